This design comes from an exercise in tuning for small area and a short achievable clock period on the open sky130 flow, not from production work.
Function was checked by simulation only, so behaviour that the tests miss may differ from the original.
Runs are listed by start time; runs that overlapped did not see each other's results, and the first one shown may already differ from the original design.
Not every run is shown, and edits may drop behaviour that the tests do not exercise.
No activity file was given, so power comes from the tool's default toggle rates.

--- flow/design.v ---
module uart_rx_recorder #(
  parameter int unsigned DEPTH      = 512,
  parameter logic [7:0]  TERMINATOR = 8'h00
) (
  input  logic       clk,
  input  logic       rst,
  input  logic       i_valid,
  input  logic [7:0] i_data,
  input  logic       i_clear,
  input  logic [8:0] i_raddr,
  output logic [7:0] o_rdata,
  output logic [9:0] o_count,
  output logic       o_busy,
  output logic       o_done,
  output logic       o_full,
  output logic [7:0] o_checksum
);
  localparam int unsigned AW       = $clog2(DEPTH);
  localparam logic [9:0]  DepthCnt = 10'(DEPTH);
  typedef enum logic [1:0] {StIdle, StRecord, StDone} state_e;
  state_e     state_q, state_d;
  logic [9:0] count_q, count_d;
  logic       we;
  logic [7:0] mem [DEPTH];
  always_comb begin
    state_d = state_q;
    count_d = count_q;
    we      = 1'b0;
    if (i_clear) begin
      state_d = StIdle;
      count_d = '0;
    end else if (i_valid && (state_q != StDone)) begin
      we      = 1'b1;
      count_d = count_q + 10'd1;
      if ((i_data == TERMINATOR) || (count_d == DepthCnt)) begin
        state_d = StDone;
      end else begin
        state_d = StRecord;
      end
    end
  end
  always_ff @(posedge clk) begin
    if (rst) begin
      state_q <= StIdle;
      count_q <= '0;
      o_busy  <= 1'b0;
      o_done  <= 1'b0;
      o_full  <= 1'b0;
    end else begin
      state_q <= state_d;
      count_q <= count_d;
      o_busy  <= (state_d == StRecord);
      o_done  <= (state_d == StDone);
      o_full  <= (count_d == DepthCnt);
    end
  end
  assign o_count = count_q;
  always_ff @(posedge clk) begin
    if (we) begin
      mem[count_q[AW-1:0]] <= i_data;
    end
  end
  always_ff @(posedge clk) begin
    if (rst) begin
      o_rdata <= 8'h00;
    end else begin
      o_rdata <= mem[i_raddr[AW-1:0]];
    end
  end
  logic [7:0] checksum_q;
  always_ff @(posedge clk) begin
    if (rst || i_clear) begin
      checksum_q <= 8'h00;
    end else if (we) begin
      checksum_q <= checksum_q + i_data;
    end
  end
  assign o_checksum = checksum_q;
endmodule
--- flow/run.sh ---
#!/bin/bash
# synth_recipe.tcl (not shown) runs the flow's synth.tcl, then flattens the netlist and writes it again
# the make line also repeats each setting of config.mk as NAME=value (left out here)
make -C /OpenROAD-flow-scripts/flow DESIGN_CONFIG=/design/flow/config.mk WORK_HOME=/design/flow/orfs CLKGATE_MAP_FILE= SYNTH_SCRIPT=/design/flow/synth_recipe.tcl finish
--- flow/config.mk ---
export PLATFORM = sky130hd
export DESIGN_NAME = uart_rx_recorder
export DESIGN_NICKNAME = uart_rx_recorder
export VERILOG_FILES = /design/flow/design.v
export SDC_FILE = /design/flow/constraint.sdc
export NUM_CORES = 4
export LEC_CHECK = 0
export CAP_MARGIN = 20
export CORE_MARGIN = 2
export CORE_UTILIZATION = 40
export SLEW_MARGIN = 20
--- flow/constraint.sdc ---
create_clock -name core_clock -period 3.5 [get_ports {clk}]
set_input_delay 0.7000 -clock core_clock [delete_from_list [all_inputs] [get_ports {clk}]]
set_output_delay 0.7000 -clock core_clock [all_outputs]
set_load 0.01 [all_outputs]
==> results_dict.tcl, run 1 <==
set metrics [dict create \
    areaGrowthSynthToFinish_pct 18.7 \
    placed_area_um2 177000 \
    grt_max_degree 204 \
    layout_common_cells "edfxtp_1, buf_4, mux4_2, nor2_1, clkbuf_16" \
    drtPass1Iterations 5 \
    syn_area_um2 160000 \
    cts_hold_buf 0 \
    ys_ff_latch 4127 \
    fillers 32402 \
    vias 84240 \
    final.min_clock_period_ns 3.31 \
    synth-edff-count 4096 \
    overflow 0 \
    setup_viol 0 \
    cts-root-buf "clkbuf_16" \
    irDropWorstVdd_mv 0.423 \
    drc 0 \
    clock-skew-final_ns 0.0662 \
    first_iter_violations 10575 \
    io_pins 50 \
    seq_area_frac_synth_pct 77.1 \
    clock.fmax_mhz 302 \
    hold_class "in -> reg" \
    cp_data_required_time_ns 4.35 \
    start_util_pct 40.2 \
    final_antenna_net_count 0 \
    clk_pin_slew_ns 0.06 \
    power.static_leakage_nw 61.8 \
    met2WireLength_mm 218 \
    final-seq-area_um2 124000 \
    routed_wl_mm 451 \
    endpoint_kind "flip-flop" \
    cts_sinks 4127 \
    clockBufferDepth 4 \
    port_buffers 49 \
    netlist.area_leader.share_pct 76.7 \
    syn_avg_cell_area_um2 21.0 \
    gp_congestion 0.903 \
    insertion_delay_ns 0.99 \
    path_class "in -> reg" \
    place_ws_ns -0.685 \
    drive_gt1_share_pct 31.4 \
    power.density_nw_per_um2 547 \
    synth.area.top_cells "edfxtp_1, mux4_2, mux2i_1, nor2_1, mux4_1" \
    post_cts_buffers 0 \
    cts_resized 0 \
    die-height_um 637 \
    dominantRegCellSynth "edfxtp_1" \
    top_layer "met5" \
    coreArea_um2 399000 \
    wl_per_cell_um 30.9 \
    ys.warnings.count 1 \
    grt_pass1_vias 85399 \
    maxCapViolCount 0 \
    h-tree-depth 5 \
    grt_pass1_wl_mm 640 \
    via_per_inst 5.76 \
    m1WireLength_mm 179 \
    synthDistinctLibCells 90 \
    num-nets-final 9029 \
    wl_met3_mm 35.8 \
    cts_tree "done" \
    final_hold_viol_count 0 \
    worstPathArrival_ns 4.16 \
    slew_violations 0 \
    antenna_found_initial 21 \
    dieWidth_um 637 \
    final.period_utilization_pct 94.6 \
    fin_ws_ns 0.189 \
    relSlewSlack_pct 8.98 \
    async_flop_share_pct 0 \
    stdcell_area_um2 190000 \
    worst-path-max-fanout 10 \
    grt_use_total_pct 21.9 \
    synth_cells 7652 \
    cts_inserted_buffers 414 \
    cp-start-kind "primary input" \
    multi_input_area_um2 34100 \
    yosysTopAreaCell "edfxtp_1" \
    die_area_um2 406000 \
    tightest_slew_ns 1.37 \
    rsz0062_at_grt "no" \
    std_cell_rows 232 \
    dpl.hpwl_mm 296 \
    final_common_cell "edfxtp_1" \
    status "complete, no violations" \
]
## state kept, by name (all words and copies together) (netlist names)
name	flops
mem	4096
count_q	10
checksum_q	8
o_rdata	8
state_q	2
o_busy	1
o_done	1
o_full	1
## per-stage QoR
step                      std cells  setup TNS [ns]  hold WS [ns]  util [%]  total power, W
final                         14626               0        0.0986      47.7           0.104
after CTS                     14617               0        0.0472      47.7           0.105
after global placement        13841           -7.91         0.474      44.3          0.0606
after floorplan                7652               0         0.491         -          0.0578
after detailed placement      13845           -4.18         0.473      44.3          0.0606
after global routing          14623               0        0.0640      47.7           0.107
## worst max-delay path: stages
cell             delay (ns)
clkdlybuf4s50_1        0.51
buf_12                 0.20
buf_4                  0.18
nand4bb_1              0.28
buf_4                  0.24
nor2_1                 0.15
a22o_1                 0.28
a21oi_1                0.44
o2111ai_1              0.64
o41ai_1                0.51
## cell usage after synthesis (33+ instances only)
library cell / number
edfxtp_1: 4096
mux4_2: 883
nor2_1: 619
mux2i_1: 294
nand2_1: 205
clkbuf_1: 174
buf_2: 135
a22oi_1: 112
o21ai_0: 109
a21oi_1: 99
o22ai_1: 99
buf_4: 67
nor3_1: 62
a211oi_1: 61
buf_6: 56
nand3_1: 38
mux4_1: 37
o211ai_1: 34
a22o_1: 33
## metal layers
layer | vias up | global-route usage, %
met5 | - | 0
met4 | 8 | 7.93
met3 | 722 | 3.32
met2 | 3962 | 35.8
met1 | 44933 | 30.0
li1 | 34615 | -
## area by class of cell
cell class / count / area share [%]
Tap cell: 5265 / 3.46
Timing Repair Buffer: 1407 / 6.50
Inverter: 15 / 0.0329
Clock buffer: 525 / 5.74
Antenna cell: 9 / 0.0118
Clock inverter: 247 / 1.40
Multi-Input combinational cell: 3031 / 17.9
Sequential cell: 4127 / 65.0
## cells by family (layout without fill, tap and decap cells)
| group | after synthesis | after routing | share of synthesized area, % |
|---|---|---|---|
| simple gates | 1081 | 1081 | 2.97 |
| compound gates | 689 | 689 | 2.96 |
| mux | 1236 | 1236 | 15.0 |
| buf+inv | 494 | 2194 | 1.84 |
| fa+ha+maj | 12 | 12 | 0.0983 |
| flops | 4127 | 4127 | 77.1 |
| xor+xnor | 13 | 13 | 0.0710 |
| other cells | 0 | 9 | 0 |
## power by group
group	internal [W]	total [W]	switching (W)	leakage [nW]
logic	0.00196	0.00519	0.00323	18.2
registers	0.0543	0.0544	0.0000602	37.1
clock network	0.0256	0.0446	0.0190	6.59
total	0.0819	0.104	0.0222	61.8
## path summary, 6_finish.rpt
path	from	to	slack, ns	cells after the start
max	i_raddr[7]	o_rdata[5]	0.19	10
min	i_data[2]	mem[127][2]	0.1	1
min reg2reg	checksum_q[5]	checksum_q[5]	0.49	2
max reg2reg	count_q[8]	mem[183][5]	0.55	5
==> run 2, diff against run 1 <==
==> flow/design.v (replaced) <==
module uart_rx_recorder (
  input  logic       clk,
  input  logic       rst,
  input  logic       i_valid,
  input  logic [7:0] i_data,
  input  logic       i_clear,
  input  logic [8:0] i_raddr,
  output logic [7:0] o_rdata,
  output logic [9:0] o_count,
  output logic       o_busy,
  output logic       o_done,
  output logic       o_full,
  output logic [7:0] o_checksum
);
  logic       busy_q, done_q;
  logic [9:0] count_q;
  logic [7:0] sum_q;
  logic       we;
  logic [9:0] count_inc;
  logic       last;
  assign we        = i_valid & ~i_clear & ~done_q;
  assign count_inc = count_q + 10'd1;
  assign last      = (i_data == 8'h00) | count_q[9] | (&count_q[8:0]);
  always_ff @(posedge clk) begin
    if (rst || i_clear) begin
      busy_q  <= 1'b0;
      done_q  <= 1'b0;
      count_q <= '0;
      sum_q   <= '0;
    end else if (we) begin
      busy_q  <= ~last;
      done_q  <= last;
      count_q <= count_inc;
      sum_q   <= sum_q + i_data;
    end
  end
  assign o_count    = count_q;
  assign o_busy     = busy_q;
  assign o_done     = done_q;
  assign o_full     = count_q[9];
  assign o_checksum = sum_q;
  logic [511:0] wsel;
  logic [511:0] rsel;
  always_comb begin
    for (int r = 0; r < 512; r++) begin
      wsel[r] = (count_q[8:0] == 9'(r));
      rsel[r] = (i_raddr == 9'(r));
    end
  end
  logic [7:0] mem [512];
  for (genvar r = 0; r < 512; r++) begin : g_row
    always_ff @(posedge clk) begin
      if (we && wsel[r]) mem[r] <= i_data;
    end
  end
  localparam int NG = 171;
  logic [7:0] rd;
  logic [NG-1:0] part_n [8];
  for (genvar b = 0; b < 8; b++) begin : g_bit
    for (genvar g = 0; g < NG; g++) begin : g_grp
      localparam int R0 = 3 * g;
      localparam int R1 = (3 * g + 1 < 512) ? 3 * g + 1 : 511;
      localparam int R2 = (3 * g + 2 < 512) ? 3 * g + 2 : 511;
      uart_rx_recorder_aoi222 u_aoi (
        .a0(rsel[R0]), .b0(mem[R0][b]),
        .a1(rsel[R1]), .b1(mem[R1][b]),
        .a2(rsel[R2]), .b2(mem[R2][b]),
        .y (part_n[b][g])
      );
    end
    assign rd[b] = ~(&part_n[b]);
  end
  always_ff @(posedge clk) begin
    if (rst) o_rdata <= '0;
    else     o_rdata <= rd;
  end
endmodule
module uart_rx_recorder_aoi222 (
  input  logic a0, b0, a1, b1, a2, b2,
  output logic y
);
  assign y = ~((a0 & b0) | (a1 & b1) | (a2 & b2));
endmodule
--- a/flow/config.mk
+++ b/flow/config.mk
@@ -9,3 +9,4 @@
 export CORE_MARGIN = 2
 export CORE_UTILIZATION = 40
 export SLEW_MARGIN = 20
+export SYNTH_HIERARCHICAL = 1
==> results_dict.tcl, run 2 <==
set metrics [dict create \
    p_int_w 0.0800 \
    so_faults "setup timing" \
    power.static_leakage_nw 58.6 \
    routed_wl_mm 452 \
    dominantRegCellSynth "edfxtp_1" \
    first_iter_violations 18211 \
    power.density_nw_per_um2 552 \
    clk_pin_slew_ns 0.06 \
    synth_cells 7416 \
    std_cell_rows 221 \
    ys_top_cells_by_count "edfxtp_1, a222oi_1, nor2_1" \
    wl_per_cell_um 31.1 \
    endpoint_kind "flip-flop" \
    h-tree-depth 5 \
    slew_violations 0 \
    dieWidth_um 608 \
    met3_usage_pct 4.38 \
    synth-edff-count 4096 \
    dpl.hpwl_mm 289 \
    p_sw_share_pct 20.0 \
    seq_area_frac_synth_pct 84.6 \
    areaGrowthSynthToFinish_pct 24.0 \
    fin_setup_tns_ns -0.0999 \
    rsz0062_at_grt "yes" \
    comb_power_share_pct 2.2 \
    path_class "in -> reg" \
    drive_gt1_share_pct 25.0 \
    final.min_clock_period_ns 3.57 \
    worst-path-max-fanout 6 \
    final_common_cell "edfxtp_1" \
    clock.fmax_mhz 280 \
    p_clk_share_pct 43.3 \
    fin_ws_ns -0.0690 \
    cts-root-buf "clkbuf_16" \
    die-height_um 608 \
    cts_tree "done" \
    hp-start "i_data[4]" \
    clockBufferDepth 4 \
    status "failed layout checks" \
    num-nets-final 9450 \
    worstHoldEndpoint "mem[152][4]" \
    grt_use_total_pct 23.6 \
    port_buffers 49 \
    final_hold_viol_count 0 \
    synth_most_common_cell "edfxtp_1" \
    start_util_pct 40.2 \
    syn_avg_cell_area_um2 19.7 \
    relSlewSlack_pct 18.1 \
    vias 90249 \
    drc 0 \
    final.period_utilization_pct 102 \
    cts_inserted_buffers 400 \
    min_path_cells 1 \
    rrSetupSlack_ns 0.49 \
    layout_common_cells "edfxtp_1, buf_4, a222oi_1, nor2_1, clkbuf_16" \
    yosysTopAreaCell "edfxtp_1" \
    ys_ff_latch 4124 \
    hold_class "in -> reg" \
    place_ws_ns -1.71 \
    antenna_found_initial 25 \
    irDropWorstVdd_mv 0.458 \
    cts_sinks 4124 \
    coreArea_um2 363000 \
    cp-start-kind "primary input" \
    insertion_delay_ns 0.94 \
    setup_viol 4 \
    maxCapViolCount 0 \
    grt_pass1_vias 87616 \
    via_per_inst 6.21 \
    cp_data_required_time_ns 4.31 \
    io_pins 50 \
    largest_reg_flops 4096 \
    p_switching_w 0.0200 \
    synth.area.top_cells "edfxtp_1, a222oi_1, nor2_1, nand4_1, dfxtp_1" \
    timing.rr.start "count_q[2]" \
    async_flop_share_pct 0 \
    tightest_slew_ns 1.23 \
    clock-skew-final_ns 0.0679 \
    share_seq_of_total_power_pct 54.4 \
    rr_endpoint "mem[453][5]" \
    worstPathArrival_ns 4.38 \
    grt_pass1_wl_mm 635 \
    synthDistinctLibCells 47 \
    grt_use_met1_pct 32.2 \
    netlist.area_leader.share_pct 84.2 \
    ys.warnings.count 10 \
    grt_max_degree 199 \
    ff2ff_path_depth 6 \
    busiest_layer "met2" \
    syn_area_um2 146000 \
    gp_congestion 0.937 \
    grtUsageMet2_pct 37.3 \
    final_antenna_net_count 0 \
    drtPass1Iterations 12 \
    die_area_um2 370000 \
    overflow 0 \
]
## run 2: cell types whose count changed in the layout (fill, tap and decap cells not counted), moves of 294 or more
cell / delta
a222oi_1: +1368
buf_4: +321
mux4_2: -883
nand4_1: +330
mux2i_1: -294
nor2_1: +413
## run 2: worst max-delay path: stages
cell	delay, ns
clkdlybuf4s50_1	0.43
buf_6	0.16
nor2b_2	0.23
nand3_4	0.19
buf_12	0.19
nor2_1	0.12
buf_4	0.16
a222oi_1	0.46
nand4_1	0.52
nor4_4	0.50
nand4_1	0.38
nor3_2	0.24
nor2_1	0.06
## run 2: area by class of cell
class | instances | area, µm²
Inverter | 8 | 30.0
Tap cell | 4794 | 6000
Clock buffer | 474 | 10400
Antenna cell | 8 | 20.0
Multi-Input combinational cell | 3107 | 22700
Fill cell | 29009 | 182000
Clock inverter | 252 | 2720
Sequential cell | 4124 | 124000
Timing Repair Buffer | 1774 | 15600
## run 2: repair_timing
item	CTS	global route
hold buffers	0	0
pin swaps	32	71
gates cloned	0	3
setup buffers	11	26
setup endpoints to repair	8	8
gates resized for setup	64	78
## run 2: worst max-delay path by stage
stage | start | end | slack [ns] | cells past startpoint
6_report | i_raddr[2] | o_rdata[3] | -0.07 | 13
3_3_place_gp | i_raddr[5] | o_rdata[3] | -1.78 | 15
2_1_floorplan | i_raddr[5] | o_rdata[0] | 0.73 | 11
5_1_grt | i_raddr[2] | o_rdata[1] | -0.04 | 16
3_5_place_dp | i_raddr[5] | o_rdata[7] | -1.71 | 16
4_1_cts | i_raddr[1] | o_rdata[7] | -0.02 | 15
## run 2: per-module statistics from Yosys, one instance, submodules excluded
module	cells	copies in the design	area [µm²]	flops+latches
uart_rx_recorder_aoi222	1	1368	10.0	0
uart_rx_recorder	6048	1	132000	4124
## run 2: layer usage
metal | share of wire, % | wire [µm]
met5 | 0.0060 | 27
met4 | 4.6 | 20600
met1 | 38 | 171000
met2 | 47 | 211000
met3 | 11 | 50700
## run 2: metrics by stage
step	utilization [%]	hold WS [ns]	instances	area (µm²)	total power [W]
5_1_grt	49.9	0.0925	14538	181000	0.102
3_5_place_dp	45.9	0.483	13768	167000	0.0575
6_report	49.9	0.125	14541	181000	0.0999
3_3_place_gp	45.9	0.465	13768	167000	0.0575
4_1_cts	49.7	0.0760	14504	180000	0.100
2_1_floorplan	-	0.491	7416	146000	0.0556
## run 2: cell families (layout without fill, tap and decap cells)
logic type	Yosys count	after routing	share of synthesized area, %
XOR/XNOR	8	8	0.0480
buffers and inverters	185	2508	0.501
flip-flops	4124	4124	84.6
adder cells (fa/ha/maj)	14	14	0.125
other	0	8	0
AND/OR/NAND/NOR	1690	1690	5.25
AO/OA/AOI/OAI	1395	1395	9.49
## run 2: power groups by stage
stage          registers, W  logic, W  clock network [W]
2_1_floorplan        0.0554  0.000267                  0
3_3_place_gp         0.0554   0.00208                  0
3_5_place_dp         0.0554   0.00213                  0
4_1_cts              0.0544   0.00216             0.0437
5_1_grt              0.0543   0.00230             0.0456
6_report             0.0544   0.00225             0.0433
==> run 3, diff against run 2 <==
--- a/flow/config.mk
+++ b/flow/config.mk
@@ -8,5 +8,8 @@
 export CAP_MARGIN = 20
 export CORE_MARGIN = 2
 export CORE_UTILIZATION = 40
+export CTS_CLUSTER_DIAMETER = 60
+export CTS_CLUSTER_SIZE = 30
+export SETUP_SLACK_MARGIN = 1.0
 export SLEW_MARGIN = 20
 export SYNTH_HIERARCHICAL = 1
==> results_dict.tcl, run 3 <==
set metrics [dict create \
    drive_gt1_share_pct 27.6 \
    seq_area_frac_synth_pct 84.6 \
    dpl.cell_count 13828 \
    largest_reg_flops 4096 \
    p_int_w 0.0694 \
    clock-skew-final_ns 0.0895 \
    drtPass1Iterations 13 \
    cp_common_cell "nand4_1" \
    yosysTopAreaCell "edfxtp_1" \
    p_sw_share_pct 22.4 \
    drc 0 \
    p_clk_share_pct 36.5 \
    synth-edff-count 4096 \
    tightest_slew_ns 1.24 \
    routed_wl_mm 457 \
    io_pins 50 \
    comb_power_share_pct 2.7 \
    wl_per_cell_um 31.6 \
    first_iter_violations 18762 \
    areaGrowthSynthToFinish_pct 22.9 \
    stdcell_count 14445 \
    rr_endpoint "o_rdata[6]" \
    cp_data_required_time_ns 4.33 \
    via_per_inst 6.26 \
    h-tree-depth 4 \
    grt_pass1_vias 86290 \
    cp_top_family "simple AND/OR/NAND/NOR gates" \
    final_hold_viol_count 0 \
    cp.depth 15 \
    synth_most_common_cell "edfxtp_1" \
    antenna_found_initial 30 \
    ys_top_cells_by_count "edfxtp_1, a222oi_1, nor2_1" \
    maxCapViolCount 0 \
    dieWidth_um 608 \
    endpoint_kind "flip-flop" \
    irDropWorstVdd_mv 0.538 \
    hp-start "i_data[1]" \
    power.density_nw_per_um2 498 \
    final.period_utilization_pct 90.2 \
    cts_sinks 4124 \
    port_buffers 49 \
    insertion_delay_ns 0.99 \
    slew_violations 0 \
    share_seq_of_total_power_pct 60.8 \
    hold_ws_ns 0.0797 \
    synthDistinctLibCells 47 \
    die_area_um2 370000 \
    clk_pin_slew_ns 0.10 \
    cp-start-kind "primary input" \
    ys.warnings.count 10 \
    cp_cell_sequence "buf_2 > buf_6 > nand4_1 > buf_6 > buf_12 > buf_12 > nor2_4 > buf_4 > a222oi_1 > nand4_1 > nor4_4 > buf_4 > nand4_1 > nor3_2 > nor2_1" \
    syn_area_um2 146000 \
    clockBufferDepth 4 \
    critPathCapture "o_rdata[0]" \
    status "complete, no violations" \
    path_buf_inv 7 \
    stdcell_area_um2 179000 \
    cts-root-buf "clkbuf_16" \
    vias 90390 \
    grt_use_total_pct 23.8 \
    dpl.hpwl_mm 295 \
    cts_inserted_buffers 229 \
    syn_avg_cell_area_um2 19.7 \
    rsz0062_at_grt "yes" \
    final_antenna_net_count 0 \
    synth.area.top_cells "edfxtp_1, a222oi_1, nor2_1, nand4_1, dfxtp_1" \
    num-nets-final 9438 \
    die-height_um 608 \
    start_util_pct 40.2 \
    worst-path-max-fanout 7 \
    p_switching_w 0.0200 \
    rrSetupSlack_ns 0.68 \
    grt_max_degree 158 \
    ys_ff_latch 4124 \
    startpoint "i_raddr[3]" \
    dominantRegCellSynth "edfxtp_1" \
    placed_area_um2 167000 \
    path_class "in -> reg" \
    grt_pass1_wl_mm 637 \
    clock.fmax_mhz 317 \
    relSlewSlack_pct 17.6 \
    timing.rr.start "mem[366][6]" \
    fillers 29191 \
    setup_viol 0 \
    final_common_cell "edfxtp_1" \
    netlist.area_leader.share_pct 84.2 \
    max_stage_delay_ns 0.44 \
    async_flop_share_pct 0 \
    hold_class "in -> reg" \
    std_cell_rows 221 \
    slowest_stage "a222oi_1" \
    coreArea_um2 363000 \
    final.min_clock_period_ns 3.16 \
    cts_tree "done" \
    synth_cells 7416 \
    gp_congestion 0.921 \
    worstPathArrival_ns 3.98 \
    layout_common_cells "edfxtp_1, buf_4, a222oi_1, nor2_1, nand4_1" \
    ff2ff_path_depth 9 \
    overflow 0 \
    power.static_leakage_nw 57.8 \
]
-- run 3: worst min-delay path by stage --
| stage | slack [ns] | to | depth (start not counted) |
|---|---|---|---|
| 2_1_floorplan | 0.49 | sum_q[2] | 2 |
| 3_3_place_gp | 0.46 | sum_q[7] | 2 |
| 3_5_place_dp | 0.48 | sum_q[5] | 2 |
| 4_1_cts | 0.01 | mem[255][1] | 1 |
| 5_1_grt | 0.03 | mem[317][1] | 1 |
| 6_report | 0.08 | mem[317][1] | 1 |
-- run 3: area by class of cell --
cell class	count	area, µm²	share of cell area [%]
clock buffer	241	5840	3.25
multi-input combinational	3109	23800	13.3
antenna	47	118	0.0655
tap	4794	6000	3.34
sequential	4124	124000	68.9
timing repair buffer	1931	17300	9.62
clock inverter	191	2780	1.55
inverter	8	30.0	0.0167
-- run 3: modules after synthesis, one instance, submodules excluded --
| module | cells inside | flops+latches | area (µm²) |
|---|---|---|---|
| uart_rx_recorder_aoi222 | 1 | 0 | 10.0 |
| uart_rx_recorder | 6048 | 4124 | 132000 |
-- run 3: stage by stage --
step,utilization (%),TNS (ns),total power [W],setup slack (ns)
after floorplan,-,0,0.0557,1.00
after global placement,46.0,-15.41,0.0576,-2.12
after detailed placement,46.0,-15.06,0.0576,-2.20
after CTS,49.2,0,0.0896,0.443
after global routing,49.4,0,0.0914,0.286
final,49.4,0,0.0894,0.345
-- run 3: repair_timing --
action	CTS	global route
setup buffers	104	23
resized for setup	475	117
endpoints found under the hold margin	1	0
pin swaps	210	131
hold buffers	1	0
gates cloned	8	2
endpoints found under the setup margin	2693	534
-- run 3: cells by family (layout without fill, tap and decap cells) --
family,Yosys count,in the layout,synth area share (%)
AOI/OAI and AO/OA,1395,1395,9.49
other,0,47,0
buffers and inverters,185,2371,0.501
DFF,4124,4124,84.6
xor gates and xnor gates,8,8,0.0480
and+or+nand+nor,1690,1692,5.25
adders and majority gates,14,14,0.125
-- run 3: layer usage --
metal,part of all wire [%],GRT usage (%)
met5,0.026,0
met4,4.3,8.98
met3,11,3.89
met2,47,38.3
met1,38,32.6
-- run 3: power by group through the flow --
| stage | sequential, W | combinational [W] | clock (W) |
|---|---|---|---|
| finish | 0.0543 | 0.00244 | 0.0326 |
| global route | 0.0543 | 0.00249 | 0.0346 |
| CTS | 0.0543 | 0.00237 | 0.0329 |
| detailed placement | 0.0554 | 0.00217 | 0 |
| global placement | 0.0554 | 0.00211 | 0 |
| floorplan | 0.0554 | 0.000296 | 0 |
==> run 4, diff against run 3 <==
--- a/flow/design.v
+++ b/flow/design.v
@@ -68,7 +68,33 @@
         .y (part_n[b][g])
       );
     end
-    assign rd[b] = ~(&part_n[b]);
+    logic [171:0] p_n;
+    logic [42:0]  l1;
+    logic [21:0]  l2_n;
+    logic [5:0]   l3;
+    logic [2:0]   l4_n;
+    assign p_n = {1'b1, part_n[b]};
+    for (genvar i = 0; i < 43; i++) begin : g_l1
+      uart_rx_recorder_nand4 u (.a(p_n[4*i]), .b(p_n[4*i+1]), .c(p_n[4*i+2]), .d(p_n[4*i+3]), .y(l1[i]));
+    end
+    for (genvar i = 0; i < 22; i++) begin : g_l2
+      if (2 * i + 1 < 43) begin : g_2
+        uart_rx_recorder_nor2 u (.a(l1[2*i]), .b(l1[2*i+1]), .y(l2_n[i]));
+      end else begin : g_1
+        assign l2_n[i] = ~l1[2*i];
+      end
+    end
+    for (genvar i = 0; i < 6; i++) begin : g_l3
+      if (i < 5) begin : g_4
+        uart_rx_recorder_nand4 u (.a(l2_n[4*i]), .b(l2_n[4*i+1]), .c(l2_n[4*i+2]), .d(l2_n[4*i+3]), .y(l3[i]));
+      end else begin : g_2
+        assign l3[i] = ~(l2_n[20] & l2_n[21]);
+      end
+    end
+    for (genvar i = 0; i < 3; i++) begin : g_l4
+      uart_rx_recorder_nor2 u (.a(l3[2*i]), .b(l3[2*i+1]), .y(l4_n[i]));
+    end
+    assign rd[b] = ~(&l4_n);
   end
   always_ff @(posedge clk) begin
     if (rst) o_rdata <= '0;
@@ -81,3 +107,15 @@
 );
   assign y = ~((a0 & b0) | (a1 & b1) | (a2 & b2));
 endmodule
+module uart_rx_recorder_nand4 (
+  input  logic a, b, c, d,
+  output logic y
+);
+  assign y = ~(a & b & c & d);
+endmodule
+module uart_rx_recorder_nor2 (
+  input  logic a, b,
+  output logic y
+);
+  assign y = ~(a | b);
+endmodule
--- a/flow/config.mk
+++ b/flow/config.mk
@@ -7,9 +7,9 @@
 export LEC_CHECK = 0
 export CAP_MARGIN = 20
 export CORE_MARGIN = 2
-export CORE_UTILIZATION = 40
+export CORE_UTILIZATION = 55
 export CTS_CLUSTER_DIAMETER = 60
 export CTS_CLUSTER_SIZE = 30
-export SETUP_SLACK_MARGIN = 1.0
+export SETUP_SLACK_MARGIN = 1.5
 export SLEW_MARGIN = 20
 export SYNTH_HIERARCHICAL = 1
==> results_dict.tcl, run 4 <==
set metrics [dict create \
    status "complete, no violations" \
    final.min_clock_period_ns 3.15 \
    cp_common_cell "nor2_4" \
    share_seq_of_total_power_pct 60.8 \
    ys.warnings.count 10 \
    routed_wl_mm 458 \
    areaGrowthSynthToFinish_pct 23.7 \
    largest_reg_flops 4096 \
    synth_cells 7538 \
    dominantRegCellSynth "edfxtp_1" \
    endpoint_kind "flip-flop" \
    start_util_pct 55.2 \
    power.static_leakage_nw 56.5 \
    cp_data_required_time_ns 4.32 \
    dpl.cell_count 12163 \
    layout_common_cells "edfxtp_1, a222oi_1, buf_4, nor2_4, nor2_1" \
    grt_max_degree 175 \
    p_sw_share_pct 22.1 \
    first_iter_violations 16813 \
    cts_inserted_buffers 232 \
    ff2ff_path_depth 8 \
    dpl.hpwl_mm 290 \
    overflow 0 \
    synth_comb_area_leader "compound AO/OA/AOI/OAI gates" \
    ys_ff_latch 4124 \
    multi_input_area_um2 28200 \
    syn_area_um2 146000 \
    final_hold_viol_count 0 \
    drive_gt1_share_pct 31.0 \
    worstHoldEndpoint "mem[441][5]" \
    power_w 0.0893 \
    clock.fmax_mhz 318 \
    p_int_w 0.0695 \
    h-tree-depth 4 \
    clk_pin_slew_ns 0.09 \
    clockBufferDepth 4 \
    rsz0062_at_grt "yes" \
    max_stage_delay_ns 0.63 \
    hold_class "in -> reg" \
    stdcell_count 12904 \
    dieWidth_um 520 \
    cts-root-buf "clkbuf_16" \
    final-seq-area_um2 124000 \
    final_antenna_net_count 0 \
    drtPass1Iterations 12 \
    antenna_found_initial 3 \
    maxCapViolCount 0 \
    grt_use_total_pct 32.5 \
    synth-edff-count 4096 \
    p_switching_w 0.0197 \
    cts_sinks 4124 \
    via_per_inst 6.90 \
    synth.area.top_cells "edfxtp_1, a222oi_1, nor2_1, nand4_1, dfxtp_1" \
    std_cell_rows 189 \
    final.period_utilization_pct 89.9 \
    relSlewSlack_pct 26.5 \
    async_flop_share_pct 0 \
    final_common_cell "edfxtp_1" \
    ys_top_cells_by_count "edfxtp_1, a222oi_1, nor2_1" \
    clock-skew-final_ns 0.0442 \
    cts_hold_buf 0 \
    p_clk_share_pct 36.5 \
    drc 0 \
    synth_mux_area_share_pct 0 \
    comb_power_share_pct 2.7 \
    worst-path-max-fanout 9 \
    num-nets-final 9199 \
    synth_compound_area_share_pct 9.51 \
    synth_fa_ha_area_share_pct 0.125 \
    cp-start-kind "primary input" \
    synthSimpleGateAreaFrac_pct 5.44 \
    grt_pass1_wl_mm 626 \
    irDropWorstVdd_mv 0.451 \
    gp_congestion 0.910 \
    hp-start "i_data[5]" \
    path_class "in -> reg" \
    fillers 17009 \
    io_pins 50 \
    netlist.area_leader.share_pct 84.0 \
    rrSetupSlack_ns 0.65 \
    cts_tree "done" \
    power.density_nw_per_um2 493 \
    syn_avg_cell_area_um2 19.4 \
    grt_pass1_vias 84828 \
    min_path_cells 1 \
    timing.rr.start "mem[381][4]" \
    insertion_delay_ns 0.95 \
    synth_xor_area_share_pct 0.0478 \
    worstPathArrival_ns 3.96 \
    die-height_um 520 \
    vias 88981 \
    slowest_stage "a222oi_1" \
    rr_endpoint "o_rdata[4]" \
    cp_cell_sequence "buf_2 > buf_12 > nand2_2 > nor2_4 > buf_6 > buf_4 > nand2_4 > nor2_1 > a222oi_1 > nand4_1 > nor2_4 > nand4_1 > nor2_4 > a31oi_1" \
    yosysTopAreaCell "edfxtp_1" \
    fin_setup_tns_ns 0 \
    die_area_um2 270000 \
    slew_violations 0 \
    seq_area_frac_synth_pct 84.4 \
    setup_viol 0 \
    synthDistinctLibCells 44 \
    tightest_slew_ns 1.10 \
    port_buffers 49 \
    wl_per_cell_um 35.5 \
    synth_most_common_cell "edfxtp_1" \
    coreArea_um2 265000 \
]
-- run 4: changes by cell type after synthesis, moves of 3 or more --
cell / delta
nor2_1: +165
nor4_1: -77
nand4_1: +33
nand3_1: -22
nor2_2: +20
nor3_1: -15
buf_2: -14
nand2b_1: +10
a31oi_1: +8
clkbuf_1: +8
buf_1: +7
and3_1: -5
nand2_1: +3
-- run 4: power groups by stage --
stage               clock network (W)  logic, W  registers, W
floorplan                           0  0.000356        0.0554
global placement                    0   0.00212        0.0554
detailed placement                  0   0.00217        0.0554
CTS                            0.0329   0.00232        0.0542
global route                   0.0345   0.00247        0.0542
finish                         0.0326   0.00242        0.0542
-- run 4: Yosys stat by module, one instance, submodules excluded --
module                   cell area (µm²)  flip-flops and latches  times used  cells
uart_rx_recorder                  130000                    4124           1   5594
uart_rx_recorder_aoi222             10.0                       0        1368      1
uart_rx_recorder_nand4              6.26                       0         384      1
uart_rx_recorder_nor2               3.75                       0         192      1
-- run 4: cell type report --
type | instances | share of cell area (%)
flip-flops and latches | 4124 | 68.3
multi-input cells | 3239 | 15.6
repair buffers | 1559 | 8.96
clock buffers | 244 | 3.30
well taps | 3533 | 2.44
clock inverters | 192 | 1.45
inverters | 8 | 0.0193
diodes | 5 | 0.00691
-- run 4: kinds of logic after synthesis --
family	Yosys count
fa+ha+maj	14
xor+xnor	8
buf+inv	187
flops	4124
simple gates	1800
other cells	1
compound gates	1404
-- run 4: worst max-delay path by stage --
| stage | startpoint | endpoint | slack [ns] |
|---|---|---|---|
| global placement | i_raddr[2] | o_rdata[7] | -1.95 |
| floorplan | i_clear | mem[240][0] | 1.15 |
| global route | i_raddr[3] | o_rdata[7] | 0.40 |
| CTS | i_raddr[8] | o_rdata[7] | 0.51 |
| finish | i_raddr[6] | o_rdata[4] | 0.35 |
| detailed placement | i_raddr[0] | o_rdata[4] | -1.94 |
-- run 4: stage by stage --
| stage | worst slack [ns] | hold slack [ns] | area [µm²] | utilization, % |
|---|---|---|---|---|
| 4_1_cts | 0.510 | 0.0765 | 178000 | 67.0 |
| 6_report | 0.354 | 0.126 | 181000 | 68.3 |
| 3_3_place_gp | -1.95 | 0.493 | 166000 | 62.7 |
| 5_1_grt | 0.397 | 0.0882 | 181000 | 68.3 |
| 2_1_floorplan | 1.15 | 0.492 | 152000 | - |
| 3_5_place_dp | -1.94 | 0.487 | 166000 | 62.7 |
-- run 4: layer usage --
metal / up-vias / GRT usage, % / wire length, µm / share of wire, %
met5: - / 0 / 0 / 0
met4: 0 / 13.0 / 22800 / 5.0
met3: 764 / 4.94 / 47000 / 10
met2: 5420 / 51.7 / 216000 / 47
met1: 45988 / 45.6 / 172000 / 38
li1: 36809 / - / - / -
-- run 4: what timing repair did --
action,4_1_cts,5_1_grt
gates cloned,10,28
resized for setup,533,335
setup buffers,131,131
setup endpoints to repair,4144,3399
endpoints found under the hold margin,0,0
pin swaps,194,174
-- run 4: worst max-delay path: cells and delay by family --
kind	cells	cell delay [ns]
buf+inv	4	0.54
simple gates	8	1.91
compound gates	2	0.76
==> run 5, diff against run 4 <==
--- a/flow/config.mk
+++ b/flow/config.mk
@@ -7,7 +7,7 @@
 export LEC_CHECK = 0
 export CAP_MARGIN = 20
 export CORE_MARGIN = 2
-export CORE_UTILIZATION = 55
+export CORE_UTILIZATION = 40
 export CTS_CLUSTER_DIAMETER = 60
 export CTS_CLUSTER_SIZE = 30
 export SETUP_SLACK_MARGIN = 1.5
==> results_dict.tcl, run 5 <==
set metrics [dict create \
    die_area_um2 371000 \
    gp_congestion 0.892 \
    synth-edff-count 4096 \
    clock.fmax_mhz 335 \
    rsz0062_at_grt "yes" \
    vias 90641 \
    syn_area_um2 146000 \
    dpl.hpwl_mm 285 \
    final-seq-area_um2 124000 \
    share_seq_of_total_power_pct 60.2 \
    power.static_leakage_nw 58.8 \
    cts-root-buf "clkbuf_16" \
    wl_per_cell_um 32.0 \
    fin_util_pct 51.2 \
    startpoint "i_raddr[5]" \
    grt_max_degree 166 \
    final_antenna_net_count 0 \
    stdcell_area_um2 187000 \
    grt_pass1_wl_mm 631 \
    synth_most_common_cell "edfxtp_1" \
    status "complete, no violations" \
    clockBufferDepth 4 \
    start_util_pct 40.1 \
    drtPass1Iterations 10 \
    placed_area_um2 169000 \
    endpoint_kind "flip-flop" \
    final.min_clock_period_ns 2.98 \
    num-nets-final 9580 \
    insertion_delay_ns 0.99 \
    p_sw_share_pct 22.6 \
    worst-path-max-fanout 8 \
    grt_use_total_pct 23.4 \
    rrSetupSlack_ns 0.86 \
    routed_wl_mm 467 \
    ff2ff_path_depth 7 \
    yosysTopAreaCell "edfxtp_1" \
    clk_pin_slew_ns 0.10 \
    cts_inserted_buffers 240 \
    ys_ff_latch 4124 \
    io_pins 50 \
    cts_hold_buf 0 \
    first_iter_violations 16933 \
    h-tree-depth 4 \
    hold_class "in -> reg" \
    async_flop_share_pct 0 \
    cts_tree "done" \
    path_class "in -> reg" \
    synth.area.top_cells "edfxtp_1, a222oi_1, nor2_1, nand4_1, dfxtp_1" \
    die-height_um 609 \
    areaGrowthSynthToFinish_pct 27.7 \
    power.density_nw_per_um2 482 \
    min_path_cells 1 \
    dieWidth_um 609 \
    netlist.area_leader.share_pct 84.0 \
    multi_input_area_um2 28300 \
    final.period_utilization_pct 85.3 \
    hp-start "i_data[3]" \
    cts_sinks 4124 \
    via_per_inst 6.22 \
    overflow 0 \
    syn_avg_cell_area_um2 19.4 \
    p_int_w 0.0698 \
    drc 0 \
    largest_reg_flops 4096 \
    p_clk_share_pct 37.1 \
    layout_common_cells "edfxtp_1, a222oi_1, buf_4, nor2_4, nor2_1" \
    drive_gt1_share_pct 33.7 \
    cp-start-kind "primary input" \
    clock-skew-final_ns 0.0578 \
    tightest_slew_ns 1.04 \
    fillers 28729 \
    seq_area_frac_synth_pct 84.4 \
    std_cell_rows 222 \
    slew_violations 0 \
    setup_viol 0 \
    grt_pass1_vias 86583 \
    synth_cells 7538 \
    ys.warnings.count 10 \
    relSlewSlack_pct 30.4 \
    irDropWorstVdd_mv 0.487 \
    worstHoldEndpoint "mem[387][3]" \
    cp_data_required_time_ns 4.35 \
    coreArea_um2 365000 \
    worstPathArrival_ns 3.83 \
    timing.rr.start "mem[321][5]" \
    rr_endpoint "o_rdata[5]" \
    ys_top_cells_by_count "edfxtp_1, a222oi_1, nor2_1" \
    final_common_cell "edfxtp_1" \
    maxCapViolCount 0 \
    p_switching_w 0.0203 \
    synthDistinctLibCells 44 \
    comb_power_share_pct 2.7 \
    dominantRegCellSynth "edfxtp_1" \
    final_hold_viol_count 0 \
    port_buffers 49 \
    antenna_found_initial 9 \
]
## run 5: cell counts after synthesis
No cell type changed its count.
## run 5: power by group through the flow
stage | clock network [W] | logic [W] | registers [W]
2_1_floorplan | 0 | 0.000356 | 0.0554
3_3_place_gp | 0 | 0.00211 | 0.0554
3_5_place_dp | 0 | 0.00217 | 0.0554
4_1_cts | 0.0338 | 0.00233 | 0.0543
5_1_grt | 0.0355 | 0.00248 | 0.0543
6_report | 0.0335 | 0.00243 | 0.0543
## run 5: worst max-delay path, cell delays in order
cell	delay [ns]
buf_2	0.11
buf_12	0.13
nor3b_4	0.17
buf_6	0.15
nand2_8	0.12
buf_16	0.13
buf_4	0.10
nor2_2	0.03
buf_4	0.15
a222oi_1	0.43
nand4_1	0.29
nor2_2	0.22
nand4_1	0.51
buf_6	0.34
nor2_4	0.11
a31oi_1	0.08
## run 5: how the worst max path moves through the flow
stage / endpoint / slack (ns) / cells past startpoint
floorplan: mem[240][0] / 1.15 / 6
global placement: o_rdata[5] / -1.44 / 14
detailed placement: o_rdata[5] / -1.41 / 14
CTS: o_rdata[0] / 0.73 / 14
global route: o_rdata[0] / 0.58 / 15
finish: o_rdata[5] / 0.52 / 16
## run 5: modules after synthesis, one instance, submodules excluded
module / cells / copies in the design / flip-flops and latches
uart_rx_recorder: 5594 / 1 / 4124
uart_rx_recorder_aoi222: 1 / 1368 / 0
uart_rx_recorder_nand4: 1 / 384 / 0
uart_rx_recorder_nor2: 1 / 192 / 0
## run 5: kinds of logic after synthesis
| group | share of synthesized area, % |
|---|---|
| adders and majority gates | 0.125 |
| AOI/OAI and AO/OA | 9.51 |
| buffers and inverters | 0.501 |
| xor gates and xnor gates | 0.0479 |
| DFF | 84.4 |
| and+or+nand+nor | 5.44 |
| other | 0.00256 |
## run 5: repair_timing
action | in CTS | in global routing
endpoints found under the setup margin | 4137 | 4129
resized for setup | 385 | 537
setup buffers | 143 | 276
gates cloned | 12 | 36
pin swaps | 188 | 267
hold endpoints to repair | 0 | 0
## run 5: final cells by class
| type | instances | share of cell area (%) |
|---|---|---|
| sequential | 4124 | 66.1 |
| multi-input combinational | 3240 | 15.1 |
| timing repair buffer | 1931 | 10.7 |
| clock buffer | 252 | 3.27 |
| tap | 4816 | 3.22 |
| clock inverter | 200 | 1.54 |
| inverter | 8 | 0.0201 |
| antenna | 4 | 0.00535 |
## run 5: stage by stage
| step | setup slack [ns] | power, W | TNS, ns | instances | hold WS, ns |
|---|---|---|---|---|---|
| floorplan | 1.15 | 0.0557 | 0 | 7545 | 0.492 |
| global placement | -1.44 | 0.0575 | -10.14 | 13652 | 0.482 |
| detailed placement | -1.41 | 0.0576 | -9.97 | 13652 | 0.496 |
| CTS | 0.734 | 0.0904 | 0 | 14259 | 0.0223 |
| global route | 0.577 | 0.0922 | 0 | 14574 | 0.0360 |
| finish | 0.516 | 0.0902 | 0 | 14575 | 0.0852 |
## run 5: per-layer routing
metal	vias up	wire length, µm	track usage, %
li1	37601	-	-
met1	46941	174000	31.7
met2	5278	221000	38.3
met3	819	47400	3.39
met4	2	24000	9.17
met5	-	13	0
==> run 6, diff against run 5 <==
--- a/flow/design.v
+++ b/flow/design.v
@@ -53,45 +53,24 @@
       if (we && wsel[r]) mem[r] <= i_data;
     end
   end
-  localparam int NG = 171;
   logic [7:0] rd;
-  logic [NG-1:0] part_n [8];
   for (genvar b = 0; b < 8; b++) begin : g_bit
-    for (genvar g = 0; g < NG; g++) begin : g_grp
-      localparam int R0 = 3 * g;
-      localparam int R1 = (3 * g + 1 < 512) ? 3 * g + 1 : 511;
-      localparam int R2 = (3 * g + 2 < 512) ? 3 * g + 2 : 511;
-      uart_rx_recorder_aoi222 u_aoi (
-        .a0(rsel[R0]), .b0(mem[R0][b]),
-        .a1(rsel[R1]), .b1(mem[R1][b]),
-        .a2(rsel[R2]), .b2(mem[R2][b]),
-        .y (part_n[b][g])
-      );
+    logic [63:0]  l1;
+    logic [31:0]  l2_n;
+    logic [7:0]   l3;
+    logic [3:0]   l4_n;
+    for (genvar i = 0; i < 64; i++) begin : g_l1
+      uart_rx_recorder_or8 u (.s(rsel[8*i +: 8]), .d({mem[8*i+7][b], mem[8*i+6][b], mem[8*i+5][b], mem[8*i+4][b],
+                                                   mem[8*i+3][b], mem[8*i+2][b], mem[8*i+1][b], mem[8*i][b]}),
+                              .y(l1[i]));
     end
-    logic [171:0] p_n;
-    logic [42:0]  l1;
-    logic [21:0]  l2_n;
-    logic [5:0]   l3;
-    logic [2:0]   l4_n;
-    assign p_n = {1'b1, part_n[b]};
-    for (genvar i = 0; i < 43; i++) begin : g_l1
-      uart_rx_recorder_nand4 u (.a(p_n[4*i]), .b(p_n[4*i+1]), .c(p_n[4*i+2]), .d(p_n[4*i+3]), .y(l1[i]));
+    for (genvar i = 0; i < 32; i++) begin : g_l2
+      uart_rx_recorder_nor2 u (.a(l1[2*i]), .b(l1[2*i+1]), .y(l2_n[i]));
     end
-    for (genvar i = 0; i < 22; i++) begin : g_l2
-      if (2 * i + 1 < 43) begin : g_2
-        uart_rx_recorder_nor2 u (.a(l1[2*i]), .b(l1[2*i+1]), .y(l2_n[i]));
-      end else begin : g_1
-        assign l2_n[i] = ~l1[2*i];
-      end
+    for (genvar i = 0; i < 8; i++) begin : g_l3
+      uart_rx_recorder_nand4 u (.a(l2_n[4*i]), .b(l2_n[4*i+1]), .c(l2_n[4*i+2]), .d(l2_n[4*i+3]), .y(l3[i]));
     end
-    for (genvar i = 0; i < 6; i++) begin : g_l3
-      if (i < 5) begin : g_4
-        uart_rx_recorder_nand4 u (.a(l2_n[4*i]), .b(l2_n[4*i+1]), .c(l2_n[4*i+2]), .d(l2_n[4*i+3]), .y(l3[i]));
-      end else begin : g_2
-        assign l3[i] = ~(l2_n[20] & l2_n[21]);
-      end
-    end
-    for (genvar i = 0; i < 3; i++) begin : g_l4
+    for (genvar i = 0; i < 4; i++) begin : g_l4
       uart_rx_recorder_nor2 u (.a(l3[2*i]), .b(l3[2*i+1]), .y(l4_n[i]));
     end
     assign rd[b] = ~(&l4_n);
@@ -101,11 +80,12 @@
     else     o_rdata <= rd;
   end
 endmodule
-module uart_rx_recorder_aoi222 (
-  input  logic a0, b0, a1, b1, a2, b2,
-  output logic y
+module uart_rx_recorder_or8 (
+  input  logic [7:0] s,
+  input  logic [7:0] d,
+  output logic       y
 );
-  assign y = ~((a0 & b0) | (a1 & b1) | (a2 & b2));
+  assign y = |(s & d);
 endmodule
 module uart_rx_recorder_nand4 (
   input  logic a, b, c, d,
--- a/flow/config.mk
+++ b/flow/config.mk
@@ -10,6 +10,8 @@
 export CORE_UTILIZATION = 40
 export CTS_CLUSTER_DIAMETER = 60
 export CTS_CLUSTER_SIZE = 30
+export GPL_TIMING_DRIVEN = 0
 export SETUP_SLACK_MARGIN = 1.5
 export SLEW_MARGIN = 20
 export SYNTH_HIERARCHICAL = 1
+export TNS_END_PERCENT = 5
==> results_dict.tcl, run 6 <==
set metrics [dict create \
    seq_area_frac_synth_pct 82.4 \
    port_buffers 48 \
    start_util_pct 40.2 \
    busiest_layer "met2" \
    cts_sinks 4124 \
    drive_gt1_share_pct 23.8 \
    insertion_delay_ns 0.96 \
    clock.fmax_mhz 352 \
    cts_hold_buf 0 \
    status "complete, no violations" \
    ff2ff_path_depth 7 \
    rr_endpoint "mem[216][1]" \
    clockBufferDepth 4 \
    setup_viol 0 \
    tightest_slew_ns 0.867 \
    fin_setup_tns_ns 0 \
    grt_max_degree 113 \
    std_cell_rows 224 \
    synthDistinctLibCells 48 \
    final_antenna_net_count 0 \
    coreArea_um2 373000 \
    ys.warnings.count 8 \
    clock-skew-final_ns 0.0768 \
    drtPass1Iterations 8 \
    clk_pin_slew_ns 0.09 \
    synth-edff-count 4096 \
    ys_top_cells_by_count "edfxtp_1, a22oi_1, nor2_1" \
    synth_mux_area_share_pct 0.0133 \
    final.min_clock_period_ns 2.84 \
    drc 0 \
    synth.area.top_cells "edfxtp_1, a22oi_1, nor2_1, nand4_1, dfxtp_1" \
    power.density_nw_per_um2 516 \
    largest_reg_flops 4096 \
    first_iter_violations 11997 \
    final_hold_viol_count 0 \
    startpoint "i_raddr[2]" \
    dominantRegCellSynth "edfxtp_1" \
    place_ws_ns -2.61 \
    worst-path-max-fanout 8 \
    syn_avg_cell_area_um2 17.6 \
    rsz0062_at_grt "yes" \
    final-seq-area_um2 124000 \
    worstHoldEndpoint "mem[373][2]" \
    io_pins 50 \
    routed_wl_mm 447 \
    path_class "in -> reg" \
    cp_data_required_time_ns 4.26 \
    synthSimpleGateAreaFrac_pct 6.49 \
    cts_tree "done" \
    grtUsageMet2_pct 36.5 \
    final.period_utilization_pct 81.1 \
    die-height_um 616 \
    synth_xor_area_share_pct 0.0409 \
    netlist.area_leader.share_pct 82.0 \
    synth_comb_area_leader "compound AO/OA/AOI/OAI gates" \
    hold_class "in -> reg" \
    timing.rr.start "count_q[4]" \
    slew_violations 0 \
    grt_pass1_wl_mm 607 \
    fin_util_pct 48.2 \
    gp_congestion 0.881 \
    via_per_inst 6.09 \
    wl_per_cell_um 31.2 \
    synth_cells 8507 \
    overflow 0 \
    dieWidth_um 616 \
    endpoint_kind "flip-flop" \
    worstPathArrival_ns 3.60 \
    rrSetupSlack_ns 0.76 \
    synth_most_common_cell "edfxtp_1" \
    cts_inserted_buffers 276 \
    fillers 30477 \
    synth_fa_ha_area_share_pct 0.122 \
    hp-start "i_data[2]" \
    relSlewSlack_pct 42.2 \
    dpl.hpwl_mm 277 \
    final_common_cell "edfxtp_1" \
    irDropWorstVdd_mv 0.407 \
    yosysTopAreaCell "edfxtp_1" \
    antenna_found_initial 16 \
    min_path_cells 1 \
    layout_common_cells "edfxtp_1, a22oi_1, nand4_1, nor2_2, nor2_4" \
    ys_ff_latch 4124 \
    async_flop_share_pct 0 \
    num-nets-final 9162 \
    grt_use_met1_pct 29.9 \
    met3_usage_pct 3.34 \
    areaGrowthSynthToFinish_pct 19.9 \
    grt_pass1_vias 83528 \
    grt_use_total_pct 22.1 \
    cp-start-kind "primary input" \
    maxCapViolCount 0 \
    h-tree-depth 5 \
    fin_ws_ns 0.661 \
    vias 87380 \
    synth_compound_area_share_pct 10.4 \
    syn_area_um2 150000 \
    die_area_um2 380000 \
    multi_input_area_um2 32100 \
    cts-root-buf "clkbuf_16" \
    power.static_leakage_nw 52.1 \
]
==> run 6: worst max-delay path by stage <==
stage                        endpoint
after floorplan           mem[287][0]
after global placement    mem[208][3]
after detailed placement   o_rdata[0]
after CTS                 mem[276][1]
after global routing      mem[209][7]
final                      o_rdata[5]
==> run 6: final cells by class <==
| class | instances | share of cell area (%) |
|---|---|---|
| flip-flops and latches | 4124 | 68.8 |
| inverters | 7 | 0.0160 |
| well taps | 4972 | 3.46 |
| plain buffers | 177 | 1.21 |
| multi-input cells | 4199 | 17.9 |
| diodes | 12 | 0.0167 |
| repair buffers | 342 | 3.08 |
| clock buffers | 290 | 3.94 |
| clock inverters | 216 | 1.64 |
==> run 6: modules after synthesis (local to each module, per instance) <==
module | flops+latches | copies in the design
uart_rx_recorder_nor2 | 0 | 288
uart_rx_recorder | 4124 | 1
uart_rx_recorder_or8 | 0 | 512
uart_rx_recorder_nand4 | 0 | 64
==> run 6: cells by family after synthesis <==
group                    count (synthesis)
flip-flops                            4124
AND/OR/NAND/NOR                       2093
AO/OA/AOI/OAI                         2083
buffers and inverters                  184
adder cells (fa/ha/maj)                 14
XOR/XNOR                                 7
multiplexers                             2
==> run 6: critical path, stage by stage <==
cell	delay, ns
buf_4	0.17
nor2b_4	0.19
nand2_4	0.16
clkbuf_8	0.26
buf_16	0.20
nor2_4	0.10
a22oi_1	0.26
nand4_1	0.27
nor2_2	0.21
nand4_1	0.36
nor2_4	0.37
a41oi_4	0.30
==> run 6: stage by stage <==
stage / total power [W] / instance area [µm²] / hold slack (ns) / std cells
detailed placement: 0.0574 / 161000 / 0.473 / 13626
finish: 0.0927 / 180000 / 0.0337 / 14339
global placement: 0.0585 / 159000 / 0.479 / 13527
CTS: 0.0928 / 175000 / 0.0945 / 14164
floorplan: 0.0557 / 152000 / 0.491 / 8507
global route: 0.0949 / 180000 / 0.000816 / 14339
==> run 6: where the power goes <==
group / switching [W] / leakage [nW] / total [W] / internal [W]
Clock: 0.0190 / 4.82 / 0.0360 / 0.0170
Sequential: 0.0000120 / 37.0 / 0.0542 / 0.0542
Combinational: 0.00192 / 10.3 / 0.00252 / 0.000604
==> run 6: timing repair <==
item / CTS / global route
pin swaps: 104 / 162
resized for setup: 1011 / 715
gates cloned: 3 / 38
setup buffers: 29 / 125
setup endpoints to repair: 4144 / 4144
==> run 6: layer usage <==
layer / part of all wire [%] / vias up
met1: 39 / 45234
met3: 9.1 / 732
met5: 0.0029 / -
li1: - / 36846
met4: 4.4 / 2
met2: 48 / 4566
==> run 7, diff against run 6 <==
--- a/flow/design.v
+++ b/flow/design.v
@@ -39,18 +39,28 @@
   assign o_done     = done_q;
   assign o_full     = count_q[9];
   assign o_checksum = sum_q;
-  logic [511:0] wsel;
+  logic [7:0] wa_q, wb_q, wc_q;
+  always_ff @(posedge clk) begin
+    if (rst || i_clear) begin
+      wa_q <= 8'd1;
+      wb_q <= 8'd1;
+      wc_q <= 8'd1;
+    end else if (we) begin
+      wa_q <= {wa_q[6:0], wa_q[7]};
+      if (wa_q[7]) wb_q <= {wb_q[6:0], wb_q[7]};
+      if (wa_q[7] && wb_q[7]) wc_q <= {wc_q[6:0], wc_q[7]};
+    end
+  end
+  logic [63:0]  wbc;
   logic [511:0] rsel;
   always_comb begin
-    for (int r = 0; r < 512; r++) begin
-      wsel[r] = (count_q[8:0] == 9'(r));
-      rsel[r] = (i_raddr == 9'(r));
-    end
+    for (int k = 0; k < 64; k++) wbc[k] = we & wb_q[k % 8] & wc_q[k / 8];
+    for (int r = 0; r < 512; r++) rsel[r] = (i_raddr == 9'(r));
   end
   logic [7:0] mem [512];
   for (genvar r = 0; r < 512; r++) begin : g_row
     always_ff @(posedge clk) begin
-      if (we && wsel[r]) mem[r] <= i_data;
+      if (wa_q[r % 8] && wbc[r / 8]) mem[r] <= i_data;
     end
   end
   logic [7:0] rd;
@@ -73,7 +83,11 @@
     for (genvar i = 0; i < 4; i++) begin : g_l4
       uart_rx_recorder_nor2 u (.a(l3[2*i]), .b(l3[2*i+1]), .y(l4_n[i]));
     end
-    assign rd[b] = ~(&l4_n);
+    logic [1:0] l5;
+    for (genvar i = 0; i < 2; i++) begin : g_l5
+      uart_rx_recorder_nand2 u (.a(l4_n[2*i]), .b(l4_n[2*i+1]), .y(l5[i]));
+    end
+    assign rd[b] = l5[0] | l5[1];
   end
   always_ff @(posedge clk) begin
     if (rst) o_rdata <= '0;
@@ -99,3 +113,9 @@
 );
   assign y = ~(a | b);
 endmodule
+module uart_rx_recorder_nand2 (
+  input  logic a, b,
+  output logic y
+);
+  assign y = ~(a & b);
+endmodule
==> flow/flow/run.sh (new file) <==
#!/bin/bash
# The standard layout, except that the port buffers are buf_4 cells rather
# than the delay cell that buffer_ports picks on its own. make's output goes to
# standard.log here; ORFS keeps each step's log under orfs/logs.
set -euo pipefail
export BUFFER_PORTS_ARGS="-buffer_cell sky130_fd_sc_hd__buf_4"
bash standard.sh > standard.log 2>&1
==> flow/standard.sh (new file) <==
#!/bin/bash
# synth_recipe.tcl (not shown) runs the flow's synth.tcl, then flattens the netlist and writes it again
# the make line also repeats each setting of config.mk as NAME=value (left out here)
make -C /OpenROAD-flow-scripts/flow DESIGN_CONFIG=/design/flow/config.mk WORK_HOME=/design/flow/orfs CLKGATE_MAP_FILE= SYNTH_SCRIPT=/design/flow/synth_recipe.tcl "${@:-finish}"
removed: flow/run.sh
==> results_dict.tcl, run 7 <==
set metrics [dict create \
    status "complete, no violations" \
    insertion_delay_ns 1.00 \
    final.min_clock_period_ns 2.75 \
    h-tree-depth 4 \
    grt_pass1_vias 84049 \
    synth_cells 8603 \
    wl_per_cell_um 31.2 \
    antenna_found_initial 56 \
    vias 88104 \
    first_iter_violations 12868 \
    worst-path-max-fanout 10 \
    slowest_stage "nor2_4" \
    gp_congestion 0.897 \
    num-nets-final 9055 \
    power.static_leakage_nw 53.0 \
    fin_util_pct 46.1 \
    grt_use_met1_pct 30.0 \
    hold_class "in -> reg" \
    routed_wl_mm 446 \
    cts_inserted_buffers 243 \
    die-height_um 620 \
    overflow 0 \
    synth_most_common_cell "edfxtp_1" \
    setup_viol 0 \
    maxCapViolCount 0 \
    final.period_utilization_pct 78.5 \
    synth.area.top_cells "edfxtp_1, a22oi_1, nand4_1, nor2_1, and3_1" \
    endpoint_kind "flip-flop" \
    fin_setup_tns_ns 0 \
    cp_cell_sequence "buf_4 > nor2b_4 > nand3_4 > clkbuf_16 > nor2_2 > a22oi_1 > nand4_1 > nor2_1 > nand4_1 > nor2_4 > nand2_4 > nor2_4 > nor2_1" \
    ys_top_cells_by_count "edfxtp_1, a22oi_1, nor2_1" \
    cp_data_required_time_ns 4.39 \
    tightest_slew_ns 1.22 \
    async_flop_share_pct 0 \
    ys_ff_latch 4148 \
    drive_gt1_share_pct 17.5 \
    seq_area_frac_synth_pct 81.8 \
    cts_sinks 4148 \
    syn_avg_cell_area_um2 17.6 \
    final_common_cell "edfxtp_1" \
    grt_max_degree 111 \
    coreArea_um2 378000 \
    busiest_layer "met2" \
    netlist.area_leader.share_pct 81.1 \
    dominantRegCellSynth "edfxtp_1" \
    dpl.hpwl_mm 291 \
    cts-root-buf "clkbuf_16" \
    ys.warnings.count 8 \
    clockBufferDepth 4 \
    port_buffers 49 \
    drc 0 \
    grtUsageMet2_pct 36.2 \
    synthDistinctLibCells 44 \
    clock.fmax_mhz 364 \
    synth-edff-count 4096 \
    via_per_inst 6.16 \
    dieWidth_um 620 \
    grt_pass1_wl_mm 616 \
    drtPass1Iterations 6 \
    layout_common_cells "edfxtp_1, a22oi_1, nand4_1, nor2_1, nor2_2" \
    power_w 0.0903 \
    syn_area_um2 152000 \
    clk_pin_slew_ns 0.10 \
    irDropWorstVdd_mv 0.440 \
    yosysTopAreaCell "edfxtp_1" \
    start_util_pct 40.1 \
    largest_reg_flops 4096 \
    cts_tree "done" \
    clock-skew-final_ns 0.101 \
    rsz0062_at_grt "yes" \
    areaGrowthSynthToFinish_pct 14.9 \
    final_hold_viol_count 0 \
    met3_usage_pct 3.88 \
    relSlewSlack_pct 18.7 \
    fin_ws_ns 0.753 \
    std_cell_rows 226 \
    place_ws_ns -1.68 \
    slew_violations 0 \
    path_class "in -> reg" \
    die_area_um2 384000 \
    grt_use_total_pct 22.4 \
    max_stage_delay_ns 0.37 \
    cp-start-kind "primary input" \
    io_pins 50 \
    hold_ws_ns 0.0648 \
    worstPathArrival_ns 3.64 \
    final_antenna_net_count 0 \
    power.density_nw_per_um2 518 \
]
-- run 7: cell count changes in the layout (fill, tap and decap cells not counted), sizes merged, moves of 28 or more --
cell / change
nor2: -486
and3: +455
buf: -143
and2: +67
diode: +39
clkbuf: +35
nand3: -32
clkdlybuf4s50: -28
-- run 7: critical path, delay by kind of cell --
family	cells	cell delay (ns)
AOI/OAI and AO/OA	1	0.26
buffers and inverters	2	0.49
and+or+nand+nor	10	2.14
-- run 7: stage by stage --
step / std cells / area (µm²)
after floorplan: 8603 / 152000
after global placement: 13668 / 158000
after detailed placement: 13748 / 161000
after CTS: 14236 / 173000
after global routing: 14265 / 174000
final: 14303 / 174000
-- run 7: cell families after synthesis --
group / synth area share (%)
compound gates: 10.3
xor+xnor: 0.0520
fa+ha+maj: 0.0875
buf+inv: 0.630
flops: 81.8
simple gates: 7.09
-- run 7: final timing paths --
kind              startpoint     endpoint  slack (ns)  cells past startpoint
setup / recovery  i_raddr[0]   o_rdata[4]        0.75                     13
hold reg to reg     sum_q[0]     sum_q[0]        0.50                      2
setup reg to reg     wb_q[1]  mem[331][1]        0.98                      5
hold / removal     i_data[3]  mem[197][3]        0.06                      1
-- run 7: timing repair --
action,4_1_cts,5_1_grt
resized for setup,984,348
hold buffers,2,0
pin swaps,110,73
endpoints found under the hold margin,15,0
cloned,2,2
setup buffers,27,14
setup endpoints to repair,4175,4200
-- run 7: power by group --
group / internal (W) / total (W) / switching [W]
clock network: 0.0152 / 0.0335 / 0.0183
logic: 0.000467 / 0.00228 / 0.00181
registers: 0.0545 / 0.0545 / 0.0000178
total: 0.0701 / 0.0903 / 0.0201
-- run 7: metal layers --
metal	up-vias	wire length (µm)
met4	10	19300
met2	5051	213000
met5	-	66
met3	784	45600
li1	36971	-
met1	45288	168000
-- run 7: area by class of cell --
class,count,area [µm²]
multi-input combinational,4212,29400
sequential,4148,124000
buffer,243,2370
timing repair buffer,176,2970
fill,31401,204000
tap,5016,6280
clock inverter,205,2820
clock buffer,252,6180
antenna,51,128
-- run 7: per-module statistics from Yosys (local to each module, per instance) --
module                  flip-flops and latches  cells  copies in the design  cell area (µm²)
uart_rx_recorder                          4148   5675                     1           132000
uart_rx_recorder_nand2                       0      1                    16             3.75
uart_rx_recorder_nand4                       0      1                    64             6.26
uart_rx_recorder_nor2                        0      1                   288             3.75
uart_rx_recorder_or8                         0      5                   512             36.3
==> run 8, diff against run 7 <==
==> flow/run.sh (new file) <==
#!/bin/bash
# synth_recipe.tcl (not shown) runs the flow's synth.tcl, then flattens the netlist and writes it again
# the make line also repeats each setting of config.mk as NAME=value (left out here)
make -C /OpenROAD-flow-scripts/flow DESIGN_CONFIG=/design/flow/config.mk WORK_HOME=/design/flow/orfs CLKGATE_MAP_FILE= SYNTH_SCRIPT=/design/flow/synth_recipe.tcl finish
removed: flow/flow/run.sh
removed: flow/standard.sh
==> results_dict.tcl, run 8 <==
set metrics [dict create \
    maxCapViolCount 0 \
    async_flop_share_pct 0 \
    final_antenna_net_count 0 \
    slowest_stage "nor2_4" \
    placed_area_um2 161000 \
    ys_ff_latch 4148 \
    timing.rr.start "wa_q[5]" \
    drc 0 \
    layout_common_cells "edfxtp_1, a22oi_1, nand4_1, nor2_2, a22oi_2" \
    overflow 0 \
    synth-edff-count 4096 \
    synth.area.top_cells "edfxtp_1, a22oi_1, nand4_1, nor2_1, and3_1" \
    comb_power_share_pct 2.7 \
    final_common_cell "edfxtp_1" \
    startpoint "i_raddr[5]" \
    insertion_delay_ns 0.95 \
    p_int_w 0.0719 \
    p_clk_share_pct 38.3 \
    cp-start-kind "primary input" \
    power.static_leakage_nw 54.7 \
    via_per_inst 6.18 \
    num-nets-final 9186 \
    dpl.cell_count 13759 \
    grt_pass1_wl_mm 621 \
    gp_congestion 0.887 \
    cp_top_family "simple AND/OR/NAND/NOR gates" \
    cts_tree "done" \
    status "complete, no violations" \
    endpoint_kind "flip-flop" \
    drive_gt1_share_pct 24.5 \
    rsz0062_at_grt "yes" \
    syn_avg_cell_area_um2 17.6 \
    cp.depth 14 \
    start_util_pct 40.1 \
    cp_cell_sequence "buf_4 > and2_4 > clkbuf_16 > nand2_8 > buf_8 > nor2_2 > a22oi_1 > nand4_1 > nor2_1 > nand4_1 > nor2_4 > nand2_4 > nor2_4 > nor2_1" \
    grt_pass1_vias 84796 \
    coreArea_um2 378000 \
    share_seq_of_total_power_pct 59.0 \
    setup_viol 0 \
    grt_use_total_pct 22.6 \
    clock.fmax_mhz 398 \
    std_cell_rows 226 \
    cts_inserted_buffers 268 \
    die-height_um 620 \
    port_buffers 49 \
    rr_endpoint "mem[165][6]" \
    rrSetupSlack_ns 1.09 \
    final.period_utilization_pct 71.8 \
    path_buf_inv 3 \
    io_pins 50 \
    hold_class "in -> reg" \
    dpl.hpwl_mm 292 \
    first_iter_violations 13076 \
    power.density_nw_per_um2 514 \
    netlist.area_leader.share_pct 81.1 \
    path_class "in -> reg" \
    final_hold_viol_count 0 \
    areaGrowthSynthToFinish_pct 18.4 \
    ff2ff_path_depth 4 \
    antenna_found_initial 52 \
    largest_reg_flops 4096 \
    clock-skew-final_ns 0.0793 \
    relSlewSlack_pct 13.5 \
    synthDistinctLibCells 44 \
    tightest_slew_ns 1.30 \
    worstPathArrival_ns 3.33 \
    cp_data_required_time_ns 4.31 \
    clk_pin_slew_ns 0.09 \
    die_area_um2 384000 \
    dominantRegCellSynth "edfxtp_1" \
    stdcell_area_um2 180000 \
    p_switching_w 0.0205 \
    vias 89160 \
    final.min_clock_period_ns 2.51 \
    dieWidth_um 620 \
    p_sw_share_pct 22.2 \
    wl_per_cell_um 31.6 \
    cts-root-buf "clkbuf_16" \
    h-tree-depth 5 \
    ys_top_cells_by_count "edfxtp_1, a22oi_1, nor2_1" \
    cts_sinks 4148 \
    syn_area_um2 152000 \
    synth_cells 8603 \
    max_stage_delay_ns 0.31 \
    clockBufferDepth 4 \
    ys.warnings.count 8 \
    stdcell_count 14433 \
    worst-path-max-fanout 10 \
    irDropWorstVdd_mv 0.472 \
    grt_max_degree 119 \
    yosysTopAreaCell "edfxtp_1" \
    synth_most_common_cell "edfxtp_1" \
    seq_area_frac_synth_pct 81.8 \
    routed_wl_mm 456 \
    critPathCapture "o_rdata[2]" \
    drtPass1Iterations 6 \
    slew_violations 0 \
]
[run 8: cell counts after synthesis]
Identical to the previous run, type by type.
[run 8: metal layers]
layer | wire length (µm) | GRT usage, % | up-vias
met5 | 0 | 0 | -
met4 | 21900 | 10.5 | 0
met3 | 47200 | 4.98 | 915
met2 | 214000 | 35.7 | 5149
met1 | 173000 | 29.9 | 45814
li1 | - | - | 37282
[run 8: kinds of logic after synthesis]
kind of cell | count (synthesis) | synth area share, %
AOI/OAI and AO/OA | 2101 | 10.3
xor gates and xnor gates | 9 | 0.0520
adders and majority gates | 10 | 0.0875
buffers and inverters | 243 | 0.630
DFF | 4148 | 81.8
and+or+nand+nor | 2092 | 7.09
[run 8: power groups by stage]
stage	Sequential (W)	Combinational, W	Clock [W]
after floorplan	0.0557	0.000294	0
after global placement	0.0570	0.00175	0
after detailed placement	0.0556	0.00203	0
after CTS	0.0545	0.00223	0.0356
after global routing	0.0545	0.00255	0.0373
final	0.0545	0.00250	0.0353
[run 8: modules after synthesis, one instance, submodules excluded]
module / copies in the design / flops+latches
uart_rx_recorder: 1 / 4148
uart_rx_recorder_nand2: 16 / 0
uart_rx_recorder_nand4: 64 / 0
uart_rx_recorder_nor2: 288 / 0
uart_rx_recorder_or8: 512 / 0
[run 8: what timing repair did]
action                     in CTS  in global routing
setup endpoints to repair    4176               4166
setup buffers                  18                108
gates cloned                    1                 15
hold buffers                    0                  0
pin swaps                     176                359
gates resized for setup       923               1427
[run 8: cell type report]
type / instances / area (µm²)
diodes: 45 / 113
plain buffers: 243 / 2580
clock buffers: 287 / 6980
clock inverters: 200 / 2680
fillers: 30802 / 198000
multi-input cells: 4212 / 32200
flip-flops and latches: 4148 / 124000
well taps: 5016 / 6280
repair buffers: 282 / 4690
[run 8: per-stage QoR]
stage / worst slack [ns] / hold slack, ns / TNS [ns] / total power, W / utilization [%]
after floorplan: 1.14 / 0.491 / 0 / 0.0559 / -
after global placement: -16.68 / 0.486 / - / 0.0588 / 41.9
after detailed placement: -1.89 / 0.490 / -2497.77 / 0.0577 / 42.6
after CTS: 0.838 / 0.0878 / 0 / 0.0923 / 45.9
after global routing: 1.03 / 0.102 / 0 / 0.0943 / 47.5
final: 0.987 / 0.131 / 0 / 0.0923 / 47.5
[run 8: how the worst min path moves through the flow]
| stage | startpoint | endpoint | slack, ns | depth (start not counted) |
|---|---|---|---|---|
| 2_1_floorplan | sum_q[4] | sum_q[4] | 0.49 | 2 |
| 3_3_place_gp | sum_q[0] | sum_q[0] | 0.49 | 2 |
| 3_5_place_dp | sum_q[0] | sum_q[0] | 0.49 | 2 |
| 4_1_cts | i_data[6] | mem[205][6] | 0.09 | 1 |
| 5_1_grt | i_data[6] | mem[205][6] | 0.10 | 1 |
| 6_report | i_data[1] | mem[1][1] | 0.13 | 1 |
==> run 9, diff against run 8 <==
--- a/flow/design.v
+++ b/flow/design.v
@@ -52,10 +52,10 @@
     end
   end
   logic [63:0]  wbc;
-  logic [511:0] rsel;
+  logic [127:0] rsel;
   always_comb begin
     for (int k = 0; k < 64; k++) wbc[k] = we & wb_q[k % 8] & wc_q[k / 8];
-    for (int r = 0; r < 512; r++) rsel[r] = (i_raddr == 9'(r));
+    for (int r = 0; r < 128; r++) rsel[r] = (i_raddr[6:0] == 7'(r));
   end
   logic [7:0] mem [512];
   for (genvar r = 0; r < 512; r++) begin : g_row
@@ -70,7 +70,7 @@
     logic [7:0]   l3;
     logic [3:0]   l4_n;
     for (genvar i = 0; i < 64; i++) begin : g_l1
-      uart_rx_recorder_or8 u (.s(rsel[8*i +: 8]), .d({mem[8*i+7][b], mem[8*i+6][b], mem[8*i+5][b], mem[8*i+4][b],
+      uart_rx_recorder_or8 u (.s(rsel[8*(i%16) +: 8]), .d({mem[8*i+7][b], mem[8*i+6][b], mem[8*i+5][b], mem[8*i+4][b],
                                                    mem[8*i+3][b], mem[8*i+2][b], mem[8*i+1][b], mem[8*i][b]}),
                               .y(l1[i]));
     end
@@ -83,11 +83,7 @@
     for (genvar i = 0; i < 4; i++) begin : g_l4
       uart_rx_recorder_nor2 u (.a(l3[2*i]), .b(l3[2*i+1]), .y(l4_n[i]));
     end
-    logic [1:0] l5;
-    for (genvar i = 0; i < 2; i++) begin : g_l5
-      uart_rx_recorder_nand2 u (.a(l4_n[2*i]), .b(l4_n[2*i+1]), .y(l5[i]));
-    end
-    assign rd[b] = l5[0] | l5[1];
+    assign rd[b] = ~l4_n[i_raddr[8:7]];
   end
   always_ff @(posedge clk) begin
     if (rst) o_rdata <= '0;
@@ -113,9 +109,3 @@
 );
   assign y = ~(a | b);
 endmodule
-module uart_rx_recorder_nand2 (
-  input  logic a, b,
-  output logic y
-);
-  assign y = ~(a & b);
-endmodule
==> results_dict.tcl, run 9 <==
set metrics [dict create \
    status "complete, no violations" \
    grt_max_degree 125 \
    clock.fmax_mhz 320 \
    die_area_um2 380000 \
    tightest_slew_ns 1.13 \
    async_flop_share_pct 0 \
    grt_use_total_pct 24.8 \
    share_seq_of_total_power_pct 59.0 \
    synth-edff-count 4096 \
    setup_viol 0 \
    clk_pin_slew_ns 0.08 \
    ys_top_cells_by_count "edfxtp_1, a22oi_1, nand4_1" \
    min_path_cells 1 \
    ff2ff_path_depth 4 \
    final_antenna_net_count 0 \
    coreArea_um2 373000 \
    comb_power_share_pct 3.3 \
    irDropWorstVdd_mv 0.386 \
    final_hold_viol_count 0 \
    via_per_inst 6.25 \
    worstHoldEndpoint "mem[410][0]" \
    synth.area.top_cells "edfxtp_1, a22oi_1, nand4_1, and3_1, nor2_1" \
    routed_wl_mm 490 \
    ys_ff_latch 4148 \
    first_iter_violations 13853 \
    grt_pass1_wl_mm 665 \
    ys.warnings.count 8 \
    num-nets-final 9486 \
    dominantRegCellSynth "edfxtp_1" \
    clockBufferDepth 4 \
    antenna_found_initial 50 \
    synthDistinctLibCells 46 \
    layout_common_cells "edfxtp_1, a22oi_1, nand4_1, buf_4, and3_1" \
    final_common_cell "edfxtp_1" \
    slew_violations 0 \
    h-tree-depth 5 \
    timing.rr.start "wb_q[5]" \
    p_sw_share_pct 22.4 \
    largest_reg_flops 4096 \
    stdcell_area_um2 182000 \
    relSlewSlack_pct 24.7 \
    seq_area_frac_synth_pct 82.7 \
    wl_per_cell_um 33.4 \
    overflow 0 \
    fillers 30046 \
    start_util_pct 40.2 \
    yosysTopAreaCell "edfxtp_1" \
    p_clk_share_pct 37.7 \
    final.min_clock_period_ns 3.12 \
    insertion_delay_ns 0.94 \
    hp-start "i_data[0]" \
    syn_avg_cell_area_um2 18.5 \
    worstPathArrival_ns 3.92 \
    drtPass1Iterations 6 \
    cts-root-buf "clkbuf_16" \
    cts_hold_buf 0 \
    drc 0 \
    p_int_w 0.0717 \
    syn_area_um2 150000 \
    p_switching_w 0.0207 \
    areaGrowthSynthToFinish_pct 21.7 \
    path_class "in -> reg" \
    cp-start-kind "primary input" \
    hold_class "in -> reg" \
    rrSetupSlack_ns 0.46 \
    power.density_nw_per_um2 506 \
    io_pins 50 \
    cp_data_required_time_ns 4.30 \
    clock-skew-final_ns 0.0522 \
    worst-path-max-fanout 16 \
    rr_endpoint "mem[106][7]" \
    die-height_um 616 \
    placed_area_um2 160000 \
    fin_ws_ns 0.379 \
    netlist.area_leader.share_pct 82.0 \
    power.static_leakage_nw 57.4 \
    endpoint_kind "flip-flop" \
    cts_inserted_buffers 263 \
    power_w 0.0923 \
    dieWidth_um 616 \
    vias 91744 \
    std_cell_rows 224 \
    maxCapViolCount 0 \
    final.period_utilization_pct 89.2 \
    dpl.hpwl_mm 281 \
    synth_most_common_cell "edfxtp_1" \
    drive_gt1_share_pct 21.0 \
    cts_tree "done" \
    synth_cells 8099 \
    cts_sinks 4148 \
    rsz0062_at_grt "yes" \
    grt_pass1_vias 87345 \
    place_ws_ns -2.84 \
    port_buffers 44 \
    gp_congestion 0.894 \
]
-- run 9: worst max-delay path, stage by stage --
cell	delay, ns
buf_12	0.13
nor2_4	0.14
buf_12	0.16
nand3_4	0.12
buf_12	0.19
nor2_4	0.26
buf_12	0.20
a22oi_2	0.07
nand4_1	0.33
nor2_4	0.13
nand4_1	0.49
nor2_1	0.12
mux4_2	0.53
nor2_4	0.28
-- run 9: worst max-delay path by stage --
stage                    start    endpoint  slack (ns)  depth (start not counted)
floorplan           i_raddr[1]  o_rdata[0]        0.40                         10
global placement     i_data[3]    sum_q[7]      -15.06                          7
detailed placement  i_raddr[3]  o_rdata[1]       -2.84                         11
CTS                 i_raddr[5]  o_rdata[6]        0.61                         15
global route        i_raddr[5]  o_rdata[2]        0.47                         15
finish              i_raddr[0]  o_rdata[1]        0.38                         14
-- run 9: layout make-up --
class | instances | area, µm² | share of cell area, %
sequential | 4148 | 124000 | 68.0
timing repair buffer | 976 | 12600 | 6.89
tap | 4972 | 6220 | 3.41
multi-input combinational | 3890 | 28700 | 15.7
clock inverter | 184 | 2370 | 1.30
antenna | 46 | 115 | 0.0631
buffer | 176 | 1360 | 0.745
clock buffer | 296 | 7070 | 3.87
-- run 9: cells by family after synthesis --
group	count (synthesis)	synth area share, %
flip-flops	4148	82.7
adder cells (fa/ha/maj)	10	0.0885
AND/OR/NAND/NOR	1647	6.06
multiplexers	8	0.120
buffers and inverters	176	0.474
AO/OA/AOI/OAI	2101	10.5
XOR/XNOR	9	0.0526
-- run 9: power by group through the flow --
stage | combinational, W | sequential [W] | clock, W
after floorplan | 0.000554 | 0.0557 | 0
after global placement | 0.00206 | 0.0569 | 0
after detailed placement | 0.00230 | 0.0556 | 0
after CTS | 0.00281 | 0.0545 | 0.0350
after global routing | 0.00306 | 0.0545 | 0.0367
final | 0.00302 | 0.0545 | 0.0348
-- run 9: routing by layer --
layer | vias to the layer above | global-route usage (%) | part of all wire (%)
li1 | 37571 | - | -
met5 | - | 0 | 0.013
met1 | 47201 | 33.1 | 37
met3 | 1028 | 5.78 | 12
met4 | 10 | 13.1 | 6.0
met2 | 5934 | 37.9 | 45
-- run 9: Yosys stat by module, one instance, submodules excluded --
module | flops+latches | cells
uart_rx_recorder_nand4 | 0 | 1
uart_rx_recorder_nor2 | 0 | 1
uart_rx_recorder | 4148 | 5187
uart_rx_recorder_or8 | 0 | 5
-- run 9: stage by stage --
| step | hold WS, ns | utilization [%] | std cells | TNS (ns) |
|---|---|---|---|---|
| final | 0.205 | 49.0 | 14688 | 0 |
| after CTS | 0.146 | 48.4 | 14530 | 0 |
| after floorplan | 0.491 | - | 8099 | 0 |
| after global placement | 0.493 | 42.3 | 13115 | - |
| after global routing | 0.181 | 48.9 | 14661 | 0 |
| after detailed placement | 0.489 | 42.9 | 13187 | -684.32 |
-- run 9: what timing repair did --
| action | 4_1_cts | 5_1_grt |
|---|---|---|
| setup buffers | 734 | 105 |
| setup endpoints to repair | 4165 | 4349 |
| gates resized for setup | 414 | 317 |
| cloned | 129 | 7 |
| endpoints found under the hold margin | 0 | 0 |
| pin swaps | 290 | 126 |
==> run 10, diff against run 9 <==
--- a/flow/design.v
+++ b/flow/design.v
@@ -52,10 +52,10 @@
     end
   end
   logic [63:0]  wbc;
-  logic [127:0] rsel;
+  logic [511:0] rsel;
   always_comb begin
     for (int k = 0; k < 64; k++) wbc[k] = we & wb_q[k % 8] & wc_q[k / 8];
-    for (int r = 0; r < 128; r++) rsel[r] = (i_raddr[6:0] == 7'(r));
+    for (int r = 0; r < 512; r++) rsel[r] = (i_raddr == 9'(r));
   end
   logic [7:0] mem [512];
   for (genvar r = 0; r < 512; r++) begin : g_row
@@ -70,7 +70,7 @@
     logic [7:0]   l3;
     logic [3:0]   l4_n;
     for (genvar i = 0; i < 64; i++) begin : g_l1
-      uart_rx_recorder_or8 u (.s(rsel[8*(i%16) +: 8]), .d({mem[8*i+7][b], mem[8*i+6][b], mem[8*i+5][b], mem[8*i+4][b],
+      uart_rx_recorder_or8 u (.s(rsel[8*i +: 8]), .d({mem[8*i+7][b], mem[8*i+6][b], mem[8*i+5][b], mem[8*i+4][b],
                                                    mem[8*i+3][b], mem[8*i+2][b], mem[8*i+1][b], mem[8*i][b]}),
                               .y(l1[i]));
     end
@@ -83,7 +83,11 @@
     for (genvar i = 0; i < 4; i++) begin : g_l4
       uart_rx_recorder_nor2 u (.a(l3[2*i]), .b(l3[2*i+1]), .y(l4_n[i]));
     end
-    assign rd[b] = ~l4_n[i_raddr[8:7]];
+    logic [1:0] l5;
+    for (genvar i = 0; i < 2; i++) begin : g_l5
+      uart_rx_recorder_nand2 u (.a(l4_n[2*i]), .b(l4_n[2*i+1]), .y(l5[i]));
+    end
+    assign rd[b] = l5[0] | l5[1];
   end
   always_ff @(posedge clk) begin
     if (rst) o_rdata <= '0;
@@ -109,3 +113,9 @@
 );
   assign y = ~(a | b);
 endmodule
+module uart_rx_recorder_nand2 (
+  input  logic a, b,
+  output logic y
+);
+  assign y = ~(a & b);
+endmodule
--- a/flow/config.mk
+++ b/flow/config.mk
@@ -11,6 +11,7 @@
 export CTS_CLUSTER_DIAMETER = 60
 export CTS_CLUSTER_SIZE = 30
 export GPL_TIMING_DRIVEN = 0
+export PLACE_DENSITY = 0.75
 export SETUP_SLACK_MARGIN = 1.5
 export SLEW_MARGIN = 20
 export SYNTH_HIERARCHICAL = 1
==> results_dict.tcl, run 10 <==
set metrics [dict create \
    vias 91472 \
    via_per_inst 6.39 \
    first_iter_violations 17190 \
    wl_per_cell_um 31.1 \
    layout_common_cells "edfxtp_1, a22oi_1, nand4_1, nor2_2, nor2_1" \
    ys_top_cells_by_count "edfxtp_1, a22oi_1, nor2_1" \
    final.period_utilization_pct 80.2 \
    endpoint_kind "flip-flop" \
    power.static_leakage_nw 53.2 \
    max_stage_delay_ns 0.39 \
    dpl.hpwl_mm 277 \
    cp_top_family "simple AND/OR/NAND/NOR gates" \
    die_area_um2 384000 \
    worstHoldEndpoint "mem[229][0]" \
    drc 0 \
    status "complete, no violations" \
    rrSetupSlack_ns 0.86 \
    cts_hold_buf 0 \
    cts_inserted_buffers 209 \
    std_cell_rows 226 \
    syn_area_um2 152000 \
    synth_most_common_cell "edfxtp_1" \
    hold_ws_ns 0.174 \
    min_path_cells 1 \
    fin_util_pct 46.4 \
    synthDistinctLibCells 44 \
    rr_endpoint "mem[61][7]" \
    async_flop_share_pct 0 \
    tightest_slew_ns 1.36 \
    hold_class "in -> reg" \
    maxCapViolCount 0 \
    cp_common_cell "nor2_4" \
    ff2ff_path_depth 3 \
    final_common_cell "edfxtp_1" \
    dominantRegCellSynth "edfxtp_1" \
    grtUsageMet2_pct 34.0 \
    place_ws_ns -1.86 \
    power.density_nw_per_um2 497 \
    grt_use_total_pct 21.8 \
    cts_sinks 4148 \
    path_class "in -> reg" \
    worst-path-max-fanout 8 \
    coreArea_um2 378000 \
    largest_reg_flops 4096 \
    ys.warnings.count 8 \
    drtPass1Iterations 7 \
    cp.depth 14 \
    seq_area_frac_synth_pct 81.8 \
    insertion_delay_ns 0.97 \
    irDropWorstVdd_mv 0.465 \
    port_buffers 49 \
    cp_data_required_time_ns 4.29 \
    fin_ws_ns 0.694 \
    ys_ff_latch 4148 \
    antenna_found_initial 61 \
    final_hold_viol_count 0 \
    netlist.area_leader.share_pct 81.1 \
    rsz0062_at_grt "yes" \
    final_antenna_net_count 0 \
    clock-skew-final_ns 0.0831 \
    busiest_layer "met2" \
    yosysTopAreaCell "edfxtp_1" \
    synth-edff-count 4096 \
    setup_viol 0 \
    die-height_um 620 \
    slew_violations 0 \
    num-nets-final 9096 \
    h-tree-depth 4 \
    stdcell_area_um2 175000 \
    syn_avg_cell_area_um2 17.6 \
    grt_pass1_wl_mm 606 \
    cp_cell_sequence "buf_12 > nor2b_4 > nand2_4 > buf_8 > buf_16 > nor2_4 > a22oi_2 > nand4_1 > nor2_2 > nand4_1 > nor2_2 > nand2_4 > nor2_4 > nor2_4" \
    grt_max_degree 121 \
    gp_congestion 0.916 \
    drive_gt1_share_pct 20.1 \
    synth_cells 8603 \
    grt_use_met1_pct 27.1 \
    clk_pin_slew_ns 0.10 \
    relSlewSlack_pct 9.20 \
    slowest_stage "nand4_1" \
    worstPathArrival_ns 3.59 \
    dieWidth_um 620 \
    overflow 0 \
    timing.rr.start "wa_q[5]" \
    path_buf_inv 3 \
    routed_wl_mm 445 \
    cp-start-kind "primary input" \
    io_pins 50 \
    grt_pass1_vias 86293 \
    clock.fmax_mhz 356 \
    cts-root-buf "clkbuf_16" \
    clockBufferDepth 4 \
    hp-start "i_data[0]" \
    areaGrowthSynthToFinish_pct 15.6 \
    final.min_clock_period_ns 2.81 \
    cts_tree "done" \
    start_util_pct 40.1 \
    met3_usage_pct 5.38 \
    placed_area_um2 161000 \
    synth.area.top_cells "edfxtp_1, a22oi_1, nand4_1, nor2_1, and3_1" \
]
run 10: worst max-delay path by stage:
stage	startpoint	to	slack [ns]
after global placement	i_data[2]	sum_q[7]	-16.37
final	i_raddr[0]	o_rdata[4]	0.69
after CTS	done_q	mem[235][2]	0.74
after floorplan	i_raddr[5]	o_rdata[0]	1.14
after global routing	wc_q[0]	mem[18][2]	0.81
after detailed placement	i_raddr[5]	o_rdata[1]	-1.86
run 10: stage by stage:
step	power, W	cells	setup TNS [ns]
3_3_place_gp	0.0586	13668	-
5_1_grt	0.0887	14273	0
4_1_cts	0.0866	14155	0
3_5_place_dp	0.0576	13747	-928.25
6_report	0.0871	14316	0
2_1_floorplan	0.0559	8603	0
run 10: what timing repair did:
action	in CTS	in global routing
setup buffers	19	79
setup endpoints to repair	4248	4167
pin swaps	113	243
gates cloned	5	20
resized for setup	1064	726
run 10: layer usage:
metal / part of all wire (%) / vias to the layer above
li1: - / 36975
met1: 33 / 45665
met2: 46 / 7393
met3: 14 / 1421
met4: 7.1 / 18
met5: 0.033 / -
run 10: power breakdown:
group	internal, W	switching, W	leakage [nW]	total [W]
Combinational	0.000580	0.00195	12.3	0.00253
Clock	0.0131	0.0169	3.64	0.0300
Sequential	0.0545	0.0000136	37.2	0.0545
run 10: logic make-up after synthesis:
| family | count (synthesis) | share of synthesized area, % |
|---|---|---|
| compound gates | 2101 | 10.3 |
| xor+xnor | 9 | 0.0520 |
| fa+ha+maj | 10 | 0.0875 |
| simple gates | 2092 | 7.09 |
| flops | 4148 | 81.8 |
| buf+inv | 243 | 0.630 |
run 10: cell type report:
cell class                      instances  area, µm²
Multi-Input combinational cell       4212      30800
Fill cell                           30027     203000
Clock buffer                          227       5480
Buffer                                243       2300
Antenna cell                           62        155
Sequential cell                      4148     124000
Tap cell                             5016       6280
Timing Repair Buffer                  251       4060
Clock inverter                        157       2100
run 10: Yosys stat by module (local to each module, per instance):
module	flip-flops and latches	area, µm²	times used
uart_rx_recorder_nor2	0	3.75	288
uart_rx_recorder_or8	0	36.3	512
uart_rx_recorder_nand4	0	6.26	64
uart_rx_recorder	4148	132000	1
uart_rx_recorder_nand2	0	3.75	16
run 10: worst register-to-register path: cells and delay by family (launching register included):
kind | cells | cell delay (ns)
buf+inv | 2 | 1.36
simple gates | 1 | 0.53
flops | 1 | 0.37
==> run 11, diff against run 10 <==
--- a/flow/design.v
+++ b/flow/design.v
@@ -39,28 +39,30 @@
   assign o_done     = done_q;
   assign o_full     = count_q[9];
   assign o_checksum = sum_q;
-  logic [7:0] wa_q, wb_q, wc_q;
+  logic [7:0] wa_n_q, wb_q, wc_q;
   always_ff @(posedge clk) begin
     if (rst || i_clear) begin
-      wa_q <= 8'd1;
-      wb_q <= 8'd1;
-      wc_q <= 8'd1;
+      wa_n_q <= 8'hfe;
+      wb_q   <= 8'd1;
+      wc_q   <= 8'd1;
     end else if (we) begin
-      wa_q <= {wa_q[6:0], wa_q[7]};
-      if (wa_q[7]) wb_q <= {wb_q[6:0], wb_q[7]};
-      if (wa_q[7] && wb_q[7]) wc_q <= {wc_q[6:0], wc_q[7]};
+      wa_n_q <= {wa_n_q[6:0], wa_n_q[7]};
+      if (!wa_n_q[7]) wb_q <= {wb_q[6:0], wb_q[7]};
+      if (!wa_n_q[7] && wb_q[7]) wc_q <= {wc_q[6:0], wc_q[7]};
     end
   end
-  logic [63:0]  wbc;
+  logic [63:0]  wbc_n;
+  logic [511:0] wen;
   logic [511:0] rsel;
   always_comb begin
-    for (int k = 0; k < 64; k++) wbc[k] = we & wb_q[k % 8] & wc_q[k / 8];
+    for (int k = 0; k < 64; k++) wbc_n[k] = ~(we & wb_q[k % 8] & wc_q[k / 8]);
     for (int r = 0; r < 512; r++) rsel[r] = (i_raddr == 9'(r));
   end
   logic [7:0] mem [512];
   for (genvar r = 0; r < 512; r++) begin : g_row
+    uart_rx_recorder_nor2 u_wen (.a(wa_n_q[r % 8]), .b(wbc_n[r / 8]), .y(wen[r]));
     always_ff @(posedge clk) begin
-      if (wa_q[r % 8] && wbc[r / 8]) mem[r] <= i_data;
+      if (wen[r]) mem[r] <= i_data;
     end
   end
   logic [7:0] rd;
--- a/flow/config.mk
+++ b/flow/config.mk
@@ -11,7 +11,6 @@
 export CTS_CLUSTER_DIAMETER = 60
 export CTS_CLUSTER_SIZE = 30
 export GPL_TIMING_DRIVEN = 0
-export PLACE_DENSITY = 0.75
 export SETUP_SLACK_MARGIN = 1.5
 export SLEW_MARGIN = 20
 export SYNTH_HIERARCHICAL = 1
==> results_dict.tcl, run 11 <==
set metrics [dict create \
    status "complete, no violations" \
    areaGrowthSynthToFinish_pct 18.9 \
    dieWidth_um 617 \
    synth_most_common_cell "edfxtp_1" \
    gp_congestion 0.870 \
    final.min_clock_period_ns 2.76 \
    cts_inserted_buffers 263 \
    syn_avg_cell_area_um2 17.6 \
    first_iter_violations 11750 \
    num-nets-final 9136 \
    fillers 30310 \
    ys_top_cells_by_count "edfxtp_1, a22oi_1, nor2_1" \
    syn_area_um2 150000 \
    via_per_inst 6.06 \
    port_buffers 48 \
    endpoint_kind "flip-flop" \
    grt_max_degree 111 \
    dominantRegCellSynth "edfxtp_1" \
    dpl.hpwl_mm 268 \
    cp-start-kind "primary input" \
    die-height_um 617 \
    power.density_nw_per_um2 510 \
    final_hold_viol_count 0 \
    irDropWorstVdd_mv 0.431 \
    insertion_delay_ns 0.94 \
    worstPathArrival_ns 3.53 \
    wl_per_cell_um 30.3 \
    path_class "in -> reg" \
    async_flop_share_pct 0 \
    grt_pass1_wl_mm 592 \
    clk_pin_slew_ns 0.09 \
    ys.warnings.count 8 \
    rsz0062_at_grt "yes" \
    netlist.area_leader.share_pct 81.9 \
    vias 86647 \
    worst-path-max-fanout 10 \
    routed_wl_mm 433 \
    grt_use_total_pct 21.5 \
    placed_area_um2 160000 \
    cts-root-buf "clkbuf_16" \
    final_antenna_net_count 0 \
    slew_violations 0 \
    layout_common_cells "edfxtp_1, a22oi_1, nand4_1, nor2_2, nor2_4" \
    synth.area.top_cells "edfxtp_1, a22oi_1, nor2_1, nand4_1, dfxtp_1" \
    seq_area_frac_synth_pct 82.6 \
    ys_ff_latch 4148 \
    place_ws_ns -2.56 \
    drtPass1Iterations 6 \
    maxCapViolCount 0 \
    power.static_leakage_nw 51.6 \
    io_pins 50 \
    h-tree-depth 5 \
    cp_data_required_time_ns 4.27 \
    setup_viol 0 \
    hp-start "i_data[7]" \
    startpoint "i_raddr[2]" \
    final_common_cell "edfxtp_1" \
    std_cell_rows 224 \
    drive_gt1_share_pct 23.1 \
    hold_class "in -> reg" \
    clock-skew-final_ns 0.0419 \
    timing.rr.start "done_q" \
    relSlewSlack_pct 37.2 \
    synth-edff-count 4096 \
    die_area_um2 380000 \
    antenna_found_initial 9 \
    grt_pass1_vias 83385 \
    fin_ws_ns 0.744 \
    cts_tree "done" \
    hold_ws_ns 0.0757 \
    clock.fmax_mhz 363 \
    stdcell_area_um2 179000 \
    largest_reg_flops 4096 \
    synth_cells 8550 \
    clockBufferDepth 4 \
    cts_hold_buf 0 \
    overflow 0 \
    final.period_utilization_pct 78.7 \
    start_util_pct 40.2 \
    tightest_slew_ns 0.942 \
    drc 0 \
    cts_sinks 4148 \
    yosysTopAreaCell "edfxtp_1" \
    synthDistinctLibCells 44 \
    coreArea_um2 373000 \
]
run 11: cell count changes after synthesis, moves of 3 or more:
| cell | previous run | this run |
|---|---|---|
| nor2_1 | 848 | 1347 |
| and3_1 | 459 | 4 |
| clkbuf_1 | 210 | 90 |
| nand2_1 | 97 | 185 |
| and2_1 | 72 | 9 |
| nand3_1 | 10 | 18 |
| a22oi_1 | 2055 | 2048 |
| a21oi_1 | 28 | 24 |
| clkbuf_2 | 4 | 0 |
| buf_2 | 9 | 6 |
| buf_4 | 4 | 1 |
| nand2b_1 | 0 | 3 |
| or3_1 | 3 | 0 |
run 11: kinds of logic (layout without fill, tap and decap cells):
family / after synthesis / in the layout / share of synthesized area, %
other: 0 / 8 / 0
and+or+nand+nor: 2177 / 2177 / 6.52
adders and majority gates: 10 / 10 / 0.0883
buffers and inverters: 114 / 885 / 0.293
muxes: 1 / 1 / 0.00750
AOI/OAI and AO/OA: 2090 / 2090 / 10.4
DFF: 4148 / 4148 / 82.6
xor gates and xnor gates: 10 / 10 / 0.0583
run 11: power breakdown:
part           switching [W]  total, W  internal, W
Sequential         0.0000360    0.0545       0.0545
Clock                 0.0179    0.0338       0.0159
Combinational        0.00211   0.00275     0.000641
Total                 0.0200    0.0910       0.0710
run 11: metal layers:
layer	track usage (%)	vias to the layer above	routed length, µm
li1	-	36839	-
met2	34.8	4348	208000
met5	0	-	0
met3	3.75	680	39500
met1	29.0	44780	169000
met4	8.23	0	17000
run 11: cell type report:
cell class / instances / area, µm² / share of cell area, %
clock inverters: 195 / 2360 / 1.32
well taps: 4972 / 6220 / 3.48
flip-flops and latches: 4148 / 124000 / 69.5
diodes: 8 / 20.0 / 0.0112
plain buffers: 114 / 1580 / 0.884
repair buffers: 290 / 5140 / 2.88
clock buffers: 286 / 6780 / 3.80
multi-input cells: 4288 / 32400 / 18.1
run 11: what timing repair did:
action,CTS,global route
pin swaps,136,234
setup buffers,12,98
endpoints found under the setup margin,4258,4261
gates cloned,1,26
gates resized for setup,1049,1194
run 11: worst paths after layout:
check	to	slack [ns]	depth (start not counted)
min	mem[289][7]	0.08	1
max reg2reg	mem[119][5]	0.91	6
min reg2reg	sum_q[4]	0.48	2
max	o_rdata[1]	0.74	13
run 11: per-module statistics from Yosys (local to each module, per instance):
module	cells inside	times used
uart_rx_recorder	5110	1
uart_rx_recorder_nand2	1	16
uart_rx_recorder_nand4	1	64
uart_rx_recorder_nor2	1	800
uart_rx_recorder_or8	5	512
run 11: stage by stage:
step / TNS [ns] / instances / utilization, % / total power [W]
2_1_floorplan: 0 / 8550 / - / 0.0560
3_3_place_gp: - / 13570 / 42.1 / 0.0589
3_5_place_dp: -1474.39 / 13675 / 42.8 / 0.0579
4_1_cts: 0 / 14169 / 46.2 / 0.0911
5_1_grt: 0 / 14298 / 47.9 / 0.0933
6_report: 0 / 14301 / 47.9 / 0.0910
run 11: critical path, cell delays in order:
cell and delay [ns]:
buf_6 0.14, nor2b_4 0.19, nand2_4 0.19, buf_8 0.30
nor2_2 0.17, a22oi_2 0.23, nand4_1 0.27, nor2_4 0.22
nand4_1 0.46, nor2_1 0.29, nand2_1 0.12, nor2_4 0.15
nor2_1 0.06
==> run 12, diff against run 11 <==
--- a/flow/config.mk
+++ b/flow/config.mk
@@ -8,8 +8,9 @@
 export CAP_MARGIN = 20
 export CORE_MARGIN = 2
 export CORE_UTILIZATION = 40
-export CTS_CLUSTER_DIAMETER = 60
-export CTS_CLUSTER_SIZE = 30
+export CTS_BUF_LIST = sky130_fd_sc_hd__clkbuf_8
+export CTS_CLUSTER_DIAMETER = 50
+export CTS_CLUSTER_SIZE = 20
 export GPL_TIMING_DRIVEN = 0
 export SETUP_SLACK_MARGIN = 1.5
 export SLEW_MARGIN = 20
==> results_dict.tcl, run 12 <==
set metrics [dict create \
    syn_area_um2 150000 \
    clockBufferDepth 4 \
    synthDistinctLibCells 44 \
    coreArea_um2 373000 \
    maxCapViolCount 0 \
    insertion_delay_ns 1.17 \
    layout_common_cells "edfxtp_1, a22oi_1, nand4_1, nor2_4, nor2_2" \
    yosysTopAreaCell "edfxtp_1" \
    io_pins 50 \
    ys_ff_latch 4148 \
    cts-root-buf "clkbuf_8" \
    cp-start-kind "primary input" \
    vias 87680 \
    power_w 0.0887 \
    start_util_pct 40.2 \
    async_flop_share_pct 0 \
    cts_sinks 4148 \
    grtUsageMet2_pct 35.1 \
    cp_common_cell "nor2_4" \
    ys.warnings.count 8 \
    clk_pin_slew_ns 0.09 \
    dominantRegCellSynth "edfxtp_1" \
    final.min_clock_period_ns 2.49 \
    endpoint_kind "flip-flop" \
    irDropWorstVdd_mv 0.320 \
    drive_gt1_share_pct 26.0 \
    die-height_um 617 \
    cp_cell_sequence "buf_12 > nor2b_4 > nand2_4 > buf_8 > buf_16 > nor2_4 > a22oi_2 > nand4_1 > nor2_4 > nand4_1 > nor2_4 > nand2_4 > nor2_4 > nor2_2" \
    grt_pass1_vias 84405 \
    power.density_nw_per_um2 493 \
    syn_avg_cell_area_um2 17.6 \
    stdcell_count 14566 \
    overflow 0 \
    dieWidth_um 617 \
    worst-path-max-fanout 8 \
    port_buffers 48 \
    ys_top_cells_by_count "edfxtp_1, a22oi_1, nor2_1" \
    grt_max_degree 111 \
    num-nets-final 9305 \
    cp_data_required_time_ns 4.50 \
    final-seq-area_um2 124000 \
    final.period_utilization_pct 71.1 \
    seq_area_frac_synth_pct 82.6 \
    via_per_inst 6.02 \
    setup_viol 0 \
    synth.area.top_cells "edfxtp_1, a22oi_1, nor2_1, nand4_1, dfxtp_1" \
    die_area_um2 380000 \
    dpl.hpwl_mm 268 \
    relSlewSlack_pct 31.5 \
    slew_violations 0 \
    cp_top_family "simple AND/OR/NAND/NOR gates" \
    busiest_layer "met2" \
    areaGrowthSynthToFinish_pct 19.8 \
    max_stage_delay_ns 0.38 \
    netlist.area_leader.share_pct 81.9 \
    largest_reg_flops 4096 \
    worstPathArrival_ns 3.49 \
    clock.fmax_mhz 402 \
    clock-skew-final_ns 0.0972 \
    rsz0062_at_grt "yes" \
    cts_tree "done" \
    hold_ws_ns 0.0430 \
    final_common_cell "edfxtp_1" \
    grt_use_met1_pct 29.0 \
    grt_pass1_wl_mm 594 \
    tightest_slew_ns 1.03 \
    dpl.cell_count 13675 \
    drc 0 \
    fillers 30180 \
    drtPass1Iterations 8 \
    final_hold_viol_count 0 \
    path_buf_inv 3 \
    h-tree-depth 5 \
    routed_wl_mm 433 \
    final_antenna_net_count 0 \
    antenna_found_initial 11 \
    fin_setup_tns_ns 0 \
    hold_class "in -> reg" \
    std_cell_rows 224 \
    slowest_stage "nor2_4" \
    path_class "in -> reg" \
    fin_util_pct 48.2 \
    synth_cells 8550 \
    wl_per_cell_um 29.7 \
    synth-edff-count 4096 \
    multi_input_area_um2 33500 \
    status "complete, no violations" \
    grt_use_total_pct 21.5 \
    met3_usage_pct 3.71 \
    first_iter_violations 12219 \
    gp_congestion 0.870 \
    synth_most_common_cell "edfxtp_1" \
    cts_inserted_buffers 367 \
    power.static_leakage_nw 52.6 \
]
==> run 12: cell counts after synthesis <==
No cell type changed its count.
==> run 12: layout make-up <==
class	instances	area share, %
antenna	10	0.0139
buffer	114	0.926
clock buffer	373	2.85
clock inverter	306	1.89
multi-input combinational	4288	18.6
sequential	4148	69.0
tap	4972	3.46
timing repair buffer	355	3.22
==> run 12: cell families after synthesis <==
kind of cell,after synthesis,share of synthesized area (%)
fa+ha+maj,10,0.0883
xor+xnor,10,0.0583
buf+inv,114,0.293
mux,1,0.00750
compound gates,2090,10.4
simple gates,2177,6.52
flops,4148,82.6
==> run 12: per-stage QoR <==
stage / area, µm² / setup WS, ns
after floorplan: 150000 / 1.14
after global placement: 157000 / -16.81
after detailed placement: 160000 / -2.56
after CTS: 172000 / 0.677
after global routing: 180000 / 1.03
final: 180000 / 1.01
==> run 12: path summary, 6_finish.rpt <==
check              from          end  slack (ns)  cells after the start
max          i_raddr[1]   o_rdata[0]        1.01                     14
min reg2reg     wb_q[3]      wb_q[4]        0.45                      2
max reg2reg     wc_q[1]   mem[94][7]        1.08                      3
min           i_data[1]  mem[436][1]        0.04                      1
==> run 12: power by group <==
part	internal, W	switching (W)
sequential	0.0545	0.0000274
combinational	0.000635	0.00213
clock	0.0129	0.0185
total	0.0681	0.0207
==> run 12: metal layers <==
layer	routed length [µm]	share of wire, %	vias up
li1	-	-	37259
met1	168000	39	45176
met2	208000	48	4496
met3	39000	9.0	747
met4	17800	4.1	2
met5	10	0.0023	-
==> run 12: repair_timing <==
| item | 4_1_cts | 5_1_grt |
|---|---|---|
| pin swaps | 80 | 379 |
| setup buffers | 17 | 155 |
| endpoints found under the setup margin | 4151 | 4159 |
| hold endpoints to repair | 190 | 0 |
| hold buffers | 10 | 0 |
| gates resized for setup | 1108 | 1510 |
| gates cloned | 0 | 20 |
==> run 12: per-module statistics from Yosys (local to each module, per instance) <==
| module | cells | copies in the design |
|---|---|---|
| uart_rx_recorder_or8 | 5 | 512 |
| uart_rx_recorder_nor2 | 1 | 800 |
| uart_rx_recorder | 5110 | 1 |
| uart_rx_recorder_nand4 | 1 | 64 |
| uart_rx_recorder_nand2 | 1 | 16 |
==> run 13, diff against run 12 <==
--- a/flow/design.v
+++ b/flow/design.v
@@ -67,10 +67,12 @@
   end
   logic [7:0] rd;
   for (genvar b = 0; b < 8; b++) begin : g_bit
-    logic [63:0]  l1;
-    logic [31:0]  l2_n;
-    logic [7:0]   l3;
-    logic [3:0]   l4_n;
+    logic [63:0] l1;
+    logic [31:0] l2_n;
+    logic [15:0] l3;
+    logic [7:0]  l4_n;
+    logic [3:0]  l5;
+    logic [1:0]  l6_n;
     for (genvar i = 0; i < 64; i++) begin : g_l1
       uart_rx_recorder_or8 u (.s(rsel[8*i +: 8]), .d({mem[8*i+7][b], mem[8*i+6][b], mem[8*i+5][b], mem[8*i+4][b],
                                                    mem[8*i+3][b], mem[8*i+2][b], mem[8*i+1][b], mem[8*i][b]}),
@@ -79,17 +81,19 @@
     for (genvar i = 0; i < 32; i++) begin : g_l2
       uart_rx_recorder_nor2 u (.a(l1[2*i]), .b(l1[2*i+1]), .y(l2_n[i]));
     end
-    for (genvar i = 0; i < 8; i++) begin : g_l3
-      uart_rx_recorder_nand4 u (.a(l2_n[4*i]), .b(l2_n[4*i+1]), .c(l2_n[4*i+2]), .d(l2_n[4*i+3]), .y(l3[i]));
+    for (genvar i = 0; i < 16; i++) begin : g_l3
+      uart_rx_recorder_nand2 u (.a(l2_n[2*i]), .b(l2_n[2*i+1]), .y(l3[i]));
     end
-    for (genvar i = 0; i < 4; i++) begin : g_l4
+    for (genvar i = 0; i < 8; i++) begin : g_l4
       uart_rx_recorder_nor2 u (.a(l3[2*i]), .b(l3[2*i+1]), .y(l4_n[i]));
     end
-    logic [1:0] l5;
-    for (genvar i = 0; i < 2; i++) begin : g_l5
+    for (genvar i = 0; i < 4; i++) begin : g_l5
       uart_rx_recorder_nand2 u (.a(l4_n[2*i]), .b(l4_n[2*i+1]), .y(l5[i]));
     end
-    assign rd[b] = l5[0] | l5[1];
+    for (genvar i = 0; i < 2; i++) begin : g_l6
+      uart_rx_recorder_nor2 u (.a(l5[2*i]), .b(l5[2*i+1]), .y(l6_n[i]));
+    end
+    assign rd[b] = ~(l6_n[0] & l6_n[1]);
   end
   always_ff @(posedge clk) begin
     if (rst) o_rdata <= '0;
@@ -103,12 +107,6 @@
 );
   assign y = |(s & d);
 endmodule
-module uart_rx_recorder_nand4 (
-  input  logic a, b, c, d,
-  output logic y
-);
-  assign y = ~(a & b & c & d);
-endmodule
 module uart_rx_recorder_nor2 (
   input  logic a, b,
   output logic y
--- a/flow/config.mk
+++ b/flow/config.mk
@@ -8,9 +8,8 @@
 export CAP_MARGIN = 20
 export CORE_MARGIN = 2
 export CORE_UTILIZATION = 40
-export CTS_BUF_LIST = sky130_fd_sc_hd__clkbuf_8
-export CTS_CLUSTER_DIAMETER = 50
-export CTS_CLUSTER_SIZE = 20
+export CTS_CLUSTER_DIAMETER = 60
+export CTS_CLUSTER_SIZE = 30
 export GPL_TIMING_DRIVEN = 0
 export SETUP_SLACK_MARGIN = 1.5
 export SLEW_MARGIN = 20
==> results_dict.tcl, run 13 <==
set metrics [dict create \
    status "complete, no violations" \
    clk_pin_slew_ns 0.10 \
    ff2ff_path_depth 7 \
    cp_data_required_time_ns 4.29 \
    insertion_delay_ns 0.92 \
    cp.depth 15 \
    max_stage_delay_ns 0.34 \
    synth-edff-count 4096 \
    worstPathArrival_ns 3.55 \
    fillers 31381 \
    final_hold_viol_count 0 \
    std_cell_rows 225 \
    num-nets-final 9125 \
    power.static_leakage_nw 50.8 \
    cts-root-buf "clkbuf_16" \
    yosysTopAreaCell "edfxtp_1" \
    via_per_inst 6.05 \
    seq_area_frac_synth_pct 82.5 \
    ys_top_cells_by_count "edfxtp_1, a22oi_1, nor2_1" \
    wl_per_cell_um 30.1 \
    relSlewSlack_pct 36.1 \
    min_path_cells 1 \
    cts_sinks 4148 \
    synthDistinctLibCells 44 \
    coreArea_um2 375000 \
    cp_cell_sequence "buf_2 > nor2b_4 > buf_4 > nand2_4 > clkbuf_16 > buf_16 > nor2_2 > a22oi_1 > nand4_1 > nor2_2 > nand2_2 > nor2_4 > nand2_2 > nor2_4 > a21oi_2" \
    die_area_um2 381000 \
    antenna_found_initial 24 \
    final.min_clock_period_ns 2.76 \
    netlist.area_leader.share_pct 81.8 \
    setup_viol 0 \
    final_common_cell "edfxtp_1" \
    grt_pass1_vias 82818 \
    first_iter_violations 12551 \
    tightest_slew_ns 0.959 \
    path_buf_inv 4 \
    final.period_utilization_pct 78.9 \
    synth_cells 8670 \
    synth.area.top_cells "edfxtp_1, a22oi_1, nor2_1, nand4_1, nand2_1" \
    cts_inserted_buffers 200 \
    gp_congestion 0.845 \
    dpl.hpwl_mm 272 \
    largest_reg_flops 4096 \
    worst-path-max-fanout 8 \
    areaGrowthSynthToFinish_pct 15.8 \
    drive_gt1_share_pct 20.1 \
    syn_area_um2 150000 \
    syn_avg_cell_area_um2 17.4 \
    grt_pass1_wl_mm 591 \
    port_buffers 48 \
    async_flop_share_pct 0 \
    irDropWorstVdd_mv 0.357 \
    start_util_pct 40.1 \
    cp-start-kind "primary input" \
    power_w 0.0855 \
    power.density_nw_per_um2 491 \
    fin_setup_tns_ns 0 \
    drc 0 \
    clock-skew-final_ns 0.0464 \
    synth_most_common_cell "edfxtp_1" \
    ys_ff_latch 4148 \
    io_pins 50 \
    layout_common_cells "edfxtp_1, a22oi_1, nor2_2, nand4_1, nor2_1" \
    endpoint_kind "flip-flop" \
    slowest_stage "nor2_4" \
    slew_violations 0 \
    drtPass1Iterations 6 \
    clockBufferDepth 4 \
    hold_ws_ns 0.114 \
    cts_tree "done" \
    hold_class "in -> reg" \
    path_class "in -> reg" \
    rsz0062_at_grt "yes" \
    routed_wl_mm 429 \
    final_antenna_net_count 0 \
    vias 86192 \
    dominantRegCellSynth "edfxtp_1" \
    die-height_um 617 \
    clock.fmax_mhz 362 \
    ys.warnings.count 8 \
    fin_util_pct 46.4 \
    grt_max_degree 115 \
    cp_top_family "simple AND/OR/NAND/NOR gates" \
    h-tree-depth 4 \
    grt_use_total_pct 21.4 \
    overflow 0 \
    dieWidth_um 617 \
    maxCapViolCount 0 \
    rrSetupSlack_ns 0.88 \
]
[run 13: kinds of logic (layout without fill, tap and decap cells)]
group | Yosys count | count (layout) | share of synthesized area, %
buffers and inverters | 114 | 680 | 0.292
adder cells (fa/ha/maj) | 10 | 10 | 0.0882
flip-flops | 4148 | 4148 | 82.5
multiplexers | 1 | 1 | 0.00748
AND/OR/NAND/NOR | 2289 | 2289 | 6.68
AO/OA/AOI/OAI | 2098 | 2098 | 10.4
other | 0 | 8 | 0
XOR/XNOR | 10 | 10 | 0.0582
[run 13: power by group]
group	switching (W)	total (W)	leakage, nW	internal, W
Sequential	0.0000583	0.0545	37.2	0.0545
Clock	0.0162	0.0283	3.30	0.0122
Combinational	0.00203	0.00261	10.3	0.000581
[run 13: layout make-up]
class                   instances  area [µm²]  area share, %
plain buffers                 114        1330          0.763
flip-flops and latches       4148      124000           71.3
repair buffers                222        4320           2.48
clock inverters               133        1700          0.976
well taps                    4994        6250           3.59
multi-input cells            4408       31300           18.0
diodes                          8        20.0         0.0115
clock buffers                 211        5110           2.93
[run 13: stage by stage]
step           cells  cell area (µm²)  setup WS (ns)
2_1_floorplan   8670           151000           1.14
3_3_place_gp   13712           157000         -16.68
3_5_place_dp   13824           160000          -2.20
4_1_cts        14179           171000          0.613
5_1_grt        14234           174000          0.846
6_report       14238           174000          0.740
[run 13: final timing paths]
| path | startpoint | end |
|---|---|---|
| worst max register to register | done_q | mem[182][2] |
| worst min-delay path | i_data[5] | mem[26][5] |
| worst max-delay path | i_raddr[2] | o_rdata[5] |
| worst min register to register | wb_q[6] | wb_q[7] |
[run 13: modules after synthesis, one instance, submodules excluded]
module                  cells inside  times used  cell area [µm²]  flops+latches
uart_rx_recorder_nand2             1         160             3.75              0
uart_rx_recorder_nor2              1         848             3.75              0
uart_rx_recorder                5102           1           128000           4148
uart_rx_recorder_or8               5         512             36.3              0
[run 13: timing repair]
action                                  in CTS  in global routing
hold endpoints to repair                     4                  0
hold buffers                                 1                  0
setup buffers                                9                 29
endpoints found under the setup margin    4148               4149
cloned                                       1                 22
pin swaps                                   49                 98
resized for setup                         1139                646
[run 13: metal layers]
metal / global-route usage (%) / wire (µm) / vias up
met5: 0 / 0 / -
met4: 7.31 / 15100 / 0
met3: 2.83 / 37900 / 586
met2: 35.2 / 209000 / 4442
met1: 29.2 / 168000 / 44504
li1: - / - / 36660
==> run 14, diff against run 13 <==
--- a/flow/config.mk
+++ b/flow/config.mk
@@ -7,7 +7,7 @@
 export LEC_CHECK = 0
 export CAP_MARGIN = 20
 export CORE_MARGIN = 2
-export CORE_UTILIZATION = 40
+export CORE_UTILIZATION = 45
 export CTS_CLUSTER_DIAMETER = 60
 export CTS_CLUSTER_SIZE = 30
 export GPL_TIMING_DRIVEN = 0
==> results_dict.tcl, run 14 <==
set metrics [dict create \
    status "complete, no violations" \
    overflow 0 \
    tightest_slew_ns 1.03 \
    fillers 25500 \
    syn_area_um2 150000 \
    place_ws_ns -1.97 \
    cp-start-kind "flip-flop" \
    yosysTopAreaCell "edfxtp_1" \
    grtUsageMet2_pct 38.0 \
    largest_reg_flops 4096 \
    ys.warnings.count 8 \
    cts_inserted_buffers 217 \
    drc 0 \
    dieWidth_um 582 \
    worst-path-max-fanout 10 \
    worstPathArrival_ns 3.04 \
    synth_most_common_cell "edfxtp_1" \
    antenna_found_initial 8 \
    power.static_leakage_nw 53.1 \
    rr_endpoint "mem[89][0]" \
    die-height_um 582 \
    syn_avg_cell_area_um2 17.4 \
    synthDistinctLibCells 44 \
    slew_violations 0 \
    h-tree-depth 4 \
    dominantRegCellSynth "edfxtp_1" \
    final_hold_viol_count 0 \
    fin_ws_ns 1.03 \
    endpoint_kind "flip-flop" \
    hold_class "in -> reg" \
    busiest_layer "met2" \
    via_per_inst 6.26 \
    drive_gt1_share_pct 26.0 \
    cp_data_required_time_ns 4.07 \
    hold_ws_ns 0.182 \
    drtPass1Iterations 6 \
    synth_cells 8670 \
    port_buffers 48 \
    relSlewSlack_pct 31.7 \
    ff2ff_path_depth 3 \
    path_class "reg -> reg" \
    grt_pass1_vias 82485 \
    setup_viol 0 \
    cts-root-buf "clkbuf_16" \
    met3_usage_pct 3.27 \
    cts_tree "done" \
    std_cell_rows 212 \
    seq_area_frac_synth_pct 82.5 \
    grt_pass1_wl_mm 580 \
    final-seq-area_um2 124000 \
    die_area_um2 339000 \
    clk_pin_slew_ns 0.11 \
    path_buf_inv 1 \
    gp_congestion 0.844 \
    power.density_nw_per_um2 487 \
    final.period_utilization_pct 70.6 \
    clock-skew-final_ns 0.0629 \
    insertion_delay_ns 0.93 \
    worstHoldEndpoint "mem[275][4]" \
    dpl.hpwl_mm 263 \
    start_util_pct 45.2 \
    clock.fmax_mhz 405 \
    final_common_cell "edfxtp_1" \
    areaGrowthSynthToFinish_pct 19.5 \
    grt_use_met1_pct 33.4 \
    synth-edff-count 4096 \
    cts_sinks 4148 \
    maxCapViolCount 0 \
    fin_util_pct 53.9 \
    slowest_stage "clkbuf_2" \
    min_path_cells 1 \
    ys_top_cells_by_count "edfxtp_1, a22oi_1, nor2_1" \
    grt_max_degree 111 \
    io_pins 50 \
    final_antenna_net_count 0 \
    timing.rr.start "wc_q[1]" \
    rsz0062_at_grt "yes" \
    multi_input_area_um2 34800 \
    wl_per_cell_um 30.3 \
    routed_wl_mm 420 \
    synth.area.top_cells "edfxtp_1, a22oi_1, nor2_1, nand4_1, nand2_1" \
    vias 86625 \
    first_iter_violations 11588 \
    num-nets-final 9307 \
    netlist.area_leader.share_pct 81.8 \
    ys_ff_latch 4148 \
    rrSetupSlack_ns 1.03 \
    hp-start "i_data[4]" \
    clockBufferDepth 4 \
    cp_top_family "simple AND/OR/NAND/NOR gates" \
    max_stage_delay_ns 0.77 \
    power_w 0.0876 \
    grt_use_total_pct 23.7 \
    irDropWorstVdd_mv 0.542 \
    final.min_clock_period_ns 2.47 \
    layout_common_cells "edfxtp_1, a22oi_1, nor2_4, nand4_1, nor2_2" \
    cp_cell_sequence "clkbuf_2 > nand2_2 > nor2_2" \
    coreArea_um2 333000 \
    async_flop_share_pct 0 \
]
-- run 14: cell counts after synthesis --
No cell type changed its count.
-- run 14: worst max path at each step --
stage | end | slack [ns] | cells after the start | start
after floorplan | o_rdata[0] | 1.14 | 13 | i_raddr[6]
after global placement | mem[16][5] | -16.79 | 1 | i_data[5]
after detailed placement | o_rdata[7] | -1.97 | 14 | i_raddr[6]
after CTS | mem[79][2] | 0.68 | 6 | done_q
after global routing | mem[89][0] | 1.03 | 3 | wc_q[1]
final | mem[89][0] | 1.03 | 3 | wc_q[1]
-- run 14: cell families after synthesis --
kind of cell | after synthesis | synth area share (%)
AOI/OAI and AO/OA | 2098 | 10.4
muxes | 1 | 0.00748
DFF | 4148 | 82.5
buffers and inverters | 114 | 0.292
and+or+nand+nor | 2289 | 6.68
adders and majority gates | 10 | 0.0882
xor gates and xnor gates | 10 | 0.0582
-- run 14: what timing repair did --
| action | CTS | global route |
|---|---|---|
| hold buffers | 1 | 0 |
| resized for setup | 1117 | 1645 |
| endpoints found under the setup margin | 4143 | 4155 |
| pin swaps | 22 | 354 |
| setup buffers | 9 | 208 |
| hold endpoints to repair | 2 | 0 |
| cloned | 0 | 12 |
-- run 14: worst reg2reg max path, cell delays in order, from the launching register on --
cell	delay, ns
dfxtp_1	0.33
clkbuf_2	0.77
nand2_2	0.52
nor2_2	0.50
-- run 14: layout make-up --
cell class	count	share of cell area, %
antenna	9	0.0125
buffer	114	0.887
clock buffer	225	3.09
clock inverter	168	1.20
multi-input combinational	4408	19.4
sequential	4148	69.0
tap	4387	3.05
timing repair buffer	387	3.35
-- run 14: where the power goes --
group | internal (W) | switching, W | leakage [nW]
logic | 0.000619 | 0.00206 | 12.1
clock network | 0.0135 | 0.0168 | 3.73
registers | 0.0545 | 0.0000560 | 37.2
-- run 14: layer usage --
| metal | routed length [µm] | vias to the layer above |
|---|---|---|
| li1 | - | 37140 |
| met1 | 167000 | 44829 |
| met2 | 203000 | 4065 |
| met3 | 35100 | 591 |
| met4 | 14900 | 0 |
| met5 | 0 | - |
-- run 14: Yosys stat by module (local to each module, per instance) --
module                  cells inside  copies in the design
uart_rx_recorder_nor2              1                   848
uart_rx_recorder_or8               5                   512
uart_rx_recorder_nand2             1                   160
uart_rx_recorder                5102                     1
-- run 14: through the flow --
stage	area, µm²	TNS, ns	cells
6_report	180000	0	13846
5_1_grt	180000	0	13844
4_1_cts	171000	0	13617
3_5_place_dp	160000	-1099.15	13214
3_3_place_gp	157000	-	13105
2_1_floorplan	151000	0	8670
==> run 15, diff against run 14 <==
--- a/flow/config.mk
+++ b/flow/config.mk
@@ -7,7 +7,7 @@
 export LEC_CHECK = 0
 export CAP_MARGIN = 20
 export CORE_MARGIN = 2
-export CORE_UTILIZATION = 45
+export CORE_UTILIZATION = 50
 export CTS_CLUSTER_DIAMETER = 60
 export CTS_CLUSTER_SIZE = 30
 export GPL_TIMING_DRIVEN = 0
==> results_dict.tcl, run 15 <==
set metrics [dict create \
    status "complete, no violations" \
    dominantRegCellSynth "edfxtp_1" \
    rsz0062_at_grt "yes" \
    slew_violations 0 \
    hold_class "in -> reg" \
    placed_area_um2 159000 \
    largest_reg_flops 4096 \
    clock.fmax_mhz 391 \
    irDropWorstVdd_mv 0.506 \
    fin_ws_ns 0.941 \
    synth_cells 8670 \
    place_ws_ns -2.40 \
    rr_endpoint "mem[266][4]" \
    overflow 0 \
    synth_most_common_cell "edfxtp_1" \
    gp_congestion 0.868 \
    drtPass1Iterations 6 \
    slowest_stage "nor2_4" \
    cts-root-buf "clkbuf_16" \
    die-height_um 553 \
    final_common_cell "edfxtp_1" \
    final_antenna_net_count 0 \
    worst-path-max-fanout 8 \
    timing.rr.start "done_q" \
    final.min_clock_period_ns 2.56 \
    cts_sinks 4148 \
    startpoint "i_raddr[0]" \
    via_per_inst 6.46 \
    dieWidth_um 553 \
    cts_tree "done" \
    ff2ff_path_depth 7 \
    synthDistinctLibCells 44 \
    coreArea_um2 300000 \
    endpoint_kind "flip-flop" \
    clock-skew-final_ns 0.0539 \
    grt_use_total_pct 26.7 \
    layout_common_cells "edfxtp_1, a22oi_1, nor2_4, nor2_2, nand4_1" \
    cts_inserted_buffers 244 \
    seq_area_frac_synth_pct 82.5 \
    ys_top_cells_by_count "edfxtp_1, a22oi_1, nor2_1" \
    cp_top_family "simple AND/OR/NAND/NOR gates" \
    die_area_um2 305000 \
    std_cell_rows 201 \
    tightest_slew_ns 1.28 \
    fin_setup_tns_ns 0 \
    cp.depth 15 \
    vias 86660 \
    hold_ws_ns 0.106 \
    drc 0 \
    routed_wl_mm 424 \
    power.density_nw_per_um2 501 \
    clockBufferDepth 4 \
    final.period_utilization_pct 73.1 \
    start_util_pct 50.2 \
    cp_data_required_time_ns 4.28 \
    clk_pin_slew_ns 0.10 \
    yosysTopAreaCell "edfxtp_1" \
    final_hold_viol_count 0 \
    power.static_leakage_nw 53.2 \
    syn_avg_cell_area_um2 17.4 \
    grt_pass1_vias 83206 \
    areaGrowthSynthToFinish_pct 19.1 \
    netlist.area_leader.share_pct 81.8 \
    ys.warnings.count 8 \
    critPathCapture "o_rdata[0]" \
    dpl.cell_count 12780 \
    dpl.hpwl_mm 262 \
    drive_gt1_share_pct 25.2 \
    wl_per_cell_um 31.6 \
    h-tree-depth 4 \
    stdcell_count 13407 \
    grt_max_degree 114 \
    worstPathArrival_ns 3.34 \
    rrSetupSlack_ns 1.14 \
    async_flop_share_pct 0 \
    synth.area.top_cells "edfxtp_1, a22oi_1, nor2_1, nand4_1, nand2_1" \
    ys_ff_latch 4148 \
    num-nets-final 9265 \
    cp-start-kind "primary input" \
    max_stage_delay_ns 0.32 \
    grt_pass1_wl_mm 588 \
    syn_area_um2 150000 \
    cp_cell_sequence "buf_12 > nor2b_4 > buf_12 > nand3_4 > buf_6 > clkbuf_16 > nor2_2 > a22oi_1 > nand4_1 > nor2_2 > nand2_1 > nor2_4 > nand2_4 > nor2_4 > a21oi_4" \
    insertion_delay_ns 0.96 \
    relSlewSlack_pct 14.3 \
    maxCapViolCount 0 \
    port_buffers 48 \
    antenna_found_initial 6 \
    path_buf_inv 4 \
    first_iter_violations 11579 \
    stdcell_area_um2 179000 \
    io_pins 50 \
    cts_hold_buf 0 \
    synth-edff-count 4096 \
    path_class "in -> reg" \
    setup_viol 0 \
]
run 15: cell count changes in the layout (fill, tap and decap cells not counted), sizes merged, moves of 3 or more:
cell / previous run / this run
clkinvlp: 10 / 18
dlymetal6s2s: 29 / 26
clkinv: 59 / 85
clkbuf: 260 / 306
diode: 9 / 4
bufinv: 15 / 10
buf: 434 / 358
run 15: power by group:
part	switching [W]	internal [W]	total (W)
registers	0.0000396	0.0545	0.0545
logic	0.00207	0.000616	0.00269
clock network	0.0177	0.0148	0.0325
total	0.0199	0.0699	0.0898
run 15: how the worst min path moves through the flow:
stage	start	to	slack (ns)	depth (start not counted)
2_1_floorplan	wb_q[3]	wb_q[4]	0.44	2
4_1_cts	i_data[5]	mem[215][5]	0.04	1
6_report	i_data[5]	mem[260][5]	0.11	1
3_5_place_dp	wb_q[5]	wb_q[6]	0.47	2
3_3_place_gp	wb_q[6]	wb_q[7]	0.45	2
5_1_grt	i_data[5]	mem[215][5]	0.06	1
run 15: cells by family (layout without fill, tap and decap cells):
logic type / count (synthesis) / in the layout / share of synthesized area [%]
mux: 1 / 1 / 0.00748
other cells: 0 / 4 / 0
compound gates: 2098 / 2098 / 10.4
flops: 4148 / 4148 / 82.5
fa+ha+maj: 10 / 10 / 0.0882
buf+inv: 114 / 889 / 0.292
xor+xnor: 10 / 10 / 0.0582
simple gates: 2289 / 2289 / 6.68
run 15: cell type report:
cell class	count	area, µm²
sequential	4148	124000
fill	21443	120000
multi-input combinational	4408	34200
clock buffer	260	6270
timing repair buffer	318	5610
tap	3958	4950
clock inverter	197	2460
buffer	114	1570
antenna	4	10.0
run 15: stage by stage:
step / total power, W / util, %
3_5_place_dp: 0.0578 / 53.1
2_1_floorplan: 0.0560 / -
4_1_cts: 0.0899 / 57.2
5_1_grt: 0.0920 / 59.8
6_report: 0.0898 / 59.8
3_3_place_gp: 0.0589 / 52.1
run 15: Yosys stat by module, one instance, submodules excluded:
module	copies in the design	flip-flops and latches	cells
uart_rx_recorder_nor2	848	0	1
uart_rx_recorder_nand2	160	0	1
uart_rx_recorder_or8	512	0	5
uart_rx_recorder	1	4148	5102
run 15: metal layers:
layer / wire [µm] / track usage, %
met2: 205000 / 42.7
met3: 36600 / 3.99
met4: 16700 / 10.3
met1: 166000 / 37.1
met5: 0 / 0
run 15: what timing repair did:
item	CTS	global route
setup buffers	12	141
resized for setup	1072	1566
gates cloned	0	13
pin swaps	61	312
setup endpoints to repair	4244	4253

==> what the ideal ports hide <==
Ports are ideal in the flow. The routed layouts listed here were re-timed in OpenROAD.
Step 1, drivers: a clkbuf_16 drives clk and a buf_2 each remaining input, both assumed.
Step 2 moves the port delays by t, midway between the first and last clock arrival at a register: inputs arrive t later, outputs are due t later. That takes back most of the time a late clock gives input paths.
Slacks: ideal / step 1 / step 2; pairs: ideal / step 1.
| run | t (ns) | setup slack, ns | hold WS [ns] | worst setup path at the end | worst register clock-pin slew, ns |
|---|---|---|---|---|---|
| run 1 | 1.077 | 0.189 / 0.198 / -0.792 | 0.099 / 0.037 / 0.487 | input to register | 0.07 / 0.07 |
| run 2 | 0.994 | -0.069 / -0.010 / -1.004 | 0.125 / 0.075 / 0.490 | input to register | 0.07 / 0.07 |
| run 3 | 1.047 | 0.345 / 0.329 / -0.719 | 0.080 / 0.023 / 0.489 | input to register | 0.11 / 0.11 |
| run 4 | 1.034 | 0.354 / 0.415 / -0.620 | 0.126 / 0.079 / 0.555 | input to register | 0.11 / 0.11 |
| run 5 | 1.072 | 0.516 / 0.494 / -0.578 | 0.085 / 0.054 / 0.482 | input to register | 0.11 / 0.11 |
| run 6 | 1.037 | 0.661 / 0.631 / -0.406 | 0.034 / 0.129 / 0.479 | input to register | 0.11 / 0.11 |
| run 7 | 1.077 | 0.753 / 0.716 / -0.361 | 0.065 / -0.017 / 0.502 | input to register | 0.11 / 0.11 |
| run 8 | 1.046 | 0.987 / 0.892 / -0.154 | 0.131 / 0.059 / 0.489 | input to register | 0.11 / 0.11 |
| run 9 | 1.022 | 0.379 / 0.324 / -0.698 | 0.205 / 0.148 / 0.501 | input to register | 0.11 / 0.11 |
| run 10 | 1.042 | 0.694 / 0.607 / -0.435 | 0.174 / 0.128 / 0.513 | input to register | 0.11 / 0.11 |
| run 11 | 1.022 | 0.744 / 0.659 / -0.363 | 0.076 / 0.016 / 0.478 | input to register | 0.11 / 0.11 |
| run 12 | 1.246 | 1.011 / 0.949 / -0.296 | 0.043 / -0.026 / 0.451 | input to register | 0.12 / 0.12 |
| run 13 | 1.014 | 0.740 / 0.664 / -0.350 | 0.114 / 0.099 / 0.471 | input to register | 0.12 / 0.12 |
| run 14 | 1.002 | 1.030 / 0.865 / -0.138 | 0.182 / 0.132 / 0.469 | input to register | 0.11 / 0.11 |
| run 15 | 1.036 | 0.941 / 0.838 / -0.198 | 0.106 / 0.041 / 0.471 | input to register | 0.11 / 0.11 |
Met with ideal ports but missed after step 2: setup timing in 14 of these runs. The setup slack of run 12, which loses most, moves by -0.062 ns with the drivers and by -1.307 ns with both steps.
